This is an optimization exercise on Yosys and OpenROAD, whose aim is small area, not a production implementation.
Function was checked by simulation only, so behaviour that the tests miss may differ from the original.
Order is by start time. A run may have started before the one above it ended, and the first run may already hold edits.
Not every run is shown, and edits may drop behaviour that the tests do not exercise.

`design.v`:
```
module gps_ack_multi #(
  parameter int          NCH       = 4,
  parameter int          SAMPLE_W  = 1,
  parameter int          ACC_W     = 16,
  parameter int          INT_LEN   = 4000,
  parameter int          PHASES    = 1023,
  parameter logic [31:0] CODE_STEP = 32'd1098437886
) (
  input  logic                 clk,
  input  logic                 rst,
  input  logic                 ack_start,
  input  logic                 adc_clk,
  input  logic [SAMPLE_W-1:0]  i_sample,
  input  logic [SAMPLE_W-1:0]  q_sample,
  input  logic [NCH*5-1:0]     sat,
  output logic                 busy,
  output logic                 int_active,
  output logic                 corr_complete,
  output logic [9:0]           code_phase,
  output logic [NCH*ACC_W-1:0] integrator,
  output logic [NCH*10-1:0]    peak_phase,
  output logic [NCH*ACC_W-1:0] peak_mag,
  output logic                 done
);
  localparam logic [2:0] IDLE   = 3'b000;
  localparam logic [2:0] IDLE_D = 3'b001;   
  localparam logic [2:0] SLEW   = 3'b010;
  localparam logic [2:0] SLEW_C = 3'b011;   
  localparam logic [2:0] ARM    = 3'b100;
  localparam logic [2:0] INTEG  = 3'b101;
  localparam logic [2:0] DUMP   = 3'b110;
  localparam logic [2:0] DONE   = 3'b111;   
  logic [2:0]  state, state_n;
  logic        s_idle, s_slew, s_run, s_dump;
  logic        flag;                   
  logic [9:0]  phase;
  logic [10:1] g1, g2, g1_adv, g2_adv;
  logic [11:0] nco, nco_inc;
  logic        carry, last, slew_end, adv;
  logic [19:0] sat_q;
  logic        adc_prev, accept;
  logic [3:0]  chip, en;
  logic [3:0]  si_s, sq_s;             
  logic [10:0] si_m [4];               
  logic [10:0] sq_m [4];
  logic [11:0] integ_h [4];
  logic [11:0] peak_h [4];
  logic [9:0]  pphase [4];
  assign s_idle = (state[2:1] == 2'b00);
  assign s_slew = (state[2:1] == 2'b01);
  assign s_run  = (state[2:1] == 2'b10);
  assign s_dump = (state == DUMP);
  assign busy          = state[2] | state[1];
  assign done          = (state == IDLE_D);
  assign corr_complete = state[1] & state[0];
  assign int_active    = (state == INTEG);
  assign phase    = code_phase + {9'd0, flag};
  assign accept   = adc_clk & ~adc_prev & s_run;
  assign carry    = (nco >= 12'd2977);
  assign last     = (nco == 12'd2977);
  assign slew_end = ~flag | (nco[9:0] == code_phase);
  assign adv      = s_slew ? flag : (accept & carry);
  assign nco_inc  = s_run ? (carry ? 12'd1119 : 12'd1023) : 12'd1;
  assign g1_adv   = {g1[9:1], g1[3] ^ g1[10]};
  assign g2_adv   = {g2[9:1], g2[2] ^ g2[3] ^ g2[6] ^ g2[8] ^ g2[9] ^ g2[10]};
  function automatic logic tap_xor(input logic [4:0] prn, input logic [10:1] g);
    case (prn)
      5'd1:  tap_xor = g[2] ^ g[6];   5'd2:  tap_xor = g[3] ^ g[7];
      5'd3:  tap_xor = g[4] ^ g[8];   5'd4:  tap_xor = g[5] ^ g[9];
      5'd5:  tap_xor = g[1] ^ g[9];   5'd6:  tap_xor = g[2] ^ g[10];
      5'd7:  tap_xor = g[1] ^ g[8];   5'd8:  tap_xor = g[2] ^ g[9];
      5'd9:  tap_xor = g[3] ^ g[10];  5'd10: tap_xor = g[2] ^ g[3];
      5'd11: tap_xor = g[3] ^ g[4];   5'd12: tap_xor = g[5] ^ g[6];
      5'd13: tap_xor = g[6] ^ g[7];   5'd14: tap_xor = g[7] ^ g[8];
      5'd15: tap_xor = g[8] ^ g[9];   5'd16: tap_xor = g[9] ^ g[10];
      5'd17: tap_xor = g[1] ^ g[4];   5'd18: tap_xor = g[2] ^ g[5];
      5'd19: tap_xor = g[3] ^ g[6];   5'd20: tap_xor = g[4] ^ g[7];
      5'd21: tap_xor = g[5] ^ g[8];   5'd22: tap_xor = g[6] ^ g[9];
      5'd23: tap_xor = g[1] ^ g[3];   5'd24: tap_xor = g[4] ^ g[6];
      5'd25: tap_xor = g[5] ^ g[7];   5'd26: tap_xor = g[6] ^ g[8];
      5'd27: tap_xor = g[7] ^ g[9];   5'd28: tap_xor = g[8] ^ g[10];
      5'd29: tap_xor = g[1] ^ g[6];   5'd30: tap_xor = g[2] ^ g[7];
      5'd31: tap_xor = g[3] ^ g[8];
      default: tap_xor = g[2] ^ g[6];   
    endcase
  endfunction
  always_comb begin
    for (int c = 0; c < 4; c++) begin
      chip[c] = g1[10] ^ tap_xor(sat_q[c*5 +: 5], g2);
      en[c]   = |sat_q[c*5 +: 5];
    end
  end
  always_comb begin
    state_n = state;
    case (state)
      IDLE, IDLE_D: state_n = ack_start ? SLEW : IDLE;
      SLEW, SLEW_C: state_n = slew_end ? ARM : SLEW;
      ARM:          if (accept) state_n = last ? DUMP : INTEG;
      INTEG:        if (accept && last) state_n = DUMP;
      DUMP:         state_n = (flag && code_phase == 10'(PHASES - 2)) ? DONE : SLEW_C;
      DONE:         state_n = IDLE_D;
      default:      state_n = IDLE;
    endcase
  end
  always_ff @(posedge clk) begin
    if (rst) state <= IDLE;
    else     state <= state_n;
  end
  always_ff @(posedge clk) begin
    adc_prev <= adc_clk;
    if (s_idle) begin
      flag  <= 1'b0;
      sat_q <= sat;
    end else if (s_dump) begin
      flag <= 1'b1;
    end
    if (!(s_slew || s_run)) begin
      g1 <= '1;
      g2 <= '1;
    end else if (adv) begin
      g1 <= g1_adv;
      g2 <= g2_adv;
    end
    if (!(s_slew || s_run) || (s_slew && slew_end)) nco <= '0;
    else if (s_slew || accept)                       nco <= nco + nco_inc;
  end
  always_ff @(posedge clk) begin
    for (int c = 0; c < 4; c++) begin
      if (!s_run) begin
        si_s[c] <= 1'b1;
        sq_s[c] <= 1'b1;
        si_m[c] <= en[c] ? 11'd2000 : 11'd0;
        sq_m[c] <= en[c] ? 11'd2000 : 11'd0;
      end else if (accept && en[c]) begin
        if (chip[c] == i_sample[0]) begin
          if (si_s[c]) begin
            si_m[c] <= si_m[c] - 11'd1;
            if (si_m[c] == 11'd1) si_s[c] <= 1'b0;
          end else begin
            si_m[c] <= si_m[c] + 11'd1;
          end
        end
        if (chip[c] == q_sample[0]) begin
          if (sq_s[c]) begin
            sq_m[c] <= sq_m[c] - 11'd1;
            if (sq_m[c] == 11'd1) sq_s[c] <= 1'b0;
          end else begin
            sq_m[c] <= sq_m[c] + 11'd1;
          end
        end
      end
    end
  end
  always_ff @(posedge clk) begin
    logic [11:0] mh;
    if (rst || (s_idle && ack_start)) begin
      code_phase <= '0;
      for (int c = 0; c < 4; c++) begin
        integ_h[c] <= '0;
        peak_h[c]  <= '0;
        pphase[c]  <= '0;
      end
    end else if (s_dump) begin
      code_phase <= phase;
      for (int c = 0; c < 4; c++) begin
        mh         = {1'b0, si_m[c]} + {1'b0, sq_m[c]};
        integ_h[c] <= mh;
        if (mh > peak_h[c]) begin
          peak_h[c] <= mh;
          pphase[c] <= phase;
        end
      end
    end
  end
  always_comb begin
    for (int c = 0; c < 4; c++) begin
      integrator[c*16 +: 16] = {3'b000, integ_h[c], 1'b0};
      peak_mag[c*16 +: 16]   = {3'b000, peak_h[c], 1'b0};
      peak_phase[c*10 +: 10] = pphase[c];
    end
  end
endmodule
```
`run.sh`:
```
#!/bin/bash
# synth_recipe.tcl (not shown) runs the flow's synth.tcl, then flattens the netlist and writes it again
# the make line also repeats each setting of config.mk as NAME=value (left out here)
make -C /OpenROAD-flow-scripts/flow DESIGN_CONFIG=/design/flow/config.mk WORK_HOME=/design/flow/orfs CLKGATE_MAP_FILE= SYNTH_SCRIPT=/design/flow/synth_recipe.tcl finish
```
`config.mk`:
```
export PLATFORM = sky130hd
export DESIGN_NAME = gps_ack_multi
export DESIGN_NICKNAME = gps_ack_multi
export VERILOG_FILES = /design/flow/design.v
export SDC_FILE = /design/flow/constraint.sdc
export NUM_CORES = 4
export LEC_CHECK = 0
export CAP_MARGIN = 20
export CORE_MARGIN = 2
export CORE_UTILIZATION = 40
export PLACE_DENSITY = 0.6
export SLEW_MARGIN = 20
```
`constraint.sdc`:
```
create_clock -name core_clock -period 8.0 [get_ports {clk}]
set_input_delay 1.6000 -clock core_clock [delete_from_list [all_inputs] [get_ports {clk}]]
set_output_delay 1.6000 -clock core_clock [all_outputs]
set_load 0.01 [all_outputs]
```
==> results of run 1 <==
==> cells in the final DEF (no fill, tap or decap), types with 17 or more instances in the layout <==
master,Yosys,routed
nor2_1,240,240
nand4_1,39,39
a21oi_1,129,128
xor2_1,68,68
nor3_1,55,55
dfxtp_1,191,190
o21ai_0,46,46
edfxtp_1,108,108
nand2b_1,23,23
o22ai_1,17,17
xnor2_1,113,113
ha_1,134,133
nand2_1,209,209
clkdlybuf4s50_1,0,175
o211ai_1,17,17
inv_1,115,115
a21o_1,69,68
nor4_1,17,17
a31oi_1,22,21
nand3_1,54,54
conb_1,1,32
clkbuf_16,0,36
mux2i_1,100,100
nor2b_1,26,26
==> critical path, delay by kind of cell, from the launching register on <==
kind	cells	cell delay, ps
compound gates	9	2790
mux	1	300
flops	1	510
buf+inv	1	70
simple gates	3	480
fa+ha+maj	2	640
==> synthesized netlist by cell type (23+ instances only) <==
master and instances:
a21o_1 69, a21oi_1 129, buf_2 28, buf_4 39, clkbuf_1 86, dfxtp_1 191, edfxtp_1 108, ha_1 134
inv_1 115, mux2i_1 100, nand2_1 209, nand2b_1 23, nand3_1 54, nand4_1 39, nor2_1 240, nor2b_1 26
nor3_1 55, o21ai_0 46, xnor2_1 113, xor2_1 68
==> through the flow <==
| step | setup WS [ps] | utilization, % |
|---|---|---|
| global route | 2490 | 47.1 |
| CTS | 2790 | 47.0 |
| floorplan | 3680 | - |
| detailed placement | 2850 | 44.7 |
| finish | 3040 | 47.1 |
| global placement | 2970 | 44.7 |
==> worst paths after layout <==
path	from	slack, ps	depth (start not counted)	endpoint
worst max-delay path	si_m[3][1]$_SDFFCE_PN0P_	3040	16	pphase[3][6]$_SDFFE_PP0P_
worst min-delay path	integ_h[3][4]$_SDFFE_PP0P_	450	2	integ_h[3][4]$_SDFFE_PP0P_
worst max register to register	si_m[3][1]$_SDFFCE_PN0P_	3040	16	pphase[3][6]$_SDFFE_PP0P_
worst min register to register	integ_h[3][4]$_SDFFE_PP0P_	450	2	integ_h[3][4]$_SDFFE_PP0P_
==> layer usage <==
layer	wire length, um	up-vias
met5	0	-
met4	1010	0
met3	2980	70
met2	23300	449
met1	25900	7883
li1	-	8160
==> sequential cells by signal, summed over array words and instances, names as in the netlist, 10 cells and up <==
signal,cells
peak_h,48
g1,10
integ_h,48
sat_q,20
g2,10
nco,12
si_m,44
pphase,40
code_phase,10
sq_m,44
==> cells by family after synthesis <==
| logic type | count (synthesis) | synth area share (%) |
|---|---|---|
| DFF | 299 | 35.6 |
| AOI/OAI and AO/OA | 448 | 15.0 |
| xor gates and xnor gates | 191 | 8.87 |
| adders and majority gates | 139 | 8.95 |
| other | 1 | 0.0189 |
| buffers and inverters | 284 | 6.43 |
| muxes | 105 | 5.44 |
| and+or+nand+nor | 796 | 19.7 |
==> layout make-up <==
cell class	instances	area share, %
repair buffers	190	8.09
clock buffers	47	4.31
clock inverters	18	0.722
well taps	664	3.60
flip-flops and latches	299	30.7
multi-input cells	1711	50.7
inverters	118	1.92
==> metrics.cfg, run 1 <==
[clock_network]
cts_tree = done
cts.path.max_buffers = 3
post_cts_buffers = 0
cts_hold_buf = 0
htreeDepth = 2
cts_buffers = 36
root_buffer = clkbuf_16
path_clk_slew_ps = 60
post_cts_resized = 0
clock_sinks = 299
clk_latency_ps = 550

[global_routing]
grt_pass1_vias = 15700
met2_usage_pct = 32.1
busiest_layer = met2
gr-usage-met3_pct = 2.73
antenna_found_initial = 0
grt_use_met1_pct = 29.0
grt_pass1_wl_um = 84100
grt_max_degree = 77
grtUsageTotal_pct = 20.3
overflow = 0

[logic_synthesis]
synth-edff-count = 108
synth_flop_cell = dfxtp_1
ys_top_cells_by_area = dfxtp_1 (19%), edfxtp_1 (16%), ha_1 (8.4%)
syn_inst = 2263
ys_warn_count = 6
syn-mean-instance-area_um2 = 8.77
synthArstFlopShare_pct = 0
synth_top_area_share_pct = 19.3
synth-seq-area-share_pct = 35.6
synth-seq-cells = 299
netlist_area_um2 = 19900
ys_types = 93
yosysTopAreaCell = dfxtp_1

[die]
die_w_um = 227
coreArea_um2 = 49000
num_rows = 81
ios = 208
fp.dieArea_um2 = 51400
die_h_um = 227
initial_core_util_pct = 40.6

[routing]
initialDrtViolationCount = 1218
drt-pass1-iter-count = 6
drtAntennaViolNets = 0
vias = 16600
drc = 0
wl_um = 53300
wl_per_cell_um = 17.5
avgViaCountPerCell = 5.44

[layout]
regArea_um2 = 7070
n_fill_cell = 4695
nets = 2521
drive_gt1_share_pct = 4.99
design_area_um2 = 23000
multi_input_area_um2 = 11700
syn_to_final_growth_pct = 16.1
instances_no_fill = 3047
diodes = 0

[place]
dp_hpwl_um = 39000
gp_congestion = 0.894
dpl-instance-area_um2 = 21900
numPortBuffers = 175
dp_cells = 2981

[sta]
rsz0062_at_grt = false
setup_violations = 0
worstMarginPinSlew_ps = 1060
fin_crit_ps = 4960
fin_skew_ps = 23.1
hold_violations = 0
post-route-period-util_pct = 62.0
drv_slew = 0
whs_ps = 455
clock.fmax_ghz = 0.202
final.setup.tns_ps = 0
slew_headroom_pct = 29.1

[worst_setup_path]
cp_max_fo = 24
critPathArrivalTime_ps = 5370
end_kind = flip-flop
worstPathCellList = ha_1 -> a21o_1 -> a21oi_1 -> o21bai_1 -> a2111oi_0 -> o311ai_1 -> a21o_1 -> a21oi_1 -> inv_1 -> ha_1 -> nand4_1 -> or2_2 -> o221ai_1 -> o211a_2 -> mux2i_1 -> nor2_1
cp-start-kind = flip-flop
cp.required_ps = 8410
crit_path_top_delay_cell = o211a_2
crit_type = reg -> reg
max_stage_delay_ps = 740

[job]
drv_cap = 0

[run_status]
status = timing/DRC/antenna clean

[worst_hold_path]
hold_path.class = reg -> reg

Power of run 1 is not shown: the default activity estimate is doubtful for this run.
==> inputs of run 2 (changes only) <==
--- a/design.v
+++ b/design.v
@@ -31,18 +31,20 @@
   localparam logic [2:0] DUMP   = 3'b110;
   localparam logic [2:0] DONE   = 3'b111;   
   logic [2:0]  state, state_n;
-  logic        s_idle, s_slew, s_run, s_dump;
+  logic        s_idle, s_slew, s_run, s_dump, clr;
   logic        flag;                   
   logic [9:0]  phase;
   logic [10:1] g1, g2, g1_adv, g2_adv;
-  logic [11:0] nco, nco_inc;
+  logic [11:0] nco, nco_inc, nco_sum;
   logic        carry, last, slew_end, adv;
   logic [19:0] sat_q;
   logic        adc_prev, accept;
   logic [3:0]  chip, en;
-  logic [3:0]  si_s, sq_s;             
-  logic [10:0] si_m [4];               
-  logic [10:0] sq_m [4];
+  logic [7:0]  cs;
+  logic [10:0] cq [8];
+  logic [10:0] cabs [8];
+  logic [11:0] mh [4];
+  logic [3:0]  gt;
   logic [11:0] integ_h [4];
   logic [11:0] peak_h [4];
   logic [9:0]  pphase [4];
@@ -50,11 +52,19 @@
   assign s_slew = (state[2:1] == 2'b01);
   assign s_run  = (state[2:1] == 2'b10);
   assign s_dump = (state == DUMP);
+  assign clr    = rst | (s_idle & ack_start);
   assign busy          = state[2] | state[1];
   assign done          = (state == IDLE_D);
   assign corr_complete = state[1] & state[0];
   assign int_active    = (state == INTEG);
-  assign phase    = code_phase + {9'd0, flag};
+  always_comb begin
+    logic c;
+    c = flag;
+    for (int k = 0; k < 10; k++) begin
+      phase[k] = code_phase[k] ^ c;
+      c        = c & code_phase[k];
+    end
+  end
   assign accept   = adc_clk & ~adc_prev & s_run;
   assign carry    = (nco >= 12'd2977);
   assign last     = (nco == 12'd2977);
@@ -63,6 +73,14 @@
   assign nco_inc  = s_run ? (carry ? 12'd1119 : 12'd1023) : 12'd1;
   assign g1_adv   = {g1[9:1], g1[3] ^ g1[10]};
   assign g2_adv   = {g2[9:1], g2[2] ^ g2[3] ^ g2[6] ^ g2[8] ^ g2[9] ^ g2[10]};
+  always_comb begin
+    logic c;
+    c = 1'b0;
+    for (int k = 0; k < 12; k++) begin
+      nco_sum[k] = nco[k] ^ nco_inc[k] ^ c;
+      c          = (nco[k] & nco_inc[k]) | (c & (nco[k] ^ nco_inc[k]));
+    end
+  end
   function automatic logic tap_xor(input logic [4:0] prn, input logic [10:1] g);
     case (prn)
       5'd1:  tap_xor = g[2] ^ g[6];   5'd2:  tap_xor = g[3] ^ g[7];
@@ -122,38 +140,40 @@
       g2 <= g2_adv;
     end
     if (!(s_slew || s_run) || (s_slew && slew_end)) nco <= '0;
-    else if (s_slew || accept)                       nco <= nco + nco_inc;
-  end
-  always_ff @(posedge clk) begin
+    else if (s_slew || accept)                       nco <= nco_sum;
+  end
+  always_ff @(posedge clk) begin
+    for (int a = 0; a < 8; a++) begin
+      logic [11:0] t;
+      t[0] = accept & en[a/2] & (chip[a/2] == ((a % 2) ? q_sample[0] : i_sample[0]));
+      for (int k = 0; k < 11; k++) t[k+1] = t[k] & cq[a][k];
+      if (!s_run) begin
+        cs[a] <= 1'b1;
+        cq[a] <= en[a/2] ? 11'd47 : 11'h7ff;
+      end else begin
+        cq[a] <= (cq[a] ^ t[10:0]) | {10'd0, t[11]};
+        if (t[11]) cs[a] <= 1'b0;
+      end
+    end
+  end
+  always_comb begin
+    for (int a = 0; a < 8; a++) cabs[a] = cq[a] ^ {11{cs[a]}};
     for (int c = 0; c < 4; c++) begin
-      if (!s_run) begin
-        si_s[c] <= 1'b1;
-        sq_s[c] <= 1'b1;
-        si_m[c] <= en[c] ? 11'd2000 : 11'd0;
-        sq_m[c] <= en[c] ? 11'd2000 : 11'd0;
-      end else if (accept && en[c]) begin
-        if (chip[c] == i_sample[0]) begin
-          if (si_s[c]) begin
-            si_m[c] <= si_m[c] - 11'd1;
-            if (si_m[c] == 11'd1) si_s[c] <= 1'b0;
-          end else begin
-            si_m[c] <= si_m[c] + 11'd1;
-          end
-        end
-        if (chip[c] == q_sample[0]) begin
-          if (sq_s[c]) begin
-            sq_m[c] <= sq_m[c] - 11'd1;
-            if (sq_m[c] == 11'd1) sq_s[c] <= 1'b0;
-          end else begin
-            sq_m[c] <= sq_m[c] + 11'd1;
-          end
-        end
-      end
-    end
-  end
-  always_ff @(posedge clk) begin
-    logic [11:0] mh;
-    if (rst || (s_idle && ack_start)) begin
+      logic cy, cg;
+      cy = 1'b0;
+      for (int k = 0; k < 11; k++) begin
+        mh[c][k] = cabs[2*c][k] ^ cabs[2*c+1][k] ^ cy;
+        cy       = (cabs[2*c][k] & cabs[2*c+1][k]) | (cy & (cabs[2*c][k] ^ cabs[2*c+1][k]));
+      end
+      mh[c][11] = cy;
+      cg = 1'b0;
+      for (int k = 0; k < 12; k++)
+        cg = (mh[c][k] & ~peak_h[c][k]) | (cg & (mh[c][k] | ~peak_h[c][k]));
+      gt[c] = cg;
+    end
+  end
+  always_ff @(posedge clk) begin
+    if (clr) begin
       code_phase <= '0;
       for (int c = 0; c < 4; c++) begin
         integ_h[c] <= '0;
@@ -163,10 +183,9 @@
     end else if (s_dump) begin
       code_phase <= phase;
       for (int c = 0; c < 4; c++) begin
-        mh         = {1'b0, si_m[c]} + {1'b0, sq_m[c]};
-        integ_h[c] <= mh;
-        if (mh > peak_h[c]) begin
-          peak_h[c] <= mh;
+        integ_h[c] <= mh[c];
+        if (gt[c]) begin
+          peak_h[c] <= mh[c];
           pphase[c] <= phase;
         end
       end
==> run 2 against run 1 <==
Effect of this change:
- still clean on timing, DRC and antenna
- die area is 16% lower
- cell area down 15%
- synthesized area decreased by 16%
- register-to-register slack worse by 2500 ps
- utilization increased by 0.96 points
- critical endpoint is now pphase[0][0]$_SDFFE_PP0P_
==> metrics.cfg, run 2 <==
[run_status]
status = timing/DRC/antenna clean  ; unchanged

[die]
ios = 208  ; unchanged
die_w_um = 208  ; was 227 um
num_rows = 74  ; was 81
initial_core_util_pct = 40.6  ; about the same
die_h_um = 208  ; was 227 um
coreArea_um2 = 41000  ; was 49000 um^2
fp.dieArea_um2 = 43300  ; was 51400 um^2

[routing]
initialDrtViolationCount = 925  ; was 1218
drt-pass1-iter-count = 5  ; was 6
drc = 0  ; unchanged
vias = 13000  ; was 16600
met2WireLength_um = 18500  ; was 23300 um
wl_um = 42000  ; was 53300 um
drtAntennaViolNets = 0  ; unchanged
wl_per_cell_um = 16.7  ; was 17.5 um
met1_length_um = 20200  ; was 25900 um
highest_layer = met4  ; unchanged
wl_met3_um = 2460  ; was 2980 um
avgViaCountPerCell = 5.17  ; was 5.44

[clock_network]
post_cts_resized = 0  ; unchanged
path_clk_slew_ps = 60  ; about the same
cts_tree = done  ; unchanged
clock_sinks = 299  ; unchanged
htreeDepth = 2  ; unchanged
cts.path.max_buffers = 3  ; unchanged
post_cts_buffers = 0  ; unchanged
root_buffer = clkbuf_16  ; unchanged
cts_buffers = 35  ; was 36
clk_latency_ps = 550  ; about the same
cts_hold_buf = 0  ; unchanged

[layout]
syn_to_final_growth_pct = 18.2  ; was 16.1%
layout_commonest_cell = nand2_1  ; was nor2_1
drive_gt1_share_pct = 5.13  ; was 4.99%
top_register = cq
largestRegisters = cq (88), integ_h (48), peak_h (48)  ; was integ_h (48), peak_h (48)
diodes = 0  ; unchanged
final_cell_mix = nand2_1 (322), dfxtp_1 (279), clkdlybuf4s50_1 (175)  ; was nor2_1 (240), nand2_1 (209), dfxtp_1 (190)
largest_reg_flops = 88
nets = 2145  ; was 2521

[sta]
setup_violations = 0  ; unchanged
fin_skew_ps = 25.2  ; was 23.1 ps
hold_violations = 0  ; unchanged
drv_slew = 0  ; unchanged
post-route-period-util_pct = 93.4  ; was 62.0%
worstMarginPinSlew_ps = 1070  ; was 1060 ps
rsz0062_at_grt = false  ; unchanged
slew_headroom_pct = 28.4  ; was 29.1%
fin_crit_ps = 7470  ; was 4960 ps
final.setup.tns_ps = 0  ; unchanged
clock.fmax_ghz = 0.134  ; was 0.202 GHz

[worst_setup_path]
cp.required_ps = 8400  ; was 8410 ps
critPathArrivalTime_ps = 7870  ; was 5370 ps
cp_max_fo = 15  ; was 24
regToRegEndpoint = pphase[0][0]$_SDFFE_PP0P_  ; was pphase[3][6]$_SDFFE_PP0P_
crit_type = reg -> reg  ; unchanged
end_kind = flip-flop  ; unchanged
r2r_start = cs[1]$_SDFFE_PN1P_  ; was si_m[3][1]$_SDFFCE_PN0P_
rr_worst_depth = 19  ; was 16
r2r_slack_ps = 530  ; was 3040 ps
cp-start-kind = flip-flop  ; unchanged

[logic_synthesis]
ys_top_cells_by_area = dfxtp_1 (34%), ha_1 (8.0%), nand2_1 (7.2%)  ; was dfxtp_1 (19%), edfxtp_1 (16%), ha_1 (8.4%)
netlist_area_um2 = 16700  ; was 19900 um^2
ys_types = 88  ; was 93
ys_warn_count = 7  ; was 6
synth-edff-count = 20  ; was 108
synth-seq-area-share_pct = 37.1  ; was 35.6%
yosysTopAreaCell = dfxtp_1  ; unchanged
synth.most_common_cell = nand2_1  ; was nor2_1
syn-mean-instance-area_um2 = 9.00  ; was 8.77 um^2
synth_flop_cell = dfxtp_1  ; unchanged
synth_top_area_share_pct = 33.5  ; was 19.3%
synth-seq-cells = 299  ; unchanged
synth_commonest_cells = nand2_1 (322), dfxtp_1 (279), nor2_1 (119), ha_1 (106), xor2_1 (99)  ; was nor2_1 (240), nand2_1 (209), dfxtp_1 (191), ha_1 (134), a21oi_1 (129)
synthArstFlopShare_pct = 0  ; unchanged
syn_inst = 1852  ; was 2263

[worst_hold_path]
whs_path_depth = 2  ; unchanged
hold_path.class = reg -> reg  ; unchanged
hold_start = pphase[1][3]$_SDFFE_PP0P_  ; was integ_h[3][4]$_SDFFE_PP0P_
min_to = pphase[1][3]$_SDFFE_PP0P_  ; was integ_h[3][4]$_SDFFE_PP0P_

[job]
drv_cap = 0  ; unchanged

[global_routing]
grt_pass1_wl_um = 67100  ; was 84100 um
overflow = 0  ; unchanged
grt_max_degree = 93  ; was 77
antenna_found_initial = 0  ; unchanged
grtUsageTotal_pct = 19.2  ; was 20.3%
grt_pass1_vias = 12100  ; was 15700

[place]
dp_hpwl_um = 30400  ; was 39000 um
gp_congestion = 0.901  ; was 0.894
numPortBuffers = 175  ; unchanged

run 2: metal layers:
metal,up-vias,global-route usage (%)
li1,6449,-
met1,6109,27.6
met2,389,29.6
met3,65,3.06
met4,0,5.48
met5,-,0
run 2: layout make-up:
class	instances	area [um^2]
fillers	3897	21300
multi-input cells	1369	9600
flip-flops and latches	299	6190
repair buffers	193	1900
clock buffers	54	1030
well taps	532	666
inverters	65	244
clock inverters	7	78.8
run 2: logic make-up after synthesis:
logic type / after synthesis / share of synthesized area, %
AO/OA/AOI/OAI: 278 / 11.1
XOR/XNOR: 153 / 8.04
adder cells (fa/ha/maj): 169 / 14.8
buffers and inverters: 215 / 6.32
flip-flops: 299 / 37.1
multiplexers: 77 / 4.73
other: 1 / 0.0225
AND/OR/NAND/NOR: 660 / 18.0
run 2: worst max-delay path by stage:
stage                     slack (ps)                         to                from  depth (start not counted)
after CTS                        450  pphase[0][0]$_SDFFE_PP0P_  cs[1]$_SDFFE_PN1P_                         19
after floorplan                  990  pphase[0][2]$_SDFFE_PP0P_  cs[1]$_SDFFE_PN1P_                         20
final                            530  pphase[0][0]$_SDFFE_PP0P_  cs[1]$_SDFFE_PN1P_                         19
after global placement           670  pphase[0][4]$_SDFFE_PP0P_  cs[1]$_SDFFE_PN1P_                         19
after detailed placement         450  pphase[0][0]$_SDFFE_PP0P_  cs[1]$_SDFFE_PN1P_                         19
after global routing             160  pphase[0][3]$_SDFFE_PP0P_  cs[1]$_SDFFE_PN1P_                         19
run 2: critical path: stages (launching register included):
cell and delay [ps]:
dfxtp_1 690, xor2_1 150, ha_1 250, fa_1 460, fa_1 460, fa_1 470
fa_1 460, fa_1 460, fa_1 460, fa_1 480, fa_1 460, fa_1 430
inv_1 90, fa_1 470, a211oi_1 250, nor4b_1 120, a221oi_4 630, buf_12 250
mux2i_1 220, nor2_1 60
run 2: stage by stage:
step	util, %	instance area (um^2)	hold WS, ps	setup slack [ps]	instances
CTS	48.0	19700	453	448	2519
global placement	45.3	18600	440	665	2458
finish	48.0	19700	450	527	2519
detailed placement	45.3	18600	446	446	2458
global route	48.0	19700	468	159	2519
floorplan	-	16800	440	989	1883
Power of run 2 is not shown: the default activity estimate is doubtful for this run.
==> inputs of run 3 (changes only) <==
==> flow/run.sh (new file) <==
#!/bin/bash
# Standard layout, with the ports buffered by the smallest buffer.
set -euo pipefail
bash standard.sh synth > synth.log 2>&1
bash standard.sh "BUFFER_PORTS_ARGS=-buffer_cell sky130_fd_sc_hd__buf_1" finish > layout.log 2>&1
==> standard.sh (new file) <==
#!/bin/bash
# synth_recipe.tcl (not shown) runs the flow's synth.tcl, then flattens the netlist and writes it again
# the make line also repeats each setting of config.mk as NAME=value (left out here)
make -C /OpenROAD-flow-scripts/flow DESIGN_CONFIG=/design/flow/config.mk WORK_HOME=/design/flow/orfs CLKGATE_MAP_FILE= SYNTH_SCRIPT=/design/flow/synth_recipe.tcl "${@:-finish}"
--- a/config.mk
+++ b/config.mk
@@ -8,5 +8,6 @@
 export CAP_MARGIN = 20
 export CORE_MARGIN = 2
 export CORE_UTILIZATION = 40
+export CTS_BUF_LIST = sky130_fd_sc_hd__clkbuf_4 sky130_fd_sc_hd__clkbuf_8
 export PLACE_DENSITY = 0.6
 export SLEW_MARGIN = 20
removed: run.sh
==> run 3 against run 2 <==
Effect of this change:
- still clean on timing, DRC and antenna
- synthesized cell count unchanged
- critical path depth unchanged
- via count up 1.1%
- count of clock-buffer cells in the layout grew 31
- utilization is 2.5 points lower
- cell count rose by 1.4%
- critical path type unchanged
- critical endpoint is now pphase[0][6]$_SDFFE_PP0P_
- largest cell class unchanged
==> metrics.cfg, run 3 <==
[run_status]
status = timing/DRC/antenna clean  ; unchanged

[die]
fp.dieArea_um2 = 43300  ; unchanged
initial_core_util_pct = 40.6  ; unchanged
die_w_um = 208  ; unchanged
ios = 208  ; unchanged
coreArea_um2 = 41000  ; unchanged
die_h_um = 208  ; unchanged
num_rows = 74  ; unchanged

[global_routing]
grt_pass1_wl_um = 66800  ; was 67100 um
grt_max_degree = 90  ; was 93
antenna_found_initial = 0  ; unchanged
grtUsageTotal_pct = 19.0  ; was 19.2%
overflow = 0  ; unchanged
grt_pass1_vias = 12400  ; was 12100

[clock_network]
path_clk_slew_ps = 60  ; about the same
htreeDepth = 2  ; unchanged
post_cts_resized = 0  ; unchanged
cts.path.max_buffers = 3  ; unchanged
cts_tree = done  ; unchanged
clk_latency_ps = 620  ; was 550 ps
root_buffer = clkbuf_8  ; was clkbuf_16
post_cts_buffers = 0  ; unchanged
cts_buffers = 53  ; was 35
clock_sinks = 299  ; unchanged
cts_hold_buf = 0  ; unchanged

[layout]
final_cell_mix = nand2_1 (322), dfxtp_1 (279), buf_1 (175)  ; was nand2_1 (322), dfxtp_1 (279), clkdlybuf4s50_1 (175)
largestRegisters = cq (88), integ_h (48), peak_h (48)  ; unchanged
drive_gt1_share_pct = 7.37  ; was 5.13%
diodes = 0  ; unchanged
syn_to_final_growth_pct = 12.0  ; was 18.2%
top_register = cq  ; unchanged
largest_reg_flops = 88  ; unchanged
instances_no_fill = 2554  ; was 2519
nets = 2162  ; was 2145
layout_commonest_cell = nand2_1  ; unchanged

[logic_synthesis]
synthArstFlopShare_pct = 0  ; unchanged
synth-edff-count = 20  ; unchanged
syn-mean-instance-area_um2 = 9.00  ; unchanged
ys_top_cells_by_area = dfxtp_1 (34%), ha_1 (8.0%), nand2_1 (7.2%)  ; unchanged
ys_warn_count = 7  ; unchanged
synth_commonest_cells = nand2_1 (322), dfxtp_1 (279), nor2_1 (119), ha_1 (106), xor2_1 (99)  ; unchanged
synth-seq-cells = 299  ; unchanged
netlist_area_um2 = 16700  ; unchanged
synth_top_area_share_pct = 33.5  ; unchanged
syn_inst = 1852  ; unchanged
synth_flop_cell = dfxtp_1  ; unchanged
synth.most_common_cell = nand2_1  ; unchanged
ys_types = 88  ; unchanged
synth-seq-area-share_pct = 37.1  ; unchanged
yosysTopAreaCell = dfxtp_1  ; unchanged

[sta]
fin_crit_ps = 7500  ; was 7470 ps
worstMarginPinSlew_ps = 1070  ; about the same
final.setup.tns_ps = 0  ; unchanged
clock.fmax_ghz = 0.133  ; was 0.134 GHz
whs_ps = 446  ; was 450 ps
setup_violations = 0  ; unchanged
drv_slew = 0  ; unchanged
fin_ws_ps = 496  ; was 527 ps
rsz0062_at_grt = false  ; unchanged
fin_skew_ps = 26.1  ; was 25.2 ps
slew_headroom_pct = 28.9  ; was 28.4%
post-route-period-util_pct = 93.8  ; was 93.4%
hold_violations = 0  ; unchanged

[routing]
wl_um = 41900  ; was 42000 um
vias = 13200  ; was 13000
drtAntennaViolNets = 0  ; unchanged
drc = 0  ; unchanged
drt-pass1-iter-count = 6  ; was 5
wl_per_cell_um = 16.4  ; was 16.7 um
avgViaCountPerCell = 5.15  ; was 5.17
initialDrtViolationCount = 1086  ; was 925

[worst_setup_path]
crit_path_top_delay_cell = dfxtp_1  ; unchanged
end_kind = flip-flop  ; unchanged
cp_common_cell = fa_1  ; unchanged
max_stage_delay_ps = 690  ; about the same
crit_family = adder cells  ; unchanged
worstPathCellList = xor2_1 -> ha_1 -> fa_1 -> fa_1 -> fa_1 -> fa_1 -> fa_1 -> fa_1 -> fa_1 -> fa_1 -> fa_1 -> inv_1 -> fa_1 -> a211oi_1 -> nor4b_1 -> a221oi_4 -> buf_12 -> mux2i_1 -> nor2_1  ; unchanged
worst-path-buf-inv = 2  ; unchanged
cp-start-kind = flip-flop  ; unchanged
crit_type = reg -> reg  ; unchanged
cp.required_ps = 8470  ; was 8400 ps
critPathArrivalTime_ps = 7970  ; was 7870 ps
cp_max_fo = 15  ; unchanged

[place]
gp_congestion = 0.888  ; was 0.901
place_ws_ps = 478  ; was 446 ps
numPortBuffers = 175  ; unchanged
dp_cells = 2457  ; was 2458
dp_hpwl_um = 30100  ; was 30400 um

[worst_hold_path]
hold_path.class = reg -> reg  ; unchanged

[job]
drv_cap = 0  ; unchanged

## run 3: layout make-up
class | count | area, um^2
Clock inverter | 12 | 125
Clock buffer | 85 | 1050
Inverter | 65 | 244
Sequential cell | 299 | 6190
Tap cell | 532 | 666
Multi-Input combinational cell | 1369 | 9600
Fill cell | 3997 | 22300
Timing Repair Buffer | 192 | 797
## run 3: logic make-up after synthesis
group	after synthesis	share of synthesized area, %
buffers and inverters	215	6.32
flip-flops	299	37.1
AND/OR/NAND/NOR	660	18.0
AO/OA/AOI/OAI	278	11.1
adder cells (fa/ha/maj)	169	14.8
other	1	0.0225
XOR/XNOR	153	8.04
multiplexers	77	4.73
## run 3: path summary, 6_finish.rpt
kind,start,end,slack (ps),cells after the start
worst min-delay path,pphase[1][9]$_SDFFE_PP0P_,pphase[1][9]$_SDFFE_PP0P_,450,2
worst max register to register,cs[1]$_SDFFE_PN1P_,pphase[0][6]$_SDFFE_PP0P_,500,19
worst min register to register,pphase[1][9]$_SDFFE_PP0P_,pphase[1][9]$_SDFFE_PP0P_,450,2
worst max-delay path,cs[1]$_SDFFE_PN1P_,pphase[0][6]$_SDFFE_PP0P_,500,19
## run 3: worst reg2reg max path: stages, from the launching register on
cell	delay, ps
dfxtp_1	690
xor2_1	170
ha_1	260
fa_1	450
fa_1	470
fa_1	470
fa_1	470
fa_1	460
fa_1	470
fa_1	480
fa_1	460
fa_1	430
inv_1	90
fa_1	470
a211oi_1	260
nor4b_1	110
a221oi_4	620
buf_12	250
mux2i_1	220
nor2_1	60
## run 3: stage by stage
step                util, %  area [um^2]
floorplan                 -        16800
global placement       42.7        17500
detailed placement     42.7        17500
CTS                    45.5        18700
global route           45.5        18700
finish                 45.5        18700
## run 3: layer usage
metal  routed length [um]  track usage, %  up-vias
li1                     -               -     6495
met5                    0               0        -
met2                18600            29.5      388
met3                 2520            3.59       61
met1                20000            26.7     6207
met4                  782            5.83        0
Power of run 3 is not shown: the default activity estimate is doubtful for this run.
==> inputs of run 4 (changes only) <==
--- a/design.v
+++ b/design.v
@@ -40,6 +40,8 @@
   logic [19:0] sat_q;
   logic        adc_prev, accept;
   logic [3:0]  chip, en;
+  logic [1:0]  chip_u, chip_q;
+  logic        sel01;
   logic [7:0]  cs;
   logic [10:0] cq [8];
   logic [10:0] cabs [8];
@@ -68,9 +70,9 @@
   assign accept   = adc_clk & ~adc_prev & s_run;
   assign carry    = (nco >= 12'd2977);
   assign last     = (nco == 12'd2977);
-  assign slew_end = ~flag | (nco[9:0] == code_phase);
-  assign adv      = s_slew ? flag : (accept & carry);
-  assign nco_inc  = s_run ? (carry ? 12'd1119 : 12'd1023) : 12'd1;
+  assign slew_end = (nco == 12'd0);
+  assign adv      = s_slew ? ~slew_end : (accept & carry);
+  assign nco_inc  = s_run ? (accept ? (carry ? 12'd1119 : 12'd1023) : 12'd0) : {12{~slew_end}};
   assign g1_adv   = {g1[9:1], g1[3] ^ g1[10]};
   assign g2_adv   = {g2[9:1], g2[2] ^ g2[3] ^ g2[6] ^ g2[8] ^ g2[9] ^ g2[10]};
   always_comb begin
@@ -102,12 +104,14 @@
       default: tap_xor = g[2] ^ g[6];   
     endcase
   endfunction
-  always_comb begin
-    for (int c = 0; c < 4; c++) begin
-      chip[c] = g1[10] ^ tap_xor(sat_q[c*5 +: 5], g2);
-      en[c]   = |sat_q[c*5 +: 5];
-    end
-  end
+  assign sel01 = adc_prev | ~s_run;
+  always_comb begin
+    for (int u = 0; u < 2; u++)
+      chip_u[u] = g1[10] ^ tap_xor(sel01 ? sat_q[u*5 +: 5] : sat_q[(u+2)*5 +: 5], g2);
+    chip = {chip_u, chip_q};
+    for (int c = 0; c < 4; c++) en[c] = |sat_q[c*5 +: 5];
+  end
+  always_ff @(posedge clk) if (sel01) chip_q <= chip_u;
   always_comb begin
     state_n = state;
     case (state)
@@ -132,15 +136,19 @@
     end else if (s_dump) begin
       flag <= 1'b1;
     end
-    if (!(s_slew || s_run)) begin
+    if (s_dump) begin
+      g1 <= 10'b1111111110;
+      g2 <= 10'b1111111110;
+    end else if (!(s_slew || s_run)) begin
       g1 <= '1;
       g2 <= '1;
     end else if (adv) begin
       g1 <= g1_adv;
       g2 <= g2_adv;
     end
-    if (!(s_slew || s_run) || (s_slew && slew_end)) nco <= '0;
-    else if (s_slew || accept)                       nco <= nco_sum;
+    if (s_dump)                    nco <= {2'b00, phase};
+    else if (!(s_slew || s_run))   nco <= '0;
+    else                           nco <= nco_sum;
   end
   always_ff @(posedge clk) begin
     for (int a = 0; a < 8; a++) begin
==> flow/run.sh (replaced) <==
#!/bin/bash
# Own layout flow: the standard synthesis, then the logic between the registers is mapped
# again by ABC for area (registers, their names and cell types are kept), then the standard
# layout with the ports buffered by the smallest buffer. Each tool's output goes to its own log.
set -euo pipefail
W=$(pwd)
R=$W/orfs/results/$FLOW_PLATFORM/gps_ack_multi/base
LIB=$FLOW_HOME/platforms/$FLOW_PLATFORM/lib/sky130_fd_sc_hd__tt_025C_1v80.lib
YOSYS=$FLOW_HOME/../tools/install/yosys/bin/yosys
[[ -x $YOSYS ]] || YOSYS=yosys

bash standard.sh synth > synth.log 2>&1

python3 flow/genmap.py "$LIB" "$W/comb_map.v" > genmap.log 2>&1
DU=$(sed -n '/DONT_USE_CELLS/,/^$/p' $FLOW_HOME/platforms/$FLOW_PLATFORM/config.mk | grep -o 'sky130_fd_sc_hd__[A-Za-z0-9_]*' | sed 's/^/-dont_use /' | tr '\n' ' ')
cp "$R/1_2_yosys.v" "$W/1_2_yosys.standard.v"
cat > resyn.ys <<EOS
read_liberty -lib $LIB
read_verilog $W/1_2_yosys.standard.v
hierarchy -top $FLOW_TOP
techmap -map $W/comb_map.v
techmap
opt_expr
opt_clean
abc -liberty $LIB $DU -script $W/flow/resyn.abc
setundef -zero
splitnets
opt_clean -purge
hilomap -singleton -hicell sky130_fd_sc_hd__conb_1 HI -locell sky130_fd_sc_hd__conb_1 LO
opt_clean -purge
check -assert -mapped
stat -liberty $LIB
write_verilog -noattr -nohex -nodec $R/1_2_yosys.v
EOS
$YOSYS -s resyn.ys > resyn.log 2>&1
rm -f "$R/1_synth.odb"

bash standard.sh "BUFFER_PORTS_ARGS=-buffer_cell sky130_fd_sc_hd__buf_1" finish > layout.log 2>&1
==> flow/genmap.py (new file) <==
# Writes a Yosys techmap file that replaces each combinational standard cell of the liberty
# file (except the full adders) by its logic function, so that ABC can map the
# logic between the registers again. Registers are left as they are.
import re, sys
lib = open(sys.argv[1]).read()
out = []
for m in re.finditer(r'\n\s*cell\s*\(\s*"?(\w+)"?\s*\)\s*\{', lib):
    name = m.group(1)
    i = m.end(); depth = 1
    while depth:
        c = lib[i]
        depth += (c == '{') - (c == '}')
        i += 1
    body = lib[m.end():i]
    if re.search(r'\b(ff|latch|statetable)\s*\(', body) or re.search(r'__fa_\d', name):
        continue
    pins = []
    for pm in re.finditer(r'\n\s*pin\s*\(\s*"?(\w+)"?\s*\)\s*\{', body):
        j = pm.end(); d = 1
        while d:
            c = body[j]
            d += (c == '{') - (c == '}')
            j += 1
        pb = body[pm.end():j]
        dm = re.search(r'direction\s*:\s*"?(\w+)"?', pb)
        fm = re.search(r'\bfunction\s*:\s*"([^"]*)"', pb)
        pins.append((pm.group(1), dm.group(1) if dm else None, fm.group(1) if fm else None))
    outs = [p for p in pins if p[1] == 'output']
    if not outs or any(p[2] is None for p in outs):
        continue
    def conv(f):
        f = f.replace('!', '~').replace('*', '&').replace('+', '|')
        return re.sub(r'(\w|\))\s+(?=[\w~(])', r'\1 & ', f)
    ports = [p[0] for p in pins if p[1] in ('input', 'output')]
    s = f"module {name}({', '.join(ports)});\n"
    for p in pins:
        if p[1] in ('input', 'output'):
            s += f"  {p[1]} {p[0]};\n"
    for p in outs:
        s += f"  assign {p[0]} = {conv(p[2])};\n"
    out.append(s + "endmodule\n")
open(sys.argv[2], 'w').write(''.join(out))
==> flow/resyn.abc (new file) <==
strash
ifraig
dc2
strash
&get -n
&dch -f
&nf
&put
strash
dch -f
map -a
strash
dch -f
map -a
strash
dch -f
map -a
strash
dch -f
map -a
strash
dch -f
map -a
strash
dch -f
map -a
strash
dch -f
map -a
strash
dch -f
map -a
topo
--- a/config.mk
+++ b/config.mk
@@ -8,6 +8,8 @@
 export CAP_MARGIN = 20
 export CORE_MARGIN = 2
 export CORE_UTILIZATION = 40
-export CTS_BUF_LIST = sky130_fd_sc_hd__clkbuf_4 sky130_fd_sc_hd__clkbuf_8
+export CTS_BUF_LIST = sky130_fd_sc_hd__clkbuf_8
+export CTS_CLUSTER_DIAMETER = 60
+export CTS_CLUSTER_SIZE = 16
 export PLACE_DENSITY = 0.6
 export SLEW_MARGIN = 20
==> run 4 against run 3 <==
Effect of this change:
- via count down 5.9%
- die area is 15% lower
- cell count decreased by 4.8%
- first-iteration DRC count down 34%
- register-to-register slack improved by 180 ps
- worst hold slack worse by 5.1 ps
- utilization up 1.4 points
- synthesized cell count fell by 8.0%
- sequential share of layout area grew 5.3 points
- sequential cell count up 2
- cell area fell by 13%
- critical endpoint is now peak_h[0][9]$_SDFFE_PP0P_
==> metrics.cfg, run 4 <==
[logic_synthesis]
syn_inst = 1704  ; was 1852
netlist_area_um2 = 14100  ; was 16700 um^2
syn-mean-instance-area_um2 = 8.28  ; was 9.00 um^2
ys_warn_count = 7  ; unchanged

[sta]
hold_violations = 0  ; unchanged
post-route-period-util_pct = 91.6  ; was 93.8%
slew_headroom_pct = 41.3  ; was 28.9%
worstMarginPinSlew_ps = 871  ; was 1070 ps
rsz0062_at_grt = false  ; unchanged
fin_crit_ps = 7330  ; was 7500 ps
setup_violations = 0  ; unchanged
clock.fmax_ghz = 0.136  ; was 0.133 GHz
drv_slew = 0  ; unchanged
fin_skew_ps = 18.2  ; was 26.1 ps
final.setup.tns_ps = 0  ; unchanged
whs_ps = 441  ; was 446 ps

[layout]
diodes = 0  ; unchanged
final_cell_mix = dfxtp_1 (279), nand2_1 (236), clkinv_1 (224)  ; was nand2_1 (322), dfxtp_1 (279), buf_1 (175)
largest_reg_flops = 88  ; unchanged
layout_commonest_cell = dfxtp_1  ; was nand2_1
multi_input_area_um2 = 7160  ; was 9600 um^2
nets = 2031  ; was 2162
n_fill_cell = 3471  ; was 3997
syn_to_final_growth_pct = 15.2  ; was 12.0%
drive_gt1_share_pct = 3.69  ; was 7.37%
post-route-util_pct = 46.9  ; was 45.5%
top_register = cq  ; unchanged
instances_no_fill = 2431  ; was 2554
largestRegisters = cq (88), integ_h (48), peak_h (48)  ; unchanged
regArea_um2 = 6250  ; was 6190 um^2

[global_routing]
met2_usage_pct = 32.7  ; was 29.5%
busiest_layer = met2  ; unchanged
gr-usage-met3_pct = 2.98  ; was 3.59%
grt_max_degree = 88  ; was 90
grt_use_met1_pct = 27.2  ; was 26.7%
grt_pass1_wl_um = 59400  ; was 66800 um
grt_pass1_vias = 11600  ; was 12400
overflow = 0  ; unchanged
grtUsageTotal_pct = 19.9  ; was 19.0%
antenna_found_initial = 0  ; unchanged

[place]
dp_hpwl_um = 27500  ; was 30100 um
gp_congestion = 0.882  ; was 0.888
dp_cells = 2379  ; was 2457
numPortBuffers = 175  ; unchanged

[routing]
initialDrtViolationCount = 715  ; was 1086
vias = 12400  ; was 13200
drc = 0  ; unchanged
drtAntennaViolNets = 0  ; unchanged
wl_um = 37000  ; was 41900 um
avgViaCountPerCell = 5.09  ; was 5.15
drt-pass1-iter-count = 6  ; unchanged
wl_per_cell_um = 15.2  ; was 16.4 um

[clock_network]
clk_latency_ps = 640  ; was 620 ps
cts_tree = done  ; unchanged
cts_buffers = 29  ; was 53
post_cts_buffers = 0  ; unchanged
root_buffer = clkbuf_8  ; unchanged
post_cts_resized = 0  ; unchanged
cts.path.max_buffers = 3  ; unchanged
htreeDepth = 1  ; was 2
clock_sinks = 301  ; was 299
path_clk_slew_ps = 100  ; was 60 ps
cts_hold_buf = 0  ; unchanged

[worst_setup_path]
rr_worst_depth = 19  ; unchanged
crit_type = reg -> reg  ; unchanged
setup.worst_path.end = peak_h[0][9]$_SDFFE_PP0P_  ; was pphase[0][6]$_SDFFE_PP0P_
end_kind = flip-flop  ; unchanged
startpoint = cs[1]$_SDFFE_PP1P_  ; was cs[1]$_SDFFE_PN1P_
cp.required_ps = 8530  ; was 8470 ps
cp-start-kind = flip-flop  ; unchanged
r2r_start = cs[1]$_SDFFE_PP1P_  ; was cs[1]$_SDFFE_PN1P_
cp_max_fo = 26  ; was 15
r2r_slack_ps = 670  ; was 500 ps
critPathArrivalTime_ps = 7860  ; was 7970 ps
regToRegEndpoint = peak_h[0][9]$_SDFFE_PP0P_  ; was pphase[0][6]$_SDFFE_PP0P_

[die]
coreArea_um2 = 34600  ; was 41000 um^2
ios = 208  ; unchanged
initial_core_util_pct = 40.8  ; was 40.6%
die_h_um = 192  ; was 208 um
num_rows = 68  ; was 74
fp.dieArea_um2 = 36800  ; was 43300 um^2
die_w_um = 192  ; was 208 um

[worst_hold_path]
whs_path_depth = 2  ; unchanged
hold_path.class = reg -> reg  ; unchanged

[job]
drv_cap = 0  ; unchanged

[run_status]
status = timing/DRC/antenna clean  ; unchanged

run 4: metal layers:
metal  vias up  part of all wire [%]
met5         -                     0
met4         0                   2.7
met3        61                   5.1
met2       317                    45
met1      5726                    47
li1       6269                     -
run 4: layout make-up:
cell class	instances	share of cell area, %
Timing Repair Buffer	189	4.69
Inverter	225	5.20
Sequential cell	301	38.4
Multi-Input combinational cell	1209	44.1
Clock inverter	20	1.42
Tap cell	455	3.50
Clock buffer	32	2.71
run 4: critical path, stage by stage, from the launching register on:
cell      delay, ps
dfxtp_1         710
xnor2_1         230
nor2_1          110
fa_1            480
fa_1            470
fa_1            460
fa_1            460
fa_1            460
fa_1            460
fa_1            460
fa_1            470
fa_1            430
clkinv_1         70
fa_1            440
a22oi_1         210
a21oi_1          90
nor2_1          130
nand2_1         520
nand2_1         450
o22ai_1         110
run 4: how the worst min path moves through the flow:
| stage | startpoint | to |
|---|---|---|
| 3_5_place_dp | g1[6]$_SDFFE_PP1P_ | g1[7]$_SDFFE_PP1P_ |
| 4_1_cts | g1[6]$_SDFFE_PP1P_ | g1[7]$_SDFFE_PP1P_ |
| 6_report | g1[6]$_SDFFE_PP1P_ | g1[7]$_SDFFE_PP1P_ |
| 5_1_grt | g1[8]$_SDFFE_PP1P_ | g1[9]$_SDFFE_PP1P_ |
| 3_3_place_gp | g1[6]$_SDFFE_PP1P_ | g1[7]$_SDFFE_PP1P_ |
| 2_1_floorplan | g1[1]$_SDFFE_PP0P_ | g1[2]$_SDFFE_PP1P_ |
run 4: per-stage QoR:
step / cell area, um^2 / setup slack (ps)
floorplan: 14200 / 501
detailed placement: 15600 / 645
global route: 16300 / 241
finish: 16300 / 673
CTS: 16300 / 611
global placement: 15600 / 760
Power of run 4 is not shown: the default activity estimate is doubtful for this run.
==> inputs of run 5 (changes only) <==
--- a/design.v
+++ b/design.v
@@ -165,19 +165,21 @@
     end
   end
   always_comb begin
-    for (int a = 0; a < 8; a++) cabs[a] = cq[a] ^ {11{cs[a]}};
+    for (int a = 0; a < 8; a++) cabs[a] = cq[a] ^ {11{~cs[a]}};    
     for (int c = 0; c < 4; c++) begin
       logic cy, cg;
-      cy = 1'b0;
+      logic [11:0] mn;
+      cy = 1'b1;
       for (int k = 0; k < 11; k++) begin
-        mh[c][k] = cabs[2*c][k] ^ cabs[2*c+1][k] ^ cy;
-        cy       = (cabs[2*c][k] & cabs[2*c+1][k]) | (cy & (cabs[2*c][k] ^ cabs[2*c+1][k]));
-      end
-      mh[c][11] = cy;
-      cg = 1'b0;
+        mn[k] = cabs[2*c][k] ^ cabs[2*c+1][k] ^ cy;
+        cy    = (cabs[2*c][k] & cabs[2*c+1][k]) | (cy & (cabs[2*c][k] ^ cabs[2*c+1][k]));
+      end
+      mn[11] = cy;
+      mh[c]  = ~mn;
+      cg = 1'b1;
       for (int k = 0; k < 12; k++)
-        cg = (mh[c][k] & ~peak_h[c][k]) | (cg & (mh[c][k] | ~peak_h[c][k]));
-      gt[c] = cg;
+        cg = (mn[k] & peak_h[c][k]) | (cg & (mn[k] | peak_h[c][k]));
+      gt[c] = ~cg;
     end
   end
   always_ff @(posedge clk) begin
==> flow/resyn.abc (replaced) <==
strash
ifraig
dc2
strash
&get -n
&dch -f
&nf
&put
strash
dch -f
map -a
strash
dch -f
map -a
strash
dch -f
map -a
strash
dch -f
map -a
strash
&get -n
&dch -f
&nf -R 2000 -C 32
&put
strash
&get -n
&dch -f
&nf -R 2000 -C 32
&put
strash
&get -n
&dch -f
&nf -R 2000 -C 32
&put
strash
&get -n
&dch -f
&nf -R 2000 -C 32
&put
topo
--- a/config.mk
+++ b/config.mk
@@ -8,8 +8,8 @@
 export CAP_MARGIN = 20
 export CORE_MARGIN = 2
 export CORE_UTILIZATION = 40
-export CTS_BUF_LIST = sky130_fd_sc_hd__clkbuf_8
-export CTS_CLUSTER_DIAMETER = 60
-export CTS_CLUSTER_SIZE = 16
+export CTS_BUF_LIST = sky130_fd_sc_hd__clkbuf_4
+export CTS_CLUSTER_DIAMETER = 50
+export CTS_CLUSTER_SIZE = 10
 export PLACE_DENSITY = 0.6
 export SLEW_MARGIN = 20
==> run 5 against run 4 <==
Effect of this change:
- cell area down 4.1%
- sequential share of layout area grew 1.7 points
- sequential cell count is the same
- register-to-register slack improved by 160 ps
- utilization is 0.35 points lower
- clock skew grew 35 ps
- first-iteration DRC count is 6.7% lower
==> metrics.cfg, run 5 <==
[logic_synthesis]
syn-mean-instance-area_um2 = 9.24  ; was 8.28 um^2
syn_inst = 1470  ; was 1704
netlist_area_um2 = 13600  ; was 14100 um^2
ys_warn_count = 7  ; unchanged

[worst_setup_path]
rr_worst_depth = 23  ; was 19
cp_common_cell = fa_1  ; unchanged
crit_path_top_delay_cell = fa_1  ; was dfxtp_1
r2r_start = cs[4]$_SDFFE_PP1P_  ; was cs[1]$_SDFFE_PP1P_
crit_family = adder cells  ; unchanged
cp_max_fo = 22  ; was 26
max_stage_delay_ps = 470  ; was 710 ps
r2r_slack_ps = 830  ; was 670 ps
worst-path-buf-inv = 3  ; was 1
end_kind = flip-flop  ; unchanged
critPathArrivalTime_ps = 7760  ; was 7860 ps
cp-start-kind = flip-flop  ; unchanged
worstPathCellList = buf_4 -> xor2_1 -> nand2_1 -> fa_1 -> fa_1 -> fa_1 -> fa_1 -> fa_1 -> fa_1 -> fa_1 -> fa_1 -> fa_1 -> clkinv_1 -> fa_1 -> o22ai_1 -> a21oi_1 -> a221oi_1 -> a21oi_1 -> and2_0 -> buf_4 -> nor2_2 -> nand2_1 -> o21ai_0  ; was xnor2_1 -> nor2_1 -> fa_1 -> fa_1 -> fa_1 -> fa_1 -> fa_1 -> fa_1 -> fa_1 -> fa_1 -> fa_1 -> clkinv_1 -> fa_1 -> a22oi_1 -> a21oi_1 -> nor2_1 -> nand2_1 -> nand2_1 -> o22ai_1
regToRegEndpoint = pphase[2][9]$_SDFFE_PP0P_  ; was peak_h[0][9]$_SDFFE_PP0P_
crit_type = reg -> reg  ; unchanged
cp.required_ps = 8590  ; was 8530 ps

[worst_hold_path]
hold_start = g1[4]$_SDFFE_PP1P_  ; was g1[6]$_SDFFE_PP1P_
whs_path_depth = 2  ; unchanged
min_to = g1[4]$_SDFFE_PP1P_  ; was g1[7]$_SDFFE_PP1P_
hold_path.class = reg -> reg  ; unchanged

[die]
coreArea_um2 = 33400  ; was 34600 um^2
die_w_um = 188  ; was 192 um
die_h_um = 188  ; was 192 um
num_rows = 67  ; was 68
initial_core_util_pct = 40.6  ; was 40.8%
ios = 208  ; unchanged
fp.dieArea_um2 = 35400  ; was 36800 um^2

[layout]
design_area_um2 = 15600  ; was 16300 um^2
drive_gt1_share_pct = 4.72  ; was 3.69%
largestRegisters = cq (88), integ_h (48), peak_h (48)  ; unchanged
syn_to_final_growth_pct = 14.7  ; was 15.2%
top_register = cq  ; unchanged
nets = 1815  ; was 2031
final_cell_mix = dfxtp_1 (279), nand2_1 (226), o21ai_0 (181)  ; was dfxtp_1 (279), nand2_1 (236), clkinv_1 (224)
largest_reg_flops = 88  ; unchanged
layout_commonest_cell = dfxtp_1  ; unchanged

[place]
gp_congestion = 0.920  ; was 0.882
dpl-instance-area_um2 = 15100  ; was 15600 um^2
dp_hpwl_um = 27000  ; was 27500 um
numPortBuffers = 175  ; unchanged
place_ws_ps = 549  ; was 645 ps

[global_routing]
antenna_found_initial = 2  ; was 0
grt_pass1_vias = 11000  ; was 11600
overflow = 0  ; unchanged
gr-usage-met3_pct = 3.54  ; was 2.98%
met2_usage_pct = 33.3  ; was 32.7%
grt_use_met1_pct = 28.3  ; was 27.2%
busiest_layer = met2  ; unchanged
grt_pass1_wl_um = 59400  ; about the same
grt_max_degree = 73  ; was 88
grtUsageTotal_pct = 20.6  ; was 19.9%

[sta]
setup_violations = 0  ; unchanged
slew_headroom_pct = 37.6  ; was 41.3%
worstMarginPinSlew_ps = 935  ; was 871 ps
fin_crit_ps = 7170  ; was 7330 ps
rsz0062_at_grt = false  ; unchanged
clock.fmax_ghz = 0.139  ; was 0.136 GHz
post-route-period-util_pct = 89.6  ; was 91.6%
hold_violations = 0  ; unchanged
fin_skew_ps = 53.4  ; was 18.2 ps
final.setup.tns_ps = 0  ; unchanged
fin_ws_ps = 829  ; was 673 ps
drv_slew = 0  ; unchanged

[clock_network]
cts_buffers = 39  ; was 29
cts_hold_buf = 0  ; unchanged
clk_latency_ps = 680  ; was 640 ps
cts.path.max_buffers = 3  ; unchanged
root_buffer = clkbuf_4  ; was clkbuf_8
path_clk_slew_ps = 110  ; was 100 ps
htreeDepth = 2  ; was 1
cts_tree = done  ; unchanged
clock_sinks = 301  ; unchanged

[routing]
avgViaCountPerCell = 5.34  ; was 5.09
wl_um = 37200  ; was 37000 um
drtAntennaViolNets = 0  ; unchanged
drt-pass1-iter-count = 7  ; was 6
wl_per_cell_um = 16.9  ; was 15.2 um
vias = 11800  ; was 12400
initialDrtViolationCount = 667  ; was 715
drc = 0  ; unchanged

[job]
drv_cap = 0  ; unchanged

[run_status]
status = timing/DRC/antenna clean  ; unchanged

==> run 5: how the worst max path moves through the flow <==
stage | cells past startpoint | slack (ps) | from | end
4_1_cts | 23 | 540 | cs[4]$_SDFFE_PP1P_ | pphase[2][9]$_SDFFE_PP0P_
3_5_place_dp | 23 | 550 | cs[4]$_SDFFE_PP1P_ | pphase[2][6]$_SDFFE_PP0P_
3_3_place_gp | 23 | 760 | cs[4]$_SDFFE_PP1P_ | pphase[2][1]$_SDFFE_PP0P_
6_report | 23 | 830 | cs[4]$_SDFFE_PP1P_ | pphase[2][9]$_SDFFE_PP0P_
5_1_grt | 23 | 270 | cs[4]$_SDFFE_PP1P_ | pphase[2][0]$_SDFFE_PP0P_
2_1_floorplan | 19 | 750 | cs[6]$_SDFFE_PP1P_ | peak_h[3][0]$_SDFFE_PP0P_
==> run 5: timing repair <==
action | CTS | global route
resized for setup | 0 | 1
setup buffers | 0 | 0
endpoints found under the setup margin | 0 | 1
==> run 5: worst reg2reg max path, delay by kind of cell (launching register included) <==
kind	cells	cell delay [ps]
XOR/XNOR	1	240
AO/OA/AOI/OAI	5	640
AND/OR/NAND/NOR	4	800
adder cells (fa/ha/maj)	10	4610
flip-flops	1	330
buffers and inverters	3	500
==> run 5: final cells by class <==
type | count | area (um^2)
Fill cell | 3302 | 17900
Sequential cell | 301 | 6250
Antenna cell | 2 | 5.00
Clock inverter | 12 | 110
Clock buffer | 47 | 353
Inverter | 35 | 131
Tap cell | 448 | 561
Timing Repair Buffer | 197 | 822
Multi-Input combinational cell | 1165 | 7360
==> run 5: through the flow <==
step / utilization [%] / std cells / hold WS, ps
floorplan: - / 1501 / 416
global placement: 45.2 / 2146 / 428
detailed placement: 45.2 / 2146 / 431
CTS: 46.6 / 2205 / 447
global route: 46.6 / 2206 / 473
finish: 46.6 / 2207 / 445
==> run 5: layer usage <==
metal	vias to the layer above	wire, um	share of wire [%]
met5	-	0	0
met4	0	905	2.4
met3	55	2280	6.1
met2	362	16600	45
met1	5600	17400	47
li1	5777	-	-
Power of run 5 is not shown: the default activity estimate is doubtful for this run.
==> inputs of run 6 (changes only) <==
--- a/flow/run.sh
+++ b/flow/run.sh
@@ -35,4 +35,5 @@
 $YOSYS -s resyn.ys > resyn.log 2>&1
 rm -f "$R/1_synth.odb"
 
-bash standard.sh "BUFFER_PORTS_ARGS=-buffer_cell sky130_fd_sc_hd__buf_1" finish > layout.log 2>&1
+bash standard.sh "BUFFER_PORTS_ARGS=-buffer_cell sky130_fd_sc_hd__buf_1" \
+  "CTS_ARGS=-sink_clustering_enable -repair_clock_nets -dont_use_dummy_load -sink_clustering_size 10 -sink_clustering_max_diameter 50 -buf_list sky130_fd_sc_hd__clkbuf_4" finish > layout.log 2>&1
--- a/config.mk
+++ b/config.mk
@@ -7,9 +7,9 @@
 export LEC_CHECK = 0
 export CAP_MARGIN = 20
 export CORE_MARGIN = 2
-export CORE_UTILIZATION = 40
+export CORE_UTILIZATION = 65
 export CTS_BUF_LIST = sky130_fd_sc_hd__clkbuf_4
 export CTS_CLUSTER_DIAMETER = 50
 export CTS_CLUSTER_SIZE = 10
-export PLACE_DENSITY = 0.6
+export PLACE_DENSITY = 0.75
 export SLEW_MARGIN = 20
==> run 6 against run 5 <==
Effect of this change:
- still clean
- worst hold slack lost 1.5 ps
- cell count fell by 9.2%
- routed wire length fell by 9.2%
- largest cell class unchanged
==> metrics.cfg, run 6 <==
[clock_network]
path_clk_slew_ps = 100  ; was 110 ps
clk_latency_ps = 650  ; was 680 ps
post_cts_buffers = 0  ; unchanged
cts_tree = done  ; unchanged
clock_sinks = 301  ; unchanged
post_cts_resized = 0  ; unchanged
cts.path.max_buffers = 3  ; unchanged
root_buffer = clkbuf_4  ; unchanged
cts_buffers = 37  ; was 39
cts_hold_buf = 0  ; unchanged
htreeDepth = 2  ; unchanged

[worst_setup_path]
worstPathCellList = xor2_1 -> nand2_1 -> fa_1 -> fa_1 -> fa_1 -> fa_1 -> fa_1 -> fa_1 -> fa_1 -> fa_1 -> fa_1 -> clkinv_1 -> fa_1 -> o22ai_1 -> a21oi_1 -> a221oi_1 -> a21oi_1 -> and2_0 -> nor2_1 -> nand2_1 -> o21ai_0  ; was buf_4 -> xor2_1 -> nand2_1 -> fa_1 -> fa_1 -> fa_1 -> fa_1 -> fa_1 -> fa_1 -> fa_1 -> fa_1 -> fa_1 -> clkinv_1 -> fa_1 -> o22ai_1 -> a21oi_1 -> a221oi_1 -> a21oi_1 -> and2_0 -> buf_4 -> nor2_2 -> nand2_1 -> o21ai_0
cp_max_fo = 11  ; was 22
r2r_start = cq[5][0]$_SDFF_PP1_  ; was cs[4]$_SDFFE_PP1P_
crit_family = adder cells  ; unchanged
r2r_slack_ps = 890  ; was 830 ps
max_stage_delay_ps = 750  ; was 470 ps
critPathArrivalTime_ps = 7680  ; was 7760 ps
cp-start-kind = flip-flop  ; unchanged
worst-path-buf-inv = 1  ; was 3
regToRegEndpoint = pphase[2][7]$_SDFFE_PP0P_  ; was pphase[2][9]$_SDFFE_PP0P_
crit_type = reg -> reg  ; unchanged
cp_common_cell = fa_1  ; unchanged
rr_worst_depth = 21  ; was 23
cp.required_ps = 8570  ; was 8590 ps
end_kind = flip-flop  ; unchanged
crit_path_top_delay_cell = nor2_1  ; was fa_1

[logic_synthesis]
ys_warn_count = 7  ; unchanged
netlist_area_um2 = 13600  ; unchanged
syn-mean-instance-area_um2 = 9.24  ; unchanged
syn_inst = 1470  ; unchanged

[sta]
fin_ws_ps = 893  ; was 829 ps
rsz0062_at_grt = false  ; unchanged
hold_violations = 0  ; unchanged
clock.fmax_ghz = 0.141  ; was 0.139 GHz
setup_violations = 0  ; unchanged
drv_slew = 0  ; unchanged
worstMarginPinSlew_ps = 988  ; was 935 ps
fin_skew_ps = 82.0  ; was 53.4 ps
final.setup.tns_ps = 0  ; unchanged
fin_crit_ps = 7110  ; was 7170 ps
slew_headroom_pct = 33.9  ; was 37.6%
post-route-period-util_pct = 88.8  ; was 89.6%

[routing]
avgViaCountPerCell = 5.97  ; was 5.34
vias = 12000  ; was 11800
drc = 0  ; unchanged
drtAntennaViolNets = 0  ; unchanged
wl_um = 33800  ; was 37200 um
wl_per_cell_um = 16.9  ; about the same
initialDrtViolationCount = 852  ; was 667
drt-pass1-iter-count = 5  ; was 7

[job]
drv_cap = 0  ; unchanged

[layout]
nets = 1810  ; was 1815
top_register = cq  ; unchanged
drive_gt1_share_pct = 3.52  ; was 4.72%
post-route-util_pct = 74.4  ; was 46.6%
instances_no_fill = 2003  ; was 2207
final_cell_mix = dfxtp_1 (279), nand2_1 (226), o21ai_0 (181)  ; unchanged
largest_reg_flops = 88  ; unchanged
layout_commonest_cell = dfxtp_1  ; unchanged
syn_to_final_growth_pct = 11.5  ; was 14.7%
largestRegisters = cq (88), integ_h (48), peak_h (48)  ; unchanged

[place]
dp_hpwl_um = 24300  ; was 27000 um
gp_congestion = 0.940  ; was 0.920
numPortBuffers = 175  ; unchanged
place_ws_ps = 834  ; was 549 ps
dp_cells = 1965  ; was 2146

[global_routing]
grt_pass1_wl_um = 54900  ; was 59400 um
grtUsageTotal_pct = 30.3  ; was 20.6%
antenna_found_initial = 1  ; was 2
grt_pass1_vias = 11000  ; about the same
overflow = 0  ; unchanged
grt_max_degree = 74  ; was 73

[worst_hold_path]
hold_start = g1[4]$_SDFFE_PP1P_  ; unchanged
min_to = g1[4]$_SDFFE_PP1P_  ; unchanged
whs_path_depth = 2  ; unchanged
hold_path.class = reg -> reg  ; unchanged

[die]
coreArea_um2 = 20400  ; was 33400 um^2
fp.dieArea_um2 = 22100  ; was 35400 um^2
num_rows = 52  ; was 67
die_h_um = 149  ; was 188 um
ios = 208  ; unchanged
initial_core_util_pct = 66.7  ; was 40.6%
die_w_um = 149  ; was 188 um

[run_status]
status = timing/DRC/antenna clean  ; unchanged

## run 6: cell count changes in the layout (fill, tap and decap cells not counted), moves of 2 or more
cell	before	now
inv_2	2	0
clkbuf_4	47	37
clkinvlp_4	2	0
clkinv_1	40	35
bufinv_16	2	0
buf_4	22	19
## run 6: area by class of cell
class / instances / area, um^2
clock buffer: 37 / 278
fill: 1631 / 5220
timing repair buffer: 194 / 800
tap: 270 / 338
antenna: 1 / 2.50
multi-input combinational: 1165 / 7350
sequential: 301 / 6250
inverter: 35 / 131
## run 6: worst register-to-register path: stages (launching register included)
cell and delay, ps:
dfxtp_1 370, xor2_1 230, nand2_1 120, fa_1 470, fa_1 460, fa_1 460, fa_1 460, fa_1 460
fa_1 470, fa_1 480, fa_1 470, fa_1 430, clkinv_1 70, fa_1 440, o22ai_1 170, a21oi_1 50
a221oi_1 210, a21oi_1 80, and2_0 170, nor2_1 750, nand2_1 140, o21ai_0 110
## run 6: worst max-delay path by stage
| stage | cells past startpoint | to | start | slack (ps) |
|---|---|---|---|---|
| final | 21 | pphase[2][7]$_SDFFE_PP0P_ | cq[5][0]$_SDFF_PP1_ | 890 |
| after global routing | 21 | pphase[2][3]$_SDFFE_PP0P_ | cq[5][0]$_SDFF_PP1_ | 490 |
| after CTS | 20 | peak_h[0][4]$_SDFFE_PP0P_ | cs[1]$_SDFFE_PP1P_ | 820 |
| after detailed placement | 20 | peak_h[0][4]$_SDFFE_PP0P_ | cs[1]$_SDFFE_PP1P_ | 830 |
| after global placement | 21 | pphase[2][3]$_SDFFE_PP0P_ | cq[4][0]$_SDFF_PP1_ | 1120 |
| after floorplan | 19 | peak_h[3][0]$_SDFFE_PP0P_ | cs[6]$_SDFFE_PP1P_ | 750 |
## run 6: routing by layer
| layer | wire length, um | vias to the layer above | GRT usage (%) |
|---|---|---|---|
| li1 | - | 5756 | - |
| met1 | 15300 | 5611 | 43.7 |
| met2 | 15100 | 522 | 48.3 |
| met3 | 2460 | 74 | 3.71 |
| met4 | 963 | 0 | 9.19 |
| met5 | 0 | - | 0 |
## run 6: through the flow
stage	hold WS (ps)	cell area [um^2]
3_5_place_dp	431	14900
5_1_grt	469	15100
4_1_cts	443	15100
6_report	443	15100
2_1_floorplan	416	13700
3_3_place_gp	426	14900
Power of run 6 is not shown: the default activity estimate is doubtful for this run.
==> inputs of run 7 (changes only) <==
--- a/flow/run.sh
+++ b/flow/run.sh
@@ -1,7 +1,8 @@
 #!/bin/bash
 # Own layout flow: the standard synthesis, then the logic between the registers is mapped
 # again by ABC for area (registers, their names and cell types are kept), then the standard
-# layout with the ports buffered by the smallest buffer. Each tool's output goes to its own log.
+# layout with the ports buffered by the smallest buffer and a clock tree of small clock
+# buffers without dummy loads. Each tool's output goes to its own log.
 set -euo pipefail
 W=$(pwd)
 R=$W/orfs/results/$FLOW_PLATFORM/gps_ack_multi/base
@@ -36,4 +37,4 @@
 rm -f "$R/1_synth.odb"
 
 bash standard.sh "BUFFER_PORTS_ARGS=-buffer_cell sky130_fd_sc_hd__buf_1" \
-  "CTS_ARGS=-sink_clustering_enable -repair_clock_nets -dont_use_dummy_load -sink_clustering_size 10 -sink_clustering_max_diameter 50 -buf_list sky130_fd_sc_hd__clkbuf_4" finish > layout.log 2>&1
+  "CTS_ARGS=-sink_clustering_enable -repair_clock_nets -dont_use_dummy_load -sink_clustering_size 8 -sink_clustering_max_diameter 40 -buf_list sky130_fd_sc_hd__clkbuf_4" finish > layout.log 2>&1
--- a/config.mk
+++ b/config.mk
@@ -9,7 +9,7 @@
 export CORE_MARGIN = 2
 export CORE_UTILIZATION = 65
 export CTS_BUF_LIST = sky130_fd_sc_hd__clkbuf_4
-export CTS_CLUSTER_DIAMETER = 50
-export CTS_CLUSTER_SIZE = 10
+export CTS_CLUSTER_DIAMETER = 40
+export CTS_CLUSTER_SIZE = 8
 export PLACE_DENSITY = 0.75
 export SLEW_MARGIN = 20
==> run 7 against run 6 <==
Effect of this change:
- sequential cell count unchanged
- sequential share of layout area down 0.18 points
- register-to-register slack about the same
- highest routed layer unchanged
- critical path type unchanged
==> metrics.cfg, run 7 <==
[run_status]
status = timing/DRC/antenna clean  ; unchanged

[logic_synthesis]
netlist_area_um2 = 13600  ; unchanged
syn-mean-instance-area_um2 = 9.24  ; unchanged
ys_warn_count = 7  ; unchanged
syn_inst = 1470  ; unchanged

[global_routing]
antenna_found_initial = 1  ; unchanged
busiest_layer = met2  ; unchanged
grt_pass1_vias = 11200  ; was 11000
overflow = 0  ; unchanged
grtUsageTotal_pct = 30.6  ; was 30.3%
grt_max_degree = 74  ; unchanged
grt_pass1_wl_um = 55400  ; was 54900 um
gr-usage-met3_pct = 4.36  ; was 3.71%
grt_use_met1_pct = 43.6  ; was 43.7%
met2_usage_pct = 49.0  ; was 48.3%

[die]
fp.dieArea_um2 = 22100  ; unchanged
coreArea_um2 = 20400  ; unchanged
initial_core_util_pct = 66.7  ; unchanged
die_w_um = 149  ; unchanged
num_rows = 52  ; unchanged
ios = 208  ; unchanged
die_h_um = 149  ; unchanged

[worst_setup_path]
crit_path_top_delay_cell = nor2_1  ; unchanged
max_stage_delay_ps = 740  ; was 750 ps
worstPathCellList = xor2_1 -> nand2_1 -> fa_1 -> fa_1 -> fa_1 -> fa_1 -> fa_1 -> fa_1 -> fa_1 -> fa_1 -> fa_1 -> clkinv_1 -> fa_1 -> o22ai_1 -> a21oi_1 -> a221oi_1 -> a21oi_1 -> and2_0 -> nor2_1 -> nand2_1 -> o21ai_0  ; unchanged
end_kind = flip-flop  ; unchanged
crit_family = adder cells  ; unchanged
cp-start-kind = flip-flop  ; unchanged
crit_type = reg -> reg  ; unchanged
cp_common_cell = fa_1  ; unchanged
rr_worst_depth = 21  ; unchanged
cp.required_ps = 8570  ; about the same
worstSetupPathDepth = 21  ; unchanged
worst-path-buf-inv = 1  ; unchanged
critPathArrivalTime_ps = 7670  ; was 7680 ps
cp_max_fo = 11  ; unchanged

[layout]
final_cell_mix = dfxtp_1 (279), nand2_1 (226), o21ai_0 (181)  ; unchanged
instances_no_fill = 2012  ; was 2003
drive_gt1_share_pct = 4.02  ; was 3.52%
post-route-util_pct = 74.7  ; was 74.4%
largest_reg_flops = 88  ; unchanged
largestRegisters = cq (88), integ_h (48), peak_h (48)  ; unchanged
nets = 1819  ; was 1810
syn_to_final_growth_pct = 12.0  ; was 11.5%
n_fill_cell = 1624  ; was 1631
layout_commonest_cell = dfxtp_1  ; unchanged
top_register = cq  ; unchanged

[sta]
drv_slew = 0  ; unchanged
worstMarginPinSlew_ps = 982  ; was 988 ps
final.setup.tns_ps = 0  ; unchanged
hold_violations = 0  ; unchanged
fin_crit_ps = 7090  ; was 7110 ps
setup_violations = 0  ; unchanged
fin_skew_ps = 67.8  ; was 82.0 ps
rsz0062_at_grt = false  ; unchanged
slew_headroom_pct = 34.3  ; was 33.9%
post-route-period-util_pct = 88.7  ; was 88.8%
clock.fmax_ghz = 0.141  ; about the same
fin_ws_ps = 906  ; was 893 ps

[clock_network]
clk_latency_ps = 660  ; was 650 ps
post_cts_buffers = 0  ; unchanged
cts_tree = done  ; unchanged
cts_buffers = 46  ; was 37
post_cts_resized = 0  ; unchanged
cts_hold_buf = 0  ; unchanged
root_buffer = clkbuf_4  ; unchanged
clock_sinks = 301  ; unchanged
htreeDepth = 2  ; unchanged
cts.path.max_buffers = 3  ; unchanged
path_clk_slew_ps = 90  ; was 100 ps

[routing]
vias = 12000  ; about the same
drc = 0  ; unchanged
avgViaCountPerCell = 5.96  ; was 5.97
wl_per_cell_um = 16.8  ; was 16.9 um
initialDrtViolationCount = 878  ; was 852
wl_um = 33800  ; about the same
drt-pass1-iter-count = 6  ; was 5
drtAntennaViolNets = 0  ; unchanged

[place]
dp_hpwl_um = 24300  ; unchanged
gp_congestion = 0.940  ; unchanged
place_ws_ps = 834  ; unchanged
dp_cells = 1965  ; unchanged
numPortBuffers = 175  ; unchanged

[worst_hold_path]
hold_path.class = reg -> reg  ; unchanged
whs_path_depth = 2  ; unchanged

[job]
drv_cap = 0  ; unchanged

==> run 7: area by class of cell <==
class                   instances  area (um^2)  share of cell area, %
diodes                          1         2.50                 0.0164
repair buffers                194          800                   5.25
multi-input cells            1165         7350                   48.3
well taps                     270          338                   2.22
inverters                      35          131                  0.863
flip-flops and latches        301         6250                   41.1
clock buffers                  46          345                   2.27
==> run 7: path summary, 6_finish.rpt <==
kind / from / endpoint / slack (ps)
worst max-delay path: cq[4][0]$_SDFF_PP1_ / pphase[2][7]$_SDFFE_PP0P_ / 910
worst max register to register: cq[4][0]$_SDFF_PP1_ / pphase[2][7]$_SDFFE_PP0P_ / 910
worst min-delay path: g1[4]$_SDFFE_PP1P_ / g1[4]$_SDFFE_PP1P_ / 440
worst min register to register: g1[4]$_SDFFE_PP1P_ / g1[4]$_SDFFE_PP1P_ / 440
==> run 7: routing by layer <==
layer  up-vias  wire length, um
li1       5772                -
met1      5623            15200
met2       529            15100
met3        73             2580
met4         0              892
met5         -                0
==> run 7: worst register-to-register path, cell delays in order (launching register included) <==
cell,delay [ps]
dfxtp_1,370
xor2_1,240
nand2_1,120
fa_1,470
fa_1,460
fa_1,460
fa_1,460
fa_1,460
fa_1,470
fa_1,480
fa_1,470
fa_1,430
clkinv_1,70
fa_1,440
o22ai_1,180
a21oi_1,50
a221oi_1,200
a21oi_1,80
and2_0,170
nor2_1,740
nand2_1,140
o21ai_0,110
==> run 7: through the flow <==
step	instance area, um^2	hold WS [ps]
2_1_floorplan	13700	416
3_3_place_gp	14900	426
3_5_place_dp	14900	431
4_1_cts	15200	444
5_1_grt	15200	469
6_report	15200	444
Power of run 7 is not shown: the default activity estimate is doubtful for this run.
==> inputs of run 8 (changes only) <==
--- a/design.v
+++ b/design.v
@@ -154,18 +154,18 @@
     for (int a = 0; a < 8; a++) begin
       logic [11:0] t;
       t[0] = accept & en[a/2] & (chip[a/2] == ((a % 2) ? q_sample[0] : i_sample[0]));
-      for (int k = 0; k < 11; k++) t[k+1] = t[k] & cq[a][k];
+      for (int k = 0; k < 11; k++) t[k+1] = t[k] & ~cq[a][k];
       if (!s_run) begin
         cs[a] <= 1'b1;
-        cq[a] <= en[a/2] ? 11'd47 : 11'h7ff;
+        cq[a] <= en[a/2] ? 11'd2000 : 11'd0;
       end else begin
-        cq[a] <= (cq[a] ^ t[10:0]) | {10'd0, t[11]};
+        cq[a] <= (cq[a] ^ t[10:0]) & ~{10'd0, t[11]};
         if (t[11]) cs[a] <= 1'b0;
       end
     end
   end
   always_comb begin
-    for (int a = 0; a < 8; a++) cabs[a] = cq[a] ^ {11{~cs[a]}};    
+    for (int a = 0; a < 8; a++) cabs[a] = cq[a] ^ {11{cs[a]}};     
     for (int c = 0; c < 4; c++) begin
       logic cy, cg;
       logic [11:0] mn;
--- a/flow/run.sh
+++ b/flow/run.sh
@@ -37,4 +37,4 @@
 rm -f "$R/1_synth.odb"
 
 bash standard.sh "BUFFER_PORTS_ARGS=-buffer_cell sky130_fd_sc_hd__buf_1" \
-  "CTS_ARGS=-sink_clustering_enable -repair_clock_nets -dont_use_dummy_load -sink_clustering_size 8 -sink_clustering_max_diameter 40 -buf_list sky130_fd_sc_hd__clkbuf_4" finish > layout.log 2>&1
+  "CTS_ARGS=-sink_clustering_enable -repair_clock_nets -dont_use_dummy_load -sink_clustering_size 10 -sink_clustering_max_diameter 50 -buf_list sky130_fd_sc_hd__clkbuf_4" finish > layout.log 2>&1
--- a/config.mk
+++ b/config.mk
@@ -5,11 +5,13 @@
 export SDC_FILE = /design/flow/constraint.sdc
 export NUM_CORES = 4
 export LEC_CHECK = 0
+export ABC_AREA = 1
 export CAP_MARGIN = 20
 export CORE_MARGIN = 2
 export CORE_UTILIZATION = 65
 export CTS_BUF_LIST = sky130_fd_sc_hd__clkbuf_4
-export CTS_CLUSTER_DIAMETER = 40
-export CTS_CLUSTER_SIZE = 8
+export CTS_CLUSTER_DIAMETER = 50
+export CTS_CLUSTER_SIZE = 10
+export GPL_ROUTABILITY_DRIVEN = 0
 export PLACE_DENSITY = 0.75
 export SLEW_MARGIN = 20
==> run 8 against run 7 <==
Effect of this change:
- cell area down 0.72%
- register-to-register slack gained 80 ps
- still clean
- synthesized cell count fell by 2.6%
- utilization decreased by 0.30 points
- routed wire length up 1.2%
==> metrics.cfg, run 8 <==
[logic_synthesis]
syn_inst = 1432  ; was 1470
netlist_area_um2 = 13500  ; was 13600 um^2
ys_warn_count = 7  ; unchanged
syn-mean-instance-area_um2 = 9.43  ; was 9.24 um^2

[sta]
rsz0062_at_grt = false  ; unchanged
post-route-period-util_pct = 87.6  ; was 88.7%
fin_ws_ps = 989  ; was 906 ps
hold_violations = 0  ; unchanged
worstMarginPinSlew_ps = 1040  ; was 982 ps
clock.fmax_ghz = 0.143  ; was 0.141 GHz
fin_crit_ps = 7010  ; was 7090 ps
drv_slew = 0  ; unchanged
slew_headroom_pct = 30.5  ; was 34.3%
final.setup.tns_ps = 0  ; unchanged
whs_ps = 449  ; was 444 ps
fin_skew_ps = 36.9  ; was 67.8 ps
setup_violations = 0  ; unchanged

[layout]
largestRegisters = cq (88), integ_h (48), peak_h (48)  ; unchanged
post-route-util_pct = 74.4  ; was 74.7%
final_cell_mix = dfxtp_1 (279), o21ai_0 (193), buf_1 (175)  ; was dfxtp_1 (279), nand2_1 (226), o21ai_0 (181)
nets = 1771  ; was 1819
layout_commonest_cell = dfxtp_1  ; unchanged
drive_gt1_share_pct = 3.84  ; was 4.02%
top_register = cq  ; unchanged
syn_to_final_growth_pct = 11.8  ; was 12.0%
largest_reg_flops = 88  ; unchanged
n_fill_cell = 1624  ; unchanged

[worst_setup_path]
max_stage_delay_ps = 790  ; was 740 ps
worstPathCellList = xnor2_1 -> nand2_1 -> fa_1 -> fa_1 -> fa_1 -> fa_1 -> fa_1 -> fa_1 -> fa_1 -> fa_1 -> fa_1 -> clkinv_1 -> fa_1 -> clkinv_1 -> o22ai_1 -> o2bb2ai_1 -> a21oi_4 -> mux2i_1 -> nor2_1  ; was xor2_1 -> nand2_1 -> fa_1 -> fa_1 -> fa_1 -> fa_1 -> fa_1 -> fa_1 -> fa_1 -> fa_1 -> fa_1 -> clkinv_1 -> fa_1 -> o22ai_1 -> a21oi_1 -> a221oi_1 -> a21oi_1 -> and2_0 -> nor2_1 -> nand2_1 -> o21ai_0
cp_max_fo = 40  ; was 11
end_kind = flip-flop  ; unchanged
crit_family = adder cells  ; unchanged
cp-start-kind = flip-flop  ; unchanged
cp.required_ps = 8510  ; was 8570 ps
worst-path-buf-inv = 2  ; was 1
crit_type = reg -> reg  ; unchanged
cp_common_cell = fa_1  ; unchanged
critPathArrivalTime_ps = 7520  ; was 7670 ps
crit_path_top_delay_cell = a21oi_4  ; was nor2_1

[clock_network]
htreeDepth = 2  ; unchanged
cts.path.max_buffers = 3  ; unchanged
root_buffer = clkbuf_4  ; unchanged
post_cts_resized = 0  ; unchanged
cts_tree = done  ; unchanged
clock_sinks = 301  ; unchanged
post_cts_buffers = 0  ; unchanged
clk_latency_ps = 650  ; was 660 ps
cts_hold_buf = 0  ; unchanged
cts_buffers = 37  ; was 46
path_clk_slew_ps = 110  ; was 90 ps

[die]
num_rows = 52  ; unchanged
die_h_um = 148  ; was 149 um
coreArea_um2 = 20300  ; was 20400 um^2
ios = 208  ; unchanged
die_w_um = 148  ; was 149 um
initial_core_util_pct = 66.5  ; was 66.7%
fp.dieArea_um2 = 22000  ; was 22100 um^2

[job]
drv_cap = 0  ; unchanged

[routing]
drc = 0  ; unchanged
wl_per_cell_um = 17.4  ; was 16.8 um
drtAntennaViolNets = 0  ; unchanged
avgViaCountPerCell = 5.90  ; was 5.96
initialDrtViolationCount = 882  ; was 878
wl_um = 34200  ; was 33800 um
drt-pass1-iter-count = 6  ; unchanged
vias = 11600  ; was 12000

[global_routing]
grt_pass1_vias = 10800  ; was 11200
overflow = 0  ; unchanged
met2_usage_pct = 50.4  ; was 49.0%
grt_pass1_wl_um = 54400  ; was 55400 um
busiest_layer = met2  ; unchanged
grt_max_degree = 65  ; was 74
antenna_found_initial = 1  ; unchanged
gr-usage-met3_pct = 5.00  ; was 4.36%
grt_use_met1_pct = 41.4  ; was 43.6%
grtUsageTotal_pct = 30.8  ; was 30.6%

[place]
dp_hpwl_um = 24700  ; was 24300 um
numPortBuffers = 175  ; unchanged
place_ws_ps = 1000  ; was 834 ps

[run_status]
status = timing/DRC/antenna clean  ; unchanged

[worst_hold_path]
hold_path.class = reg -> reg  ; unchanged

run 8: layout make-up:
class | instances | area, um^2 | area share (%)
Clock buffer | 37 | 278 | 1.84
Timing Repair Buffer | 193 | 792 | 5.24
Inverter | 32 | 120 | 0.795
Tap cell | 270 | 338 | 2.24
Sequential cell | 301 | 6250 | 41.4
Antenna cell | 1 | 2.50 | 0.0166
Multi-Input combinational cell | 1130 | 7330 | 48.5
run 8: tightest hold or removal path: stages, from the launching register on:
cell	delay (ps)
dfxtp_1	330
nand2_1	50
nand2_1	40
run 8: per-layer routing:
metal | part of all wire (%) | wire length (um) | up-vias
li1 | - | - | 5594
met4 | 2.6 | 883 | 0
met2 | 47 | 16000 | 447
met5 | 0 | 0 | -
met3 | 7.0 | 2390 | 65
met1 | 44 | 15000 | 5485
run 8: through the flow:
step	instances	cell area [um^2]
global placement	1926	14800
finish	1964	15100
detailed placement	1926	14800
global route	1964	15100
CTS	1963	15100
floorplan	1463	13600
run 8: worst paths after layout:
| path | startpoint | endpoint | slack [ps] | cells after the start |
|---|---|---|---|---|
| hold / removal | g1[8]$_SDFFE_PP1P_ | g1[9]$_SDFFE_PP1P_ | 450 | 2 |
| setup reg to reg | cs[4]$_SDFFE_PP1P_ | pphase[2][4]$_SDFFE_PP0P_ | 990 | 19 |
| hold reg to reg | g1[8]$_SDFFE_PP1P_ | g1[9]$_SDFFE_PP1P_ | 450 | 2 |
| setup / recovery | cs[4]$_SDFFE_PP1P_ | pphase[2][4]$_SDFFE_PP0P_ | 990 | 19 |
Power of run 8 is not shown: the default activity estimate is doubtful for this run.

static timing again, ports no longer ideal:
Ports are ideal in the flow. The routed layouts listed here were re-timed in OpenROAD.
Step 1 assumes that a clkbuf_16 drives the clock port and a buf_2 every other input.
Step 2, shift: input delay + t, output delay - t, t = (earliest + latest rising clock arrival at the registers) / 2. This alone moves slack from input paths to output paths.
Three values: ideal, step 1, step 2; two values: the first two.
run	t, ns	setup WS [ns]	latest minus earliest clock arrival (ns)	worst slew at a driven data input, ns	cell pins on the clock port's net
run 1	0.597	3.043 / 3.043 / 3.043	0.023 / 0.023	0.05	1
run 2	0.589	0.527 / 0.527 / 0.527	0.027 / 0.027	0.05	1
run 3	0.663	0.496 / 0.496 / 0.496	0.028 / 0.028	0.04	1
run 4	0.682	0.673 / 0.673 / 0.673	0.021 / 0.022	0.03	1
run 5	0.700	0.829 / 0.829 / 0.829	0.057 / 0.057	0.07	1
run 6	0.654	0.893 / 0.893 / 0.893	0.083 / 0.082	0.03	1
run 7	0.674	0.906 / 0.906 / 0.906	0.068 / 0.068	0.03	1
run 8	0.673	0.989 / 0.989 / 0.989	0.036 / 0.037	0.04	1
After both steps every run listed still meets setup and hold.
